Context: an optimization exercise on an open-source flow, tuned for small area and few clock cycles per item. The choices shown serve that exercise and are no tape-out recipe. In this exercise RTL edits were held to simulation tests only and were not proved equivalent to the original. Runs are listed by start time; runs that overlapped did not see each other's results, and the first one shown may already differ from the original design. Some runs may be left out. An edit can pass the tests and still lose a function that they never use. Power and IR drop assume default switching activity.

==> flow/design.v <==
package apb_pkg;
  localparam int unsigned DATA_W   = 8;
  localparam int unsigned MAX_WAIT = 15;
  localparam int unsigned CTR_W    = $clog2(MAX_WAIT + 1);
  typedef enum logic [1:0] {
    ST_IDLE   = 2'd0,
    ST_SETUP  = 2'd1,
    ST_ACCESS = 2'd2
  } apb_state_e;
endpackage
module apb_wait_ctr (
  input  logic             clk,
  input  logic             rst_n,
  input  logic             load,
  input  logic [apb_pkg::CTR_W-1:0] load_val,
  input  logic             dec,
  output logic             zero_c,
  output logic             last_c
);
  logic [apb_pkg::CTR_W-1:0] count;
  always_ff @(posedge clk) begin
    if (!rst_n) begin
      count <= '0;
    end else if (load) begin
      count <= load_val;
    end else if (dec && (count != '0)) begin
      count <= count - apb_pkg::CTR_W'(1);
    end
  end
  assign zero_c = (count == '0);
  assign last_c = (count == apb_pkg::CTR_W'(1));
endmodule
module apb_completer_mem #(
  parameter int unsigned ADDR_W      = 9,
  parameter int unsigned DEPTH       = 256,
  parameter int unsigned WAIT_STATES = 0
) (
  input  logic              PCLK,
  input  logic              PRESETn,
  input  logic              PSEL,
  input  logic              PENABLE,
  input  logic              PWRITE,
  input  logic [ADDR_W-1:0] PADDR,
  input  logic [apb_pkg::DATA_W-1:0] PWDATA,
  output logic [apb_pkg::DATA_W-1:0] PRDATA,
  output logic              PREADY,
  output logic              PSLVERR
);
  localparam int unsigned IDX_W = $clog2(DEPTH);
  logic [apb_pkg::DATA_W-1:0] mem [DEPTH];
  logic                       oor_c;
  logic                       wr_c;
  logic [apb_pkg::DATA_W-1:0] wd_c;
  assign oor_c = ({1'b0, PADDR} >= (ADDR_W + 1)'(DEPTH));
  assign wr_c = PSEL && PENABLE && PWRITE && !oor_c;
  assign wd_c = PRESETn ? PWDATA : '0;
  always_ff @(posedge PCLK) begin
    for (int unsigned i = 0; i < DEPTH; i++) begin
      if (!PRESETn || (wr_c && (PADDR[IDX_W-1:0] == IDX_W'(i)))) begin
        mem[i] <= wd_c;
      end
    end
  end
  always_ff @(posedge PCLK) begin
    PRDATA <= oor_c ? '0 : mem[PADDR[IDX_W-1:0]];
  end
  assign PREADY  = PSEL && PENABLE;
  assign PSLVERR = oor_c;
endmodule
==> flow/run.sh <==
#!/bin/bash
# synth_recipe.tcl (not shown) runs the flow's synth.tcl, then flattens the netlist and writes it again
# the make line also repeats each setting of config.mk as NAME=value (left out here)
make -C /OpenROAD-flow-scripts/flow DESIGN_CONFIG=/design/flow/config.mk WORK_HOME=/design/flow/orfs CLKGATE_MAP_FILE= SYNTH_SCRIPT=/design/flow/synth_recipe.tcl finish
==> flow/config.mk <==
export PLATFORM = sky130hd
export DESIGN_NAME = apb_completer_mem
export DESIGN_NICKNAME = apb_completer_mem
export VERILOG_FILES = /design/flow/design.v
export SDC_FILE = /design/flow/constraint.sdc
export NUM_CORES = 4
export LEC_CHECK = 0
export CAP_MARGIN = 20
export CORE_MARGIN = 2
export CORE_UTILIZATION = 40
export SLEW_MARGIN = 20
==> flow/constraint.sdc <==
create_clock -name core_clock -period 5.0 [get_ports {PCLK}]
set_input_delay 1.0000 -clock core_clock [delete_from_list [all_inputs] [get_ports {PCLK}]]
set_output_delay 1.0000 -clock core_clock [all_outputs]
set_load 0.01 [all_outputs]
==> summary.txt, run 1 <==
Status = no timing/DRC/antenna violations
Initial antenna violation count = 65
First DRT Iteration DRCs = 13.5k
Power share of the clock group = 40.7%
WL final = 438,000 um
Total of max-cap violations = 0
CTS root buffer = clkbuf_16
Fmax = 211 MHz
Count of different cell masters after synthesis = 62
Asr flop ratio synth = 0%
Die extent in x = 445 um
CP startpoint kind = primary input
Via Count = 59.4k
Routed wire length per instance = 53.9 um
RSZ-0062 raised after global routing = no
Post-CTS Setup Bufs = 0
CTS clk-pin slew, worst paths = 0.06 ns
Net Sw Power = 9.90 mW
Worst R2R Start = mem[111][4]$_DFFE_PP_
Post-CTS sizing = 0
Most used cell, CP = buf_4
Most frequent cells in the layout = 2,048 x edfxtp_1, 791 x buf_4, 486 x a22oi_1, 216 x clkbuf_16, 215 x nand3_1
WHS = 0.610 ns
Top_reg_cell synth = edfxtp_1
Warnings, synthesis = 2
Synth area leaders = edfxtp_1 79%, a22oi_1 4.7%, a32oi_1 1.9%, nand3_1 1.4%, o22ai_1 1.3%
Least-Margin Pin Slew = 1.35 ns
Post-layout util = 49.4%
WP data arrival = 5.46 ns
CTS tree = built
Clock Sinks = 2,056
Int Pwr = 30.3 mW
First-pass GRT wire length = 556,000 um
Register bit total from synthesis = 2,056
Core Footprint = 193,000 sq um
Hold EP = PRDATA[3]$_SDFF_PP0_
Setup slack, reg-to-reg = 1.39 ns
Tot Pwr = 40.2 mW
Max-slew violations = 0
Setup violators final = 0
WP buf/inv = 5
Largest area contributor in the netlist = edfxtp_1
Seq pwr share = 52.2%
HP Class = flop to flop
Post-layout min period = 4.73 ns
Total grt overflow = 0
Sw Ratio = 24.6%
Clock Skew = 0.0554 ns
Yosys top cell area share = 79.0%
Nets = 5,412
H-tree depth = 4
Crit Path Class = primary input to flop
Post-route cell area = 95,300 sq um
Final Cycle Share = 94.6%
Hold_sp = mem[0][3]$_DFFE_PP_
Mapped Area = 77,800 sq um
Crit-path cells = clkdlybuf4s50_1 > buf_12 > or4b_2 > nor2_1 > a2111oi_2 > buf_4 > nand3_1 > or4_1 > buf_4 > nor4_1 > buf_4 > a311oi_1
Post-synthesis sequential area ratio = 79.2%
Vias per cell = 7.31
Leading cell type in the layout, fill and taps excluded = edfxtp_1
I/O pin count = 32
Total iterations of the first detailed-routing run = 11
Initial Utilization = 40.3%
Pwr dens = 422 nW/um^2
GPL Wtd Cong = 1.11
Vias in the first global route = 52.8k
Mean Syn Cell Area = 16.8 sq um
Data required, critical path = 5.73 ns
Logic pwr share = 7.1%
Largest net degree at the start of global routing = 91
Placement Cell Area = 88,200 sq um
# DRC = 0
Clock latency (worst-skew pair) = 0.91 ns
Deepest clock path buffer count = 3
Critical R2R Capture = PRDATA[4]$_SDFF_PP0_
Worst setup EP type = flop
Layout cell share with drive strength beyond 1 = 23.6%
Vert. Die Dim = 445 um
Worst path slowest cell = a2111oi_2
VDD IR max = 0.389 mV
Layout area overhead = 22.4%
Cts hold-fix bufs = 0
Fin. Hold Viols = 0
Post-route ant nets = 0
FF-to-FF path depth = 8
Max_slew headroom = 9.44%
Top delay family on crit path = simple AND/OR/NAND/NOR gates
Largest stage delay, worst path = 0.85 ns
Cell count after synthesis = 4,624
Fillers = 16.2k
IO Port Bufs = 31
Die area = 198,000 sq um
Synth Net Count = 4,646
All-Layer GR Usage = 43.6%
Critical path peak fanout = 32
Placement Rows = 161
Num CTS Buffers = 216
LEAKAGE = 31.6 nW
EDFF count, synth = 2,048
Dpl hpwl = 308,000 um
Hold path cells = 3
==> cell usage after synthesis (14+ instances only) <==
master and number:
and3_1 58, o21ai_0 207, buf_2 130, nor3_1 18, a222oi_1 24, nand4_1 101
nand2_1 109, edfxtp_1 2048, or4_1 27, a21oi_1 79, nand3_1 216, o31ai_1 37
o22ai_1 167, nor2_1 112, a2111oi_0 17, a31oi_1 14, a22oi_1 486, nor4_1 63
a221oi_1 51, a32oi_1 171, a22o_1 101, buf_1 55, clkbuf_1 176
==> final cells by class <==
class | instances | area [sq um] | share of cell area, %
multi-input cells | 2189 | 15000 | 15.8
flip-flops and latches | 2056 | 61700 | 64.7
clock buffers | 256 | 5560 | 5.83
well taps | 2526 | 3160 | 3.32
diodes | 30 | 75.1 | 0.0788
repair buffers | 927 | 8320 | 8.73
clock inverters | 146 | 1500 | 1.57
==> worst max-delay path by stage <==
stage	start	endpoint	slack, ns	cells past startpoint
after floorplan	PRESETn	mem[0][3]$_DFFE_PP_	1.19	3
after global placement	PADDR[0]	PRDATA[4]$_SDFF_PP0_	-1.18	12
after detailed placement	PADDR[0]	PRDATA[4]$_SDFF_PP0_	-0.45	12
after CTS	PADDR[0]	PRDATA[4]$_SDFF_PP0_	0.47	12
after global routing	PADDR[0]	PRDATA[4]$_SDFF_PP0_	0.26	12
final	PADDR[0]	PRDATA[4]$_SDFF_PP0_	0.27	12
==> stage by stage <==
stage | TNS (ns) | worst slack, ns | cells
finish | 0 | 0.269 | 8130
global route | 0 | 0.256 | 8100
CTS | 0 | 0.470 | 8098
detailed placement | -0.882 | -0.449 | 7696
global placement | -2.33 | -1.18 | 7696
floorplan | 0 | 1.19 | 4624
==> tightest hold or removal path, stage by stage (launching register included) <==
cell      delay [ns]
edfxtp_1        0.32
nor2_1          0.04
nor2_1          0.09
o31a_1          0.13
==> metal layers <==
layer	share of wire, %	wire length [um]	GRT usage (%)
met4	9.1	39700	30.2
met1	34	150000	54.4
met2	39	173000	58.7
met3	17	75500	21.5
met5	0.084	366	0
==> power by group through the flow <==
stage               clock [mW]  combinational (mW)  sequential [mW]
finish                    16.4                2.85             21.0
CTS                       16.3                2.65             21.0
global placement             0                2.63             21.3
floorplan                    0               0.823             21.1
detailed placement           0                2.65             21.3
global route              16.9                2.74             21.1
==> state kept, by name, indices dropped and copies added (netlist names) <==
signal,cells
mem,2048
PRDATA,8
==> logic make-up (layout without fill, tap and decap cells) <==
family,after synthesis,count (layout),share of synthesized area [%]
buffers and inverters,379,1329,2.14
flip-flops,2056,2056,79.2
AND/OR/NAND/NOR,784,784,5.60
other,0,30,0
AO/OA/AOI/OAI,1405,1405,13.1
Testbench counts, summed over its fixed seeds: cycles 24,576, items 12,288.
==> run 2, diff against run 1 <==
--- a/flow/design.v
+++ b/flow/design.v
@@ -56,5 +56,20 @@
   assign wd_c = PRESETn ? PWDATA : '0;
+  logic [15:0] row_c, col_c, wrow_c, wcol_c;
+  logic [DEPTH-1:0] we_c;
+  logic [apb_pkg::DATA_W-1:0] rowd_c [16];
+  logic [apb_pkg::DATA_W-1:0] rd_c;
+  always_comb begin
+    for (int unsigned j = 0; j < 16; j++) begin
+      row_c[j]  = (PADDR[7:4] == 4'(j));
+      col_c[j]  = (PADDR[3:0] == 4'(j));
+      wrow_c[j] = !PRESETn || (wr_c && row_c[j]);
+      wcol_c[j] = !PRESETn || col_c[j];
+    end
+    for (int unsigned i = 0; i < DEPTH; i++) begin
+      we_c[i] = wrow_c[i / 16] && wcol_c[i % 16];
+    end
+  end
   always_ff @(posedge PCLK) begin
     for (int unsigned i = 0; i < DEPTH; i++) begin
-      if (!PRESETn || (wr_c && (PADDR[IDX_W-1:0] == IDX_W'(i)))) begin
+      if (we_c[i]) begin
         mem[i] <= wd_c;
@@ -63,4 +78,14 @@
   end
+  always_comb begin
+    rd_c = '0;
+    for (int unsigned j = 0; j < 16; j++) begin
+      rowd_c[j] = '0;
+      for (int unsigned k = 0; k < 16; k++) begin
+        rowd_c[j] = rowd_c[j] | (mem[16 * j + k] & {apb_pkg::DATA_W{col_c[k]}});
+      end
+      rd_c = rd_c | (rowd_c[j] & {apb_pkg::DATA_W{row_c[j]}});
+    end
+  end
   always_ff @(posedge PCLK) begin
-    PRDATA <= oor_c ? '0 : mem[PADDR[IDX_W-1:0]];
+    PRDATA <= oor_c ? '0 : rd_c;
   end
--- a/flow/config.mk
+++ b/flow/config.mk
@@ -9,3 +9,5 @@
 export CORE_MARGIN = 2
-export CORE_UTILIZATION = 40
+export CORE_UTILIZATION = 65
+export CTS_CLUSTER_DIAMETER = 80
+export CTS_CLUSTER_SIZE = 30
 export SLEW_MARGIN = 20
==> run 2 against run 1 <==
Synthesized cell count is 6.8% lower; clock skew down 0.016 ns; first-iteration DRC count down 33%; worst hold slack better by 0.24 ns; critical path type unchanged; largest cell class unchanged.
==> summary.txt, run 2 <==
Vias per cell = 7.48 (+2.3%)
Final setup TNS = 0 ns (unchanged)
Fin. Hold Viols = 0 (unchanged)
Asr flop ratio synth = 0% (unchanged)
Routed wire length per instance = 37.8 um (-30%)
First-pass GRT wire length = 313,000 um (-44%)
Setup slack, reg-to-reg = 2.15 ns (+0.76 ns)
Cell total after placement = 5,814 (-24%)
Vias in the first global route = 41.7k (-21%)
FF-to-FF path depth = 7 (-1)
Placement Rows = 125 (-22%)
Post-Layout Cell Count = 5,940 (-27%)
Worst R2R Start = mem[145][7]$_DFFE_PP_
Total grt overflow = 0 (unchanged)
I/O pin count = 32 (unchanged)
Mapped Area = 76,500 sq um (-1.8%)
Warnings, synthesis = 3 (+1)
Clock Sinks = 2,056 (unchanged)
Nets = 4,397 (-19%)
Hold_sp = mem[40][4]$_DFFE_PP_
Clock Skew = 0.0393 ns (-0.0160 ns)
Cell count after synthesis = 4,309 (-6.8%)
Final Cycle Share = 85.4% (-9.2 points)
Tot Pwr = 32.1 mW (-20%)
Layout area overhead = 8.30%
Critical R2R Capture = PRDATA[7]$_SDFF_PP0_
CTS root buffer = clkbuf_16
CTS tree = built
Total iterations of the first detailed-routing run = 8 (-3)
First DRT Iteration DRCs = 9,060 (-33%)
Leading cell type in the layout, fill and taps excluded = edfxtp_1
Register bit total from synthesis = 2,056 (unchanged)
Die extent in x = 347 um (-22%)
Synth Net Count = 4,331 (-6.8%)
Num CTS Buffers = 83 (-62%)
Initial antenna violation count = 11 (-83%)
Post-CTS sizing = 0 (unchanged)
Post-layout min period = 4.27 ns (-0.459 ns)
All-Layer GR Usage = 37.2% (-6.4 points)
Most frequent cells after synthesis = 2,048 x edfxtp_1, 543 x a22oi_1, 339 x nor2_1
WL final = 224,000 um (-49%)
Largest net degree at the start of global routing = 115 (+26%)
Largest register FFs = 2,048 (unchanged)
Crit Path Class = primary input to flop
# DRC = 0 (unchanged)
Deepest clock path buffer count = 3 (unchanged)
Critical path peak fanout = 22 (-31%)
Least-Margin Pin Slew = 1.31 ns (-0.0465 ns)
Top_reg_cell synth = edfxtp_1
Data required, critical path = 5.59 ns (-0.14 ns)
Dpl hpwl = 141,000 um (-54%)
Count of different cell masters after synthesis = 67 (+8.1%)
Initial Utilization = 65.6% (+25 points)
Core Footprint = 117,000 sq um (-40%)
Fillers = 7,241 (-55%)
Total of max-cap violations = 0 (unchanged)
Biggest regs = mem x2048, PRDATA x8
EDFF count, synth = 2,048 (unchanged)
HP Class = flop to flop
Cts hold-fix bufs = 0 (unchanged)
Post-CTS Setup Bufs = 0 (unchanged)
Setup violators final = 0 (unchanged)
WP data arrival = 4.86 ns (-0.60 ns)
Vert. Die Dim = 347 um (-22%)
Pwr dens = 387 nW/um^2 (-8.2%)
Max_slew headroom = 12.8% (+3.3 points)
RSZ-0062 raised after global routing = no
Largest area contributor in the netlist = edfxtp_1
WHS = 0.848 ns (+0.238 ns)
Mean Syn Cell Area = 17.7 sq um (+5.4%)
Synth area leaders = edfxtp_1 80%, a22oi_1 5.3%, nor2_1 1.7%, a22o_1 1.6%, a222oi_1 1.4%
Worst setup EP type = flop
Layout cell share with drive strength beyond 1 = 10.7% (-13 points)
Hold path cells = 4 (+1)
CP startpoint kind = primary input
Via Count = 44.4k (-25%)
IO Port Bufs = 31 (unchanged)
Yosys top cell area share = 80.4% (+1.4 points)
H-tree depth = 3 (-1)
VDD IR max = 0.374 mV (-3.9%)
Die area = 120,000 sq um (-39%)
Count leader, synth = edfxtp_1
Post-route ant nets = 0 (unchanged)
Hold EP = PRDATA[4]$_SDFF_PP0_
Status = no timing/DRC/antenna violations
Biggest register = mem
GPL Wtd Cong = 0.946 (-15%)
CTS clk-pin slew, worst paths = 0.11 ns (+0.05 ns)
Fmax = 234 MHz (+11%)
LEAKAGE = 25.1 nW (-21%)
Max-slew violations = 0 (unchanged)
Setup WS pre-CTS = 0.184 ns (+0.633 ns)
Clock latency (worst-skew pair) = 0.74 ns (-0.17 ns)
Post-route setup slack = 0.729 ns (+0.459 ns)
Post-synthesis sequential area ratio = 80.6% (+1.4 points)
Most frequent cells in the layout = 2,048 x edfxtp_1, 543 x a22oi_1, 338 x nor2_1, 226 x buf_4, 139 x a22o_1
==> run 2: changes by cell type after synthesis, moves of 58 or more <==
cell	delta
a222oi_1	+82
o22ai_1	-160
a32oi_1	-170
nand3_1	-181
o21ai_0	-119
a21oi_1	-58
nor2_1	+227
nand4_1	-72
mux2i_1	+59
==> run 2: cells by family after synthesis <==
family / count (synthesis) / synth area share, %
compound gates: 1226 / 12.7
buf+inv: 323 / 1.79
flops: 2056 / 80.6
mux: 85 / 1.16
simple gates: 619 / 3.71
==> run 2: how the worst max path moves through the flow <==
stage / endpoint / cells after the start / slack, ns / start
finish: PRDATA[7]$_SDFF_PP0_ / 10 / 0.73 / PADDR[1]
global route: PRDATA[7]$_SDFF_PP0_ / 10 / 0.83 / PADDR[1]
CTS: PRDATA[7]$_SDFF_PP0_ / 10 / 0.91 / PADDR[1]
detailed placement: PRDATA[7]$_SDFF_PP0_ / 10 / 0.18 / PADDR[1]
global placement: PRDATA[7]$_SDFF_PP0_ / 10 / 0.26 / PADDR[1]
floorplan: mem[0][0]$_DFFE_PP_ / 3 / 1.22 / PRESETn
==> run 2: power breakdown <==
part	switching (mW)	internal, mW	leakage [nW]
Clock	5.14	3.57	1.25
Combinational	1.91	0.682	5.79
Sequential	0.365	20.4	18.0
Total	7.41	24.7	25.1
==> run 2: final cells by class <==
class | instances | area [sq um] | share of cell area (%)
antenna | 4 | 10.0 | 0.0121
clock buffer | 98 | 2220 | 2.68
clock inverter | 24 | 368 | 0.444
inverter | 2 | 7.51 | 0.00906
multi-input combinational | 1930 | 13700 | 16.6
sequential | 2056 | 61700 | 74.5
tap | 1524 | 1910 | 2.30
timing repair buffer | 302 | 2920 | 3.52
==> run 2: layer usage <==
layer  vias up  GRT usage (%)  routed length, um  share of wire [%]
met1     22494           54.1              82900                 37
li1      17957              -                  -                  -
met5         -              0                104              0.046
met2      3441           55.5             101000                 45
met4        16           14.8              10500                4.7
met3       507           8.59              29600                 13
==> run 2: worst max-delay path, stage by stage <==
cell and delay (ns):
buf_2 0.63, and4b_4 0.39, buf_4 0.31, buf_4 0.30, a22oi_1 0.32, o211ai_1 0.16
nor3_1 0.65, o32ai_1 0.23, nor4_1 0.57, a41oi_1 0.19
==> run 2: per-stage QoR <==
stage / instance area, sq um / util, %
after floorplan: 76500 / -
after global placement: 80200 / 68.9
after detailed placement: 80200 / 68.9
after CTS: 82800 / 71.1
after global routing: 82800 / 71.1
final: 82800 / 71.1
Testbench counts for the RTL of run 2, summed over its fixed seeds: cycles 24,576, items 12,288.
==> run 3, diff against run 2 <==
--- a/flow/design.v
+++ b/flow/design.v
@@ -48,14 +48,12 @@
 );
-  localparam int unsigned IDX_W = $clog2(DEPTH);
-  logic [apb_pkg::DATA_W-1:0] mem [DEPTH];
-  logic                       oor_c;
-  logic                       wr_c;
-  logic [apb_pkg::DATA_W-1:0] wd_c;
-  assign oor_c = ({1'b0, PADDR} >= (ADDR_W + 1)'(DEPTH));
+  localparam int unsigned DW = apb_pkg::DATA_W;
+  logic [DW-1:0] mem [256];
+  logic          oor_c;
+  logic          wr_c;
+  logic [DW-1:0] wd_c;
+  assign oor_c = PADDR[8];
   assign wr_c = PSEL && PENABLE && PWRITE && !oor_c;
   assign wd_c = PRESETn ? PWDATA : '0;
-  logic [15:0] row_c, col_c, wrow_c, wcol_c;
-  logic [DEPTH-1:0] we_c;
-  logic [apb_pkg::DATA_W-1:0] rowd_c [16];
-  logic [apb_pkg::DATA_W-1:0] rd_c;
+  logic [15:0] row_c, col_c, wrow_n, wcol_n;
+  logic [255:0] we_c;
   always_comb begin
@@ -64,11 +62,11 @@
       col_c[j]  = (PADDR[3:0] == 4'(j));
-      wrow_c[j] = !PRESETn || (wr_c && row_c[j]);
-      wcol_c[j] = !PRESETn || col_c[j];
-    end
-    for (int unsigned i = 0; i < DEPTH; i++) begin
-      we_c[i] = wrow_c[i / 16] && wcol_c[i % 16];
+      wrow_n[j] = PRESETn && !(wr_c && row_c[j]);
+      wcol_n[j] = PRESETn && !col_c[j];
     end
   end
+  for (genvar i = 0; i < 256; i++) begin : g_we
+    apb_nor2 u_we (.a(wrow_n[i / 16]), .b(wcol_n[i % 16]), .y(we_c[i]));
+  end
   always_ff @(posedge PCLK) begin
-    for (int unsigned i = 0; i < DEPTH; i++) begin
+    for (int unsigned i = 0; i < 256; i++) begin
       if (we_c[i]) begin
@@ -78,14 +76,32 @@
   end
-  always_comb begin
-    rd_c = '0;
-    for (int unsigned j = 0; j < 16; j++) begin
-      rowd_c[j] = '0;
-      for (int unsigned k = 0; k < 16; k++) begin
-        rowd_c[j] = rowd_c[j] | (mem[16 * j + k] & {apb_pkg::DATA_W{col_c[k]}});
+  logic [DW-1:0] rh0_c [16];
+  logic [DW-1:0] rh1_c [16];
+  logic [DW-1:0] rsel_n [16];
+  logic [DW-1:0] rq_c [4];
+  logic [DW-1:0] rd_n;
+  logic [DW-1:0] rd_c;
+  for (genvar j = 0; j < 16; j++) begin : g_row
+    for (genvar b = 0; b < DW; b++) begin : g_bit
+      logic [5:0] t_n;
+      for (genvar t = 0; t < 5; t++) begin : g_t
+        apb_aoi222 u_t (.a0(mem[16*j+3*t][b]),   .a1(col_c[3*t]),
+                        .b0(mem[16*j+3*t+1][b]), .b1(col_c[3*t+1]),
+                        .c0(mem[16*j+3*t+2][b]), .c1(col_c[3*t+2]), .y(t_n[t]));
       end
-      rd_c = rd_c | (rowd_c[j] & {apb_pkg::DATA_W{row_c[j]}});
+      apb_nand2  u_t5 (.a(mem[16*j+15][b]), .b(col_c[15]), .y(t_n[5]));
+      apb_nand3  u_h0 (.a(t_n[0]), .b(t_n[1]), .c(t_n[2]), .y(rh0_c[j][b]));
+      apb_nand3  u_h1 (.a(t_n[3]), .b(t_n[4]), .c(t_n[5]), .y(rh1_c[j][b]));
+      apb_oai21  u_s  (.a0(rh0_c[j][b]), .a1(rh1_c[j][b]), .b(row_c[j]), .y(rsel_n[j][b]));
     end
   end
+  for (genvar b = 0; b < DW; b++) begin : g_out
+    for (genvar q = 0; q < 4; q++) begin : g_q
+      apb_nand4 u_q (.a(rsel_n[4*q][b]), .b(rsel_n[4*q+1][b]), .c(rsel_n[4*q+2][b]),
+                     .d(rsel_n[4*q+3][b]), .y(rq_c[q][b]));
+    end
+    apb_nor4 u_o (.a(rq_c[0][b]), .b(rq_c[1][b]), .c(rq_c[2][b]), .d(rq_c[3][b]), .y(rd_n[b]));
+    apb_nor2 u_z (.a(rd_n[b]), .b(oor_c), .y(rd_c[b]));
+  end
   always_ff @(posedge PCLK) begin
-    PRDATA <= oor_c ? '0 : rd_c;
+    PRDATA <= rd_c;
   end
@@ -94 +110,43 @@
 endmodule
+module apb_aoi222 (
+  input  logic a0, a1, b0, b1, c0, c1,
+  output logic y
+);
+  assign y = !((a0 && a1) || (b0 && b1) || (c0 && c1));
+endmodule
+module apb_nand2 (
+  input  logic a, b,
+  output logic y
+);
+  assign y = !(a && b);
+endmodule
+module apb_oai21 (
+  input  logic a0, a1, b,
+  output logic y
+);
+  assign y = !((a0 || a1) && b);
+endmodule
+module apb_nand3 (
+  input  logic a, b, c,
+  output logic y
+);
+  assign y = !(a && b && c);
+endmodule
+module apb_nand4 (
+  input  logic a, b, c, d,
+  output logic y
+);
+  assign y = !(a && b && c && d);
+endmodule
+module apb_nor4 (
+  input  logic a, b, c, d,
+  output logic y
+);
+  assign y = !(a || b || c || d);
+endmodule
+module apb_nor2 (
+  input  logic a, b,
+  output logic y
+);
+  assign y = !(a || b);
+endmodule
--- a/flow/config.mk
+++ b/flow/config.mk
@@ -9,3 +9,3 @@
 export CORE_MARGIN = 2
-export CORE_UTILIZATION = 65
+export CORE_UTILIZATION = 75
 export CTS_CLUSTER_DIAMETER = 80
@@ -13 +13,3 @@
 export SLEW_MARGIN = 20
+export SYNTH_HIERARCHICAL = 1
+export SYNTH_MINIMUM_KEEP_SIZE = 0
==> run 3 against run 2 <==
Clock-buffer cell count increased by 3; sequential cell count unchanged; total power decreased by 4.4%; sequential share of layout area increased by 3.5 points.
==> summary.txt, run 3 <==
CTS root buffer = clkbuf_16
Fmax = 224 MHz (-4.4%)
Fillers = 4,549 (-37%)
Setup WS pre-CTS = 0.0416 ns (-0.142 ns)
Post-route ant nets = 0 (unchanged)
First DRT Iteration DRCs = 10.2k (+13%)
Max-slew violations = 0 (unchanged)
Register bit total from synthesis = 2,056 (unchanged)
Largest area contributor in the netlist = edfxtp_1
Worst setup EP type = flop
Total of max-cap violations = 0 (unchanged)
Mapped Area = 72,600 sq um (-5.0%)
Count of different cell masters after synthesis = 32 (-52%)
Most frequent cells in the layout = 2,048 x edfxtp_1, 640 x a222oi_1, 269 x nor2_1, 256 x nand3_1, 220 x buf_4
Setup violators final = 0 (unchanged)
I/O pin count = 32 (unchanged)
Top_reg_cell synth = edfxtp_1
Setup slack, reg-to-reg = 2.27 ns (+0.12 ns)
Crit Path Class = primary input to flop
Synth Net Count = 3,639 (-16%)
Post-CTS sizing = 0 (unchanged)
CTS tree = built
Fin. Hold Viols = 0 (unchanged)
Die extent in x = 315 um (-9.2%)
WHS = 0.769 ns (-0.0785 ns)
HP Class = flop to flop
IO Port Bufs = 31 (unchanged)
Least-Margin Pin Slew = 1.23 ns (-0.0736 ns)
WP data arrival = 5.12 ns (+0.26 ns)
Synth area leaders = edfxtp_1 85%, a222oi_1 8.8%, nand3_1 1.8%, nor2_1 1.4%, o21ai_1 0.88%
Nets = 3,991 (-9.2%)
Warnings, synthesis = 13 (+10)
Layout area overhead = 8.98%
Max_slew headroom = 17.8% (+5.1 points)
Via Count = 42.1k (-5.3%)
Total iterations of the first detailed-routing run = 15 (+7)
LEAKAGE = 24.3 nW (-3.1%)
Die area = 99,300 sq um (-18%)
Total grt overflow = 0 (unchanged)
Crit-path cells = clkdlybuf4s50_1 > buf_4 > nand2b_4 > nor2_4 > buf_4 > a222oi_1 > nand3_1 > o21ai_1 > nand4_1 > nor4_2 > nor2_1
CP startpoint kind = primary input
Data required, critical path = 5.65 ns (+0.06 ns)
Core Footprint = 96,300 sq um (-17%)
Most frequent cells after synthesis = 2,048 x edfxtp_1, 640 x a222oi_1, 278 x nor2_1
Pwr dens = 387 nW/um^2 (about the same)
Worst path slowest cell = nor2_4
Final Cycle Share = 89.4% (+3.9 points)
Routed wire length per instance = 36.2 um (-4.1%)
Multi-input gate area = 11,000 sq um (-20%)
Count leader, synth = edfxtp_1
Cts hold-fix bufs = 0 (unchanged)
Vias per cell = 7.98 (+6.7%)
Initial Utilization = 75.4% (+9.8 points)
Clock latency (worst-skew pair) = 0.71 ns (-0.03 ns)
Top Layer Used = met5
Clock Sinks = 2,056 (unchanged)
VDD IR max = 0.631 mV (+69%)
Final setup TNS = 0 ns (unchanged)
Mean Syn Cell Area = 20.1 sq um (+13%)
DR WL met3 = 30,300 um (+2.2%)
Biggest regs = mem x2048, PRDATA x8
Initial antenna violation count = 6 (-5)
Dpl hpwl = 118,000 um (-16%)
Tot Pwr = 30.7 mW (-4.4%)
EDFF count, synth = 2,048 (unchanged)
Most used cell, CP = buf_4
Cell count after synthesis = 3,617 (-16%)
Num CTS Buffers = 78 (-6.0%)
# DRC = 0 (unchanged)
Critical path peak fanout = 51 (+130%)
DRT met1 WL = 62,700 um (-24%)
H-tree depth = 3 (unchanged)
GPL Wtd Cong = 0.934 (-1.2%)
Post-layout min period = 4.47 ns (+0.197 ns)
Post-synthesis sequential area ratio = 84.9% (+4.3 points)
WL final = 191,000 um (-15%)
Vias in the first global route = 39.9k (-4.3%)
Layout cell share with drive strength beyond 1 = 10.0% (-0.67 points)
Leading cell type in the layout, fill and taps excluded = edfxtp_1
Post-CTS Setup Bufs = 0 (unchanged)
Post-layout util = 82.2% (+11 points)
Biggest register = mem
Largest stage delay, worst path = 0.94 ns (+0.29 ns)
Status = no timing/DRC/antenna violations
Clock Skew = 0.0268 ns (-0.0126 ns)
RSZ-0062 raised after global routing = no
CTS clk-pin slew, worst paths = 0.10 ns (about the same)
Post-route setup slack = 0.531 ns (-0.197 ns)
Met2 routed wirelength = 88,500 um (-12%)
All-Layer GR Usage = 38.9% (+1.7 points)
Deepest clock path buffer count = 3 (unchanged)
Placement Rows = 114 (-8.8%)
Seq. cell area = 61,700 sq um (unchanged)
First-pass GRT wire length = 274,000 um (-12%)
Yosys top cell area share = 84.7% (+4.3 points)
Largest register FFs = 2,048 (unchanged)
Vert. Die Dim = 315 um (-9.2%)
Largest net degree at the start of global routing = 114 (-0.87%)
Asr flop ratio synth = 0% (unchanged)
[run 3: cell families after synthesis]
logic type	after synthesis	synth area share, %
flops	2056	84.9
buf+inv	18	0.200
simple gates	744	4.82
compound gates	799	10.1
[run 3: final cells by class]
class                           instances  share of cell area [%]
Antenna cell                            2                 0.00632
Clock buffer                          101                    2.66
Clock inverter                          6                  0.0696
Multi-Input combinational cell       1543                    13.9
Sequential cell                      2056                    77.9
Tap cell                             1276                    2.02
Timing Repair Buffer                  290                    3.45
[run 3: routing by layer]
| layer | GRT usage, % | vias up |
|---|---|---|
| li1 | - | 16816 |
| met1 | 55.7 | 20823 |
| met2 | 59.0 | 3896 |
| met3 | 9.81 | 522 |
| met4 | 15.4 | 6 |
| met5 | 0 | - |
[run 3: worst paths after layout]
kind                               from           endpoint  cells past startpoint
setup reg to reg  mem[246][4]$_DFFE_PP_  PRDATA[4]$_DFF_P_                      6
setup / recovery               PADDR[1]  PRDATA[7]$_DFF_P_                     11
hold reg to reg   mem[159][6]$_DFFE_PP_  PRDATA[6]$_DFF_P_                      6
hold / removal    mem[159][6]$_DFFE_PP_  PRDATA[6]$_DFF_P_                      6
[run 3: report_power, final]
group          switching (mW)  internal, mW
Sequential              0.409          20.4
Clock                    4.71          3.01
Combinational            1.59         0.517
[run 3: modules after synthesis (local to each module, per instance)]
module,area [sq um],cells inside
apb_aoi222,10.0,1
apb_nand2,3.75,1
apb_completer_mem,62500,2161
apb_oai21,5.00,1
apb_nand3,5.00,1
apb_nand4,6.26,1
apb_nor4,12.5,1
apb_nor2,3.75,1
[run 3: worst max-delay path, delay by kind of cell]
family,cells,cell delay (ns)
simple gates,6,1.92
buf+inv,3,1.74
compound gates,2,0.37
[run 3: per-stage QoR]
step,instance area [sq um],std cells
floorplan,72700,3617
global placement,76900,5162
detailed placement,76900,5163
CTS,79100,5270
global route,79100,5273
finish,79100,5274
Testbench counts for the RTL of run 3, summed over its fixed seeds: cycles 24,576, items 12,288.
==> run 4, diff against run 3 <==
--- a/flow/design.v
+++ b/flow/design.v
@@ -48,35 +48,128 @@
 );
-  localparam int unsigned DW = apb_pkg::DATA_W;
-  logic [DW-1:0] mem [256];
+  localparam int unsigned DW    = apb_pkg::DATA_W;
+  localparam int unsigned NRING = 32;
+  localparam int unsigned NPEND = 4;
   logic          oor_c;
+  assign oor_c = PADDR[8];
+  logic [DW-1:0]    ring_q [NRING][8];    
+  logic [2:0]       phase_q;              
+  logic [7:0]       phoh_q;               
+  logic [7:0]       clr_q;                
+  logic [NPEND-1:0] pv_q;                 
+  logic [7:0]       pa_q [NPEND];         
+  logic [DW-1:0]    pd_q [NPEND];         
+  logic [2:0] wslot_c;
+  assign wslot_c = 3'd7 - phase_q;
   logic          wr_c;
-  logic [DW-1:0] wd_c;
-  assign oor_c = PADDR[8];
+  logic [NPEND-1:0] match_c, elig_c, csel_c, alloc_c, merge_c, free_c;
+  logic          any_match_c, any_elig_c, any_free_c, dslot_c, direct_c, stall_c;
   assign wr_c = PSEL && PENABLE && PWRITE && !oor_c;
-  assign wd_c = PRESETn ? PWDATA : '0;
-  logic [15:0] row_c, col_c, wrow_n, wcol_n;
-  logic [255:0] we_c;
-  always_comb begin
+  always_comb begin
+    for (int unsigned i = 0; i < NPEND; i++) begin
+      match_c[i] = pv_q[i] && (pa_q[i] == PADDR[7:0]);
+      elig_c[i]  = pv_q[i] && (pa_q[i][2:0] == wslot_c);
+      free_c[i]  = !pv_q[i];
+    end
+    any_match_c = |match_c;
+    any_elig_c  = |elig_c;
+    any_free_c  = |free_c;
+    csel_c = elig_c & ~(elig_c - NPEND'(1));
+    dslot_c  = (PADDR[2:0] == wslot_c) && !any_elig_c;
+    stall_c  = wr_c && !any_free_c && !dslot_c;
+    direct_c = wr_c && !any_match_c && dslot_c;
+    alloc_c  = (wr_c && !any_match_c && !dslot_c && !stall_c) ? (free_c & ~(free_c - NPEND'(1)))
+                                                               : '0;
+    merge_c  = (wr_c && !stall_c) ? match_c : '0;
+  end
+  logic          cvalid_c;
+  logic [4:0]    cring_c;
+  logic [DW-1:0] cdata_c;
+  always_comb begin
+    cring_c = '0;
+    cdata_c = '0;
+    for (int unsigned i = 0; i < NPEND; i++) begin
+      cring_c = cring_c | (pa_q[i][7:3] & {5{csel_c[i]}});
+      cdata_c = cdata_c | (pd_q[i] & {DW{csel_c[i]}});
+    end
+    if (direct_c) begin
+      cring_c = PADDR[7:3];
+      cdata_c = PWDATA;
+    end
+    cvalid_c = any_elig_c || direct_c;
+  end
+  always_ff @(posedge PCLK) begin
+    for (int unsigned i = 0; i < NPEND; i++) begin
+      if (!PRESETn) begin
+        pv_q[i] <= 1'b0;
+      end else if (alloc_c[i] || merge_c[i]) begin
+        pv_q[i] <= 1'b1;
+      end else if (csel_c[i]) begin
+        pv_q[i] <= 1'b0;
+      end
+      if (alloc_c[i]) begin
+        pa_q[i] <= PADDR[7:0];
+      end
+      if (alloc_c[i] || merge_c[i]) begin
+        pd_q[i] <= PWDATA;
+      end
+    end
+  end
+  logic [NRING-1:0] inj_c;
+  logic             keep_c;
+  assign keep_c = clr_q[wslot_c];
+  always_comb begin
+    for (int unsigned r = 0; r < NRING; r++) begin
+      inj_c[r] = cvalid_c && (cring_c == 5'(r));
+    end
+  end
+  always_ff @(posedge PCLK) begin
+    if (!PRESETn) begin
+      phase_q <= '0;
+      phoh_q  <= 8'd1;
+      clr_q   <= '0;
+    end else begin
+      phase_q <= phase_q + 3'd1;
+      phoh_q  <= {phoh_q[6:0], phoh_q[7]};
+      clr_q[wslot_c] <= 1'b1;
+    end
+  end
+  always_ff @(posedge PCLK) begin
+    for (int unsigned r = 0; r < NRING; r++) begin
+      for (int unsigned p = 1; p < 8; p++) begin
+        ring_q[r][p] <= ring_q[r][p-1];
+      end
+    end
+  end
+  for (genvar r = 0; r < NRING; r++) begin : g_wrap
+    logic inj_n, keep_r;
+    assign keep_r = keep_c && !inj_c[r];
+    for (genvar b = 0; b < DW; b++) begin : g_bit
+      logic d;
+      apb_ao22 u_w (.a0(inj_c[r]), .a1(cdata_c[b]), .b0(keep_r), .b1(ring_q[r][7][b]), .y(d));
+      always_ff @(posedge PCLK) ring_q[r][0][b] <= d;
+    end
+  end
+  logic [7:0]  sdec_c, pos_c;
+  logic [15:0] row_c, col_c;
+  logic [DW-1:0] mem_c [256];
+  always_comb begin
+    for (int unsigned s = 0; s < 8; s++) begin
+      sdec_c[s] = (PADDR[2:0] == 3'(s));
+    end
+    for (int unsigned p = 0; p < 8; p++) begin
+      pos_c[p] = 1'b0;
+      for (int unsigned s = 0; s < 8; s++) begin
+        pos_c[p] = pos_c[p] | (sdec_c[s] & phoh_q[(p + 8 - s) % 8]);
+      end
+    end
     for (int unsigned j = 0; j < 16; j++) begin
-      row_c[j]  = (PADDR[7:4] == 4'(j));
-      col_c[j]  = (PADDR[3:0] == 4'(j));
-      wrow_n[j] = PRESETn && !(wr_c && row_c[j]);
-      wcol_n[j] = PRESETn && !col_c[j];
-    end
-  end
-  for (genvar i = 0; i < 256; i++) begin : g_we
-    apb_nor2 u_we (.a(wrow_n[i / 16]), .b(wcol_n[i % 16]), .y(we_c[i]));
-  end
-  always_ff @(posedge PCLK) begin
+      row_c[j] = (PADDR[7:4] == 4'(j));
+      col_c[j] = pos_c[j % 8] & (PADDR[3] == (j >= 8));
+    end
     for (int unsigned i = 0; i < 256; i++) begin
-      if (we_c[i]) begin
-        mem[i] <= wd_c;
-      end
-    end
-  end
-  logic [DW-1:0] rh0_c [16];
-  logic [DW-1:0] rh1_c [16];
+      mem_c[i] = ring_q[i / 8][i % 8];
+    end
+  end
   logic [DW-1:0] rsel_n [16];
   logic [DW-1:0] rq_c [4];
-  logic [DW-1:0] rd_n;
   logic [DW-1:0] rd_c;
@@ -85,11 +178,12 @@
       logic [5:0] t_n;
+      logic       rh0, rh1;
       for (genvar t = 0; t < 5; t++) begin : g_t
-        apb_aoi222 u_t (.a0(mem[16*j+3*t][b]),   .a1(col_c[3*t]),
-                        .b0(mem[16*j+3*t+1][b]), .b1(col_c[3*t+1]),
-                        .c0(mem[16*j+3*t+2][b]), .c1(col_c[3*t+2]), .y(t_n[t]));
-      end
-      apb_nand2  u_t5 (.a(mem[16*j+15][b]), .b(col_c[15]), .y(t_n[5]));
-      apb_nand3  u_h0 (.a(t_n[0]), .b(t_n[1]), .c(t_n[2]), .y(rh0_c[j][b]));
-      apb_nand3  u_h1 (.a(t_n[3]), .b(t_n[4]), .c(t_n[5]), .y(rh1_c[j][b]));
-      apb_oai21  u_s  (.a0(rh0_c[j][b]), .a1(rh1_c[j][b]), .b(row_c[j]), .y(rsel_n[j][b]));
+        apb_aoi222 u_t (.a0(mem_c[16*j+3*t][b]),   .a1(col_c[3*t]),
+                        .b0(mem_c[16*j+3*t+1][b]), .b1(col_c[3*t+1]),
+                        .c0(mem_c[16*j+3*t+2][b]), .c1(col_c[3*t+2]), .y(t_n[t]));
+      end
+      apb_nand2  u_t5 (.a(mem_c[16*j+15][b]), .b(col_c[15]), .y(t_n[5]));
+      apb_nand3  u_h0 (.a(t_n[0]), .b(t_n[1]), .c(t_n[2]), .y(rh0));
+      apb_nand3  u_h1 (.a(t_n[3]), .b(t_n[4]), .c(t_n[5]), .y(rh1));
+      apb_oai21  u_s  (.a0(rh0), .a1(rh1), .b(row_c[j]), .y(rsel_n[j][b]));
     end
@@ -101,10 +195,35 @@
     end
-    apb_nor4 u_o (.a(rq_c[0][b]), .b(rq_c[1][b]), .c(rq_c[2][b]), .d(rq_c[3][b]), .y(rd_n[b]));
-    apb_nor2 u_z (.a(rd_n[b]), .b(oor_c), .y(rd_c[b]));
-  end
-  always_ff @(posedge PCLK) begin
-    PRDATA <= rd_c;
-  end
-  assign PREADY  = PSEL && PENABLE;
+    apb_or4 u_o (.a(rq_c[0][b]), .b(rq_c[1][b]), .c(rq_c[2][b]), .d(rq_c[3][b]), .y(rd_c[b]));
+  end
+  logic [DW-1:0] fwd_c;
+  always_comb begin
+    fwd_c = '0;
+    for (int unsigned i = 0; i < NPEND; i++) begin
+      fwd_c = fwd_c | (pd_q[i] & {DW{match_c[i]}});
+    end
+  end
+  logic          gring_c, gfwd_c;
+  logic [DW-1:0] rdd_c;
+  assign gring_c = !oor_c && !any_match_c && clr_q[PADDR[2:0]];
+  assign gfwd_c  = !oor_c && any_match_c;
+  for (genvar b = 0; b < DW; b++) begin : g_rdd
+    apb_ao22 u_d (.a0(rd_c[b]), .a1(gring_c), .b0(fwd_c[b]), .b1(gfwd_c), .y(rdd_c[b]));
+  end
+  always_ff @(posedge PCLK) begin
+    PRDATA <= rdd_c;
+  end
+  assign PREADY  = PSEL && PENABLE && !stall_c;
   assign PSLVERR = oor_c;
+endmodule
+module apb_or4 (
+  input  logic a, b, c, d,
+  output logic y
+);
+  assign y = a || b || c || d;
+endmodule
+module apb_ao22 (
+  input  logic a0, a1, b0, b1,
+  output logic y
+);
+  assign y = (a0 && a1) || (b0 && b1);
 endmodule
@@ -116,2 +235,8 @@
 endmodule
+module apb_and2 (
+  input  logic a, b,
+  output logic y
+);
+  assign y = a && b;
+endmodule
 module apb_nand2 (
--- a/flow/config.mk
+++ b/flow/config.mk
@@ -9,3 +9,3 @@
 export CORE_MARGIN = 2
-export CORE_UTILIZATION = 75
+export CORE_UTILIZATION = 80
 export CTS_CLUSTER_DIAMETER = 80
==> run 4 against run 3 <==
Die area shrank 25%; critical endpoint is now PRDATA[4]$_DFF_P_; still clean; register-to-register slack lost 2.1 ns; critical path type unchanged; via count grew 0.62%; highest routed layer unchanged.
==> summary.txt, run 4 <==
Worst setup EP type = flop
Vert. Die Dim = 274 um (-13%)
Total iterations of the first detailed-routing run = 15 (unchanged)
Routed wire length per instance = 34.6 um (-4.3%)
Layout area overhead = 10.7%
Final Cycle Share = 97.1% (+7.8 points)
Multi-input gate area = 14,700 sq um (+33%)
I/O pin count = 32 (unchanged)
Clock latency (worst-skew pair) = 0.68 ns (-0.03 ns)
Mean Syn Cell Area = 14.3 sq um (-29%)
Layout cell share with drive strength beyond 1 = 9.22% (-0.79 points)
CP startpoint kind = primary input
Crit Path Class = primary input to flop
WP data arrival = 5.42 ns (+0.30 ns)
Count leader, synth = dfxtp_1
Placement Cell Area = 62,300 sq um (-19%)
Yosys top cell area share = 71.5% (-13 points)
Vias in the first global route = 43.5k (+9.2%)
Critical path peak fanout = 38 (-25%)
Tot Pwr = 26.1 mW (-15%)
Largest family of logic cells by synthesized area = compound AO/OA/AOI/OAI gates
HP Class = flop to flop
Initial Utilization = 81.2% (+5.7 points)
EDFF count, synth = 64 (-97%)
Die extent in x = 274 um (-13%)
Simple-Gate Fraction of Synth Area = 5.75% (+0.93 points)
CTS root buffer = clkbuf_16
Most frequent cells after synthesis = 2,079 x dfxtp_1, 640 x a222oi_1, 269 x nand3_1
Max_slew headroom = 13.9% (-3.9 points)
Pwr dens = 405 nW/um^2 (+4.5%)
Via Count = 42.3k (+0.62%)
Most frequent cells in the layout = 2,079 x dfxtp_1, 640 x a222oi_1, 269 x nand3_1, 264 x a22o_1, 193 x buf_4
Fillers = 2,825 (-38%)
Clock Sinks = 2,143 (+4.2%)
Status = no timing/DRC/antenna violations
LEAKAGE = 24.3 nW (-0.20%)
Synth Net Count = 4,107 (+13%)
Placement Rows = 98 (-14%)
GPL Wtd Cong = 0.952 (+1.8%)
IO Port Bufs = 31 (unchanged)
Warnings, synthesis = 17 (+4)
Dpl hpwl = 114,000 um (-4.0%)
Seq. cell area = 43,500 sq um (-29%)
Nets = 4,431 (+11%)
Deepest clock path buffer count = 3 (unchanged)
Core Footprint = 71,700 sq um (-25%)
Post-route ant nets = 0 (unchanged)
H-tree depth = 3 (unchanged)
# DRC = 0 (unchanged)
Max-slew violations = 0 (unchanged)
Compound-Gate Fraction of Synth Area = 17.8% (+7.7 points)
Biggest regs = ring_q x2048, pa_q x32, pd_q x32
Die area = 74,900 sq um (-25%)
Fin. Hold Viols = 0 (unchanged)
Total grt overflow = 0 (unchanged)
Post-synthesis sequential area ratio = 74.8% (-10 points)
First-pass GRT wire length = 275,000 um (+0.22%)
Num CTS Buffers = 81 (+3.8%)
Largest register FFs = 2,048 (unchanged)
CTS tree = built
WL final = 186,000 um (-2.6%)
VDD IR max = 0.539 mV (-15%)
Cell count after synthesis = 4,082 (+13%)
Synth area leaders = dfxtp_1 71%, a222oi_1 11%, a22o_1 4.0%, edfxtp_1 3.3%, nand3_1 2.3%
Multiplexer share of the synthesized area = 0.449% (+0.45 points)
Largest net degree at the start of global routing = 75 (-34%)
Setup violators final = 0 (unchanged)
Post-layout util = 89.8% (+7.6 points)
Largest area contributor in the netlist = dfxtp_1
Top_reg_cell synth = dfxtp_1
Cts hold-fix bufs = 0 (unchanged)
Data required, critical path = 5.57 ns (-0.08 ns)
RSZ-0062 raised after global routing = no
Vias per cell = 7.89 (-1.1%)
Total of max-cap violations = 0 (unchanged)
Initial antenna violation count = 6 (unchanged)
Post-layout min period = 4.86 ns (+0.389 ns)
Asr flop ratio synth = 0% (unchanged)
Fmax = 206 MHz (-8.0%)
Count of different cell masters after synthesis = 75 (+130%)
Post-route cell area = 64,400 sq um (-19%)
First DRT Iteration DRCs = 9,466 (-7.6%)
Clock Skew = 0.0255 ns (-0.00124 ns)
Leading cell type in the layout, fill and taps excluded = dfxtp_1
All-Layer GR Usage = 49.1% (+10 points)
CTS clk-pin slew, worst paths = 0.11 ns (about the same)
Register bit total from synthesis = 2,143 (+4.2%)
Biggest register = ring_q
Xor and xnor area share after synthesis = 0.750% (+0.75 points)
Post-synthesis adder-cell area fraction = 0.0645% (+0.064 points)
Mapped Area = 58,200 sq um (-20%)
Least-Margin Pin Slew = 1.28 ns (+0.0482 ns)
[run 4: area by class of cell]
cell class / instances / area share, %
well taps: 950 / 1.84
clock inverters: 4 / 0.0816
clock buffers: 89 / 3.26
diodes: 1 / 0.00388
multi-input cells: 1891 / 22.7
repair buffers: 280 / 4.45
flip-flops and latches: 2143 / 67.6
inverters: 9 / 0.0524
[run 4: worst max-delay path, cell delays in order]
cell	delay, ns
clkdlybuf4s50_1	0.50
buf_12	0.17
nor2b_1	0.07
nand2_1	0.06
o21ai_0	0.11
a21oi_1	0.22
nand2_1	0.07
a21oi_1	0.19
buf_4	0.19
nor2_4	0.14
buf_12	0.28
buf_4	0.19
a222oi_1	0.72
nand3_1	0.17
o21ai_1	0.26
nand4_1	0.15
or4_1	0.58
a22o_1	0.28
[run 4: path summary, 6_finish.rpt]
path	end	cells after the start	slack, ns	from
hold / removal	ring_q[191][1]$_DFF_P_	0	0.34	ring_q[190][1]$_DFF_P_
hold reg to reg	ring_q[191][1]$_DFF_P_	0	0.34	ring_q[190][1]$_DFF_P_
setup / recovery	PRDATA[4]$_DFF_P_	18	0.14	PADDR[2]
setup reg to reg	ring_q[208][3]$_DFF_P_	8	0.21	phase_q[1]$_SDFF_PN0_
[run 4: cells by family (layout without fill, tap and decap cells)]
logic type	count (synthesis)	in the layout
compound gates	1164	1164
xor+xnor	49	49
fa+ha+maj	3	3
buf+inv	48	382
flops	2143	2143
mux	16	16
other cells	0	1
simple gates	659	659
[run 4: repair_timing]
action / CTS / global route
setup buffers: 0 / 0
setup endpoints to repair: 0 / 1
resized for setup: 0 / 1
[run 4: per-module statistics from Yosys (local to each module, per instance), a selection]
module,flops+latches,area (sq um),times used,cells inside
apb_ao22,0,8.76,264,1
apb_nand2,0,3.75,128,1
apb_nand3,0,5.00,256,1
apb_nand4,0,6.26,32,1
apb_oai21,0,5.00,128,1
apb_completer_mem,2143,46800,1,2626
apb_or4,0,7.51,8,1
[run 4: power by group]
group / switching [mW] / total [mW] / internal (mW)
clock network: 4.96 / 8.01 / 3.04
logic: 0.686 / 0.912 / 0.226
registers: 0.0148 / 17.2 / 17.2
total: 5.66 / 26.1 / 20.4
[run 4: layer usage]
layer	up-vias	share of wire [%]	global-route usage, %
met5	-	0.052	0
met4	12	8.8	36.0
met3	1162	15	15.5
met2	4002	44	73.4
met1	20130	33	60.2
li1	17017	-	-
[run 4: through the flow]
step | worst slack [ns] | TNS (ns) | std cells | hold slack, ns
6_report | 0.143 | 0 | 5367 | 0.339
5_1_grt | 0.0926 | 0 | 5366 | 0.339
4_1_cts | 0.330 | 0 | 5365 | 0.344
2_1_floorplan | 0.207 | 0 | 4082 | 0.330
3_3_place_gp | 0.0388 | 0 | 5272 | 0.331
3_5_place_dp | -0.0357 | -0.112 | 5272 | 0.335
Testbench counts for the RTL of run 4, summed over its fixed seeds: cycles 24,799, items 12,288.
==> run 5, diff against run 4 <==
--- a/flow/config.mk
+++ b/flow/config.mk
@@ -9,3 +9,3 @@
 export CORE_MARGIN = 2
-export CORE_UTILIZATION = 80
+export CORE_UTILIZATION = 75
 export CTS_CLUSTER_DIAMETER = 80
==> run 5 against run 4 <==
Utilization is 6.6 points lower; global-route usage shrank 8.7 points; sequential cell count did not move; combinational power decreased by 8.7%; critical endpoint is now PREADY; largest power group unchanged.
==> summary.txt, run 5 <==
Status = no timing/DRC/antenna violations
WP data arrival = 3.66 ns (-1.76 ns)
Deepest clock path buffer count = 3 (unchanged)
Synth Net Count = 4,107 (unchanged)
Post-layout min period = 4.66 ns (-0.202 ns)
Mapped Area = 58,200 sq um (unchanged)
Hold_sp = ring_q[139][5]$_DFF_P_
Layout area overhead = 10.3%
Core Footprint = 77,200 sq um (+7.6%)
Vert. Die Dim = 283 um (+3.2%)
Multi-input gate area = 14,600 sq um (about the same)
Pwr dens = 406 nW/um^2 (+0.33%)
Top Layer Used = met5
Most frequent cells after synthesis = 2,079 x dfxtp_1, 640 x a222oi_1, 269 x nand3_1
Layout cell share with drive strength beyond 1 = 8.39% (-0.83 points)
Clock Skew = 0.0232 ns (-0.00229 ns)
Post-CTS sizing = 0 (unchanged)
Setup violators final = 0 (unchanged)
Setup slack, reg-to-reg = 0.53 ns (+0.32 ns)
Yosys top cell area share = 71.5% (unchanged)
EDFF count, synth = 64 (unchanged)
Register bit total from synthesis = 2,143 (unchanged)
Cts hold-fix bufs = 0 (unchanged)
CTS root buffer = clkbuf_16
Warnings, synthesis = 17 (unchanged)
# diodes = 0 (-1)
Least-Margin Pin Slew = 1.14 ns (-0.142 ns)
Post-synthesis sequential area ratio = 74.8% (unchanged)
Fillers = 4,147 (+47%)
Clock latency (worst-skew pair) = 0.69 ns (about the same)
All-Layer GR Usage = 40.4% (-8.7 points)
Final Cycle Share = 93.1% (-4.0 points)
Total grt overflow = 0 (unchanged)
Max_slew headroom = 23.8% (+9.9 points)
Data required, critical path = 4.00 ns (-1.57 ns)
H-tree depth = 3 (unchanged)
VDD IR max = 0.336 mV (-38%)
Mean Syn Cell Area = 14.3 sq um (unchanged)
LEAKAGE = 24.1 nW (-0.81%)
Placement Rows = 102 (+4.1%)
Total iterations of the first detailed-routing run = 14 (-1)
Num CTS Buffers = 82 (+1.2%)
Final setup TNS = 0 ns (unchanged)
Biggest regs = ring_q x2048, pa_q x32, pd_q x32
FF-to-FF path depth = 8 (unchanged)
First DRT Iteration DRCs = 7,911 (-16%)
RSZ-0062 raised after global routing = no
Met2 routed wirelength = 71,600 um (-11%)
Worst R2R Start = phase_q[2]$_SDFF_PN0_
Critical R2R Capture = ring_q[192][1]$_DFF_P_
GPL Wtd Cong = 0.904 (-5.0%)
Critical path peak fanout = 24 (-37%)
I/O pin count = 32 (unchanged)
Worst setup EP type = output pin
Seq. cell area = 43,500 sq um (unchanged)
Fmax = 215 MHz (+4.3%)
HP Class = flop to flop
Vias per cell = 7.35 (-6.9%)
Count leader, synth = dfxtp_1
Post-route ant nets = 0 (unchanged)
Max-slew violations = 0 (unchanged)
Largest net degree at the start of global routing = 66 (-12%)
CTS tree = built
Crit Path Class = primary input to output pin
Critical path startpoint = PADDR[2]
Initial Utilization = 75.4% (-5.8 points)
Leading cell type in the layout, fill and taps excluded = dfxtp_1
# DRC = 0 (unchanged)
Die extent in x = 283 um (+3.2%)
Die area = 79,900 sq um (+6.6%)
Initial antenna violation count = 3 (-3)
DRT met1 WL = 63,200 um (+3.8%)
Most frequent cells in the layout = 2,079 x dfxtp_1, 640 x a222oi_1, 269 x nand3_1, 264 x a22o_1, 170 x nand2_1
Via Count = 39.8k (-6.0%)
Vias in the first global route = 39.2k (-9.9%)
CTS clk-pin slew, worst paths = 0.11 ns (about the same)
Asr flop ratio synth = 0% (unchanged)
Clock Sinks = 2,143 (unchanged)
Synth area leaders = dfxtp_1 71%, a222oi_1 11%, a22o_1 4.0%, edfxtp_1 3.3%, nand3_1 2.3%
Hold path cells = 0 (unchanged)
Count of different cell masters after synthesis = 75 (unchanged)
Top_reg_cell synth = dfxtp_1
First-pass GRT wire length = 243,000 um (-12%)
Largest register FFs = 2,048 (unchanged)
Post-CTS Setup Bufs = 0 (unchanged)
Largest area contributor in the netlist = dfxtp_1
Nets = 4,388 (-0.97%)
CP startpoint kind = primary input
Fin. Hold Viols = 0 (unchanged)
Cell count after synthesis = 4,082 (unchanged)
Dpl hpwl = 103,000 um (-9.4%)
IO Port Bufs = 31 (unchanged)
Routed wire length per instance = 30.3 um (-12%)
Biggest register = ring_q
Total of max-cap violations = 0 (unchanged)
DR WL met3 = 20,500 um (-26%)
WL final = 164,000 um (-12%)
WHS = 0.340 ns (+0.00121 ns)
Hold EP = ring_q[140][5]$_DFF_P_
[run 5: cell counts after synthesis]
No cell type changed its count.
[run 5: where the power goes]
group          switching [mW]  leakage (nW)  internal [mW]  total (mW)
sequential             0.0141          17.3           17.2        17.2
combinational           0.636          5.65          0.198       0.833
clock                    4.96          1.11           3.13        8.09
[run 5: worst max-delay path by stage]
stage                        end  depth (start not counted)
6_report                  PREADY                          8
5_1_grt                   PREADY                          8
4_1_cts                   PREADY                          8
3_5_place_dp   PRDATA[3]$_DFF_P_                         16
3_3_place_gp   PRDATA[3]$_DFF_P_                         16
2_1_floorplan  PRDATA[0]$_DFF_P_                         13
[run 5: cell families after synthesis]
group / synth area share, %
flip-flops: 74.8
AO/OA/AOI/OAI: 17.8
AND/OR/NAND/NOR: 5.75
XOR/XNOR: 0.750
buffers and inverters: 0.380
multiplexers: 0.449
adder cells (fa/ha/maj): 0.0645
[run 5: final cells by class]
| type | count | share of cell area (%) |
|---|---|---|
| Timing Repair Buffer | 236 | 3.83 |
| Multi-Input combinational cell | 1891 | 22.8 |
| Tap cell | 1040 | 2.03 |
| Clock buffer | 87 | 3.29 |
| Clock inverter | 10 | 0.224 |
| Sequential cell | 2143 | 67.8 |
| Inverter | 9 | 0.0526 |
[run 5: metal layers]
layer,GRT usage [%],up-vias
met5,0,-
met3,9.09,461
met4,20.2,2
met2,60.2,2836
met1,56.1,19529
li1,-,16955
[run 5: worst max-delay path, cell delays in order]
cell and delay (ns):
clkdlybuf4s50_1 0.50, buf_12 0.16, buf_4 0.20, xor2_1 0.15
nand3_1 0.31, o21ai_0 0.54, o211a_1 0.23, clkdlybuf4s50_1 0.55
[run 5: modules after synthesis (local to each module, per instance)]
module | flip-flops and latches | cells inside | times used
apb_nand3 | 0 | 1 | 256
apb_oai21 | 0 | 1 | 128
apb_ao22 | 0 | 1 | 264
apb_nand4 | 0 | 1 | 32
apb_or4 | 0 | 1 | 8
apb_completer_mem | 2143 | 2626 | 1
apb_aoi222 | 0 | 1 | 640
apb_nand2 | 0 | 1 | 128
[run 5: per-stage QoR]
stage	utilization, %	worst slack (ns)	instances	power (mW)	instance area, sq um
6_report	83.2	0.345	5416	26.1	64200
5_1_grt	83.2	0.193	5416	26.7	64200
4_1_cts	83.2	0.381	5416	26.0	64200
3_5_place_dp	80.3	-0.153	5319	18.4	62000
3_3_place_gp	80.3	-0.106	5319	18.3	62000
2_1_floorplan	-	0.207	4082	17.9	58300
==> run 6, diff against run 5 <==
--- a/flow/design.v
+++ b/flow/design.v
@@ -165,7 +165,9 @@
     for (int unsigned j = 0; j < 16; j++) begin
-      row_c[j] = (PADDR[7:4] == 4'(j));
-      col_c[j] = pos_c[j % 8] & (PADDR[3] == (j >= 8));
-    end
-    for (int unsigned i = 0; i < 256; i++) begin
-      mem_c[i] = ring_q[i / 8][i % 8];
+      row_c[j] = pos_c[j / 2] & (PADDR[3] == (j % 2 == 1));
+      col_c[j] = (PADDR[7:4] == 4'(j));
+    end
+    for (int unsigned j = 0; j < 16; j++) begin
+      for (int unsigned k = 0; k < 16; k++) begin
+        mem_c[16 * j + k] = ring_q[2 * k + j % 2][j / 2];
+      end
     end
--- a/flow/config.mk
+++ b/flow/config.mk
@@ -9,3 +9,3 @@
 export CORE_MARGIN = 2
-export CORE_UTILIZATION = 75
+export CORE_UTILIZATION = 70
 export CTS_CLUSTER_DIAMETER = 80
==> run 6 against run 5 <==
Still clean; final cell count increased by 0.11%; clock power decreased by 0.9%; first-iteration DRC count increased by 6.4%; total power decreased by 0.53%; via count decreased by 1.3%; combinational power decreased by 8.3%; clock skew increased by 0.012 ns; clock-buffer cell count unchanged; final area decreased by 0.88%; routed wire length increased by 7.1%; largest power group unchanged; highest routed layer unchanged.
==> summary.txt, run 6 <==
Status = no timing/DRC/antenna violations
Crit-path cells = clkdlybuf4s50_1 > buf_4 > nand2_1 > nor2_4 > buf_12 > a222oi_1 > nand3_1 > o21ai_1 > nand4_1 > or4_1 > a22o_1
Post-CTS Setup Bufs = 0 (unchanged)
Max_slew headroom = 10.3% (-14 points)
CTS tree = built
Via Count = 39.3k (-1.3%)
Num CTS Buffers = 82 (unchanged)
Most frequent cells after synthesis = 2,079 x dfxtp_1, 640 x a222oi_1, 269 x nand3_1
Most frequent cells in the layout = 2,079 x dfxtp_1, 640 x a222oi_1, 269 x nand3_1, 264 x a22o_1, 175 x buf_4
Yosys top cell area share = 71.6% (about the same)
Fin. Hold Viols = 0 (unchanged)
LEAKAGE = 23.8 nW (-1.2%)
Register bit total from synthesis = 2,143 (unchanged)
VDD IR max = 0.338 mV (+0.86%)
Max-slew violations = 0 (unchanged)
WP data arrival = 5.31 ns (+1.65 ns)
Mapped Area = 58,200 sq um (about the same)
Total grt overflow = 0 (unchanged)
Final Cycle Share = 94.2% (+1.0 points)
Mean Syn Cell Area = 14.3 sq um (about the same)
Biggest register = ring_q
# DRC = 0 (unchanged)
Setup WS pre-CTS = -0.0894 ns (+0.0637 ns)
Die extent in x = 292 um (+3.4%)
IO Port Bufs = 31 (unchanged)
GPL Wtd Cong = 0.998 (+10%)
Largest stage delay, worst path = 0.65 ns (+0.10 ns)
Worst path slowest cell = or4_1
Clock latency (worst-skew pair) = 0.69 ns (about the same)
Cell count after synthesis = 4,075 (-0.17%)
WL final = 176,000 um (+7.1%)
Layout area overhead = 9.46%
Biggest regs = ring_q x2048, pa_q x32, pd_q x32
Pwr dens = 408 nW/um^2 (+0.35%)
CTS clk-pin slew, worst paths = 0.11 ns (about the same)
Total of max-cap violations = 0 (unchanged)
Core Footprint = 82,200 sq um (+6.5%)
Critical path peak fanout = 89 (+270%)
First DRT Iteration DRCs = 8,417 (+6.4%)
First-pass GRT wire length = 250,000 um (+3.1%)
Final setup TNS = 0 ns (unchanged)
Top_reg_cell synth = dfxtp_1
Crit Path Class = primary input to flop
Fmax = 212 MHz (-1.1%)
Count leader, synth = dfxtp_1
Setup violators final = 0 (unchanged)
Post-CTS sizing = 0 (unchanged)
Post-route setup slack = 0.292 ns (-0.0523 ns)
Nets = 4,364 (-0.55%)
Post-route ant nets = 0 (unchanged)
Worst R2R Start = phase_q[2]$_SDFF_PN0_
Largest register FFs = 2,048 (unchanged)
Critical path startpoint = PADDR[6]
Least-Margin Pin Slew = 1.34 ns (+0.202 ns)
Clock Sinks = 2,143 (unchanged)
Vias per cell = 7.24 (-1.4%)
Vert. Die Dim = 292 um (+3.4%)
All-Layer GR Usage = 40.2% (-0.16 points)
Layout cell share with drive strength beyond 1 = 8.37% (-0.021 points)
Total iterations of the first detailed-routing run = 17 (+3)
Asr flop ratio synth = 0% (unchanged)
Synth area leaders = dfxtp_1 72%, a222oi_1 11%, a22o_1 4.0%, edfxtp_1 3.3%, nand3_1 2.3%
I/O pin count = 32 (unchanged)
CP startpoint kind = primary input
Clock Skew = 0.0351 ns (+0.0118 ns)
Initial antenna violation count = 6 (+3)
Cts hold-fix bufs = 0 (unchanged)
Synth Net Count = 4,100 (-0.17%)
Routed wire length per instance = 32.4 um (+7.0%)
RSZ-0062 raised after global routing = no
Count of different cell masters after synthesis = 74 (-1.3%)
Post-synthesis sequential area ratio = 74.9% (about the same)
Post-layout min period = 4.71 ns (+0.0523 ns)
Die area = 85,400 sq um (+6.9%)
Largest area contributor in the netlist = dfxtp_1
Leading cell type in the layout, fill and taps excluded = dfxtp_1
EDFF count, synth = 64 (unchanged)
Worst setup EP type = flop
Placement Rows = 105 (+2.9%)
Deepest clock path buffer count = 3 (unchanged)
Largest net degree at the start of global routing = 90 (+36%)
HP Class = flop to flop
Hold_sp = ring_q[204][4]$_DFF_P_
Initial Utilization = 70.7% (-4.7 points)
Dpl hpwl = 122,000 um (+18%)
Warnings, synthesis = 17 (unchanged)
CTS root buffer = clkbuf_16
Data required, critical path = 5.60 ns (+1.60 ns)
Vias in the first global route = 37.7k (-3.9%)
H-tree depth = 3 (unchanged)
run 6: changes by cell type in the layout (fill, tap and decap cells not counted), sizes merged, moves of 5 or more:
| cell | change |
|---|---|
| a31oi | +5 |
| nor2 | +41 |
| nand2b | -6 |
| a221oi | +6 |
| a21oi | -13 |
| nor2b | -10 |
| nand2 | -14 |
| and2 | -15 |
| buf | -21 |
| nor3 | +15 |
| inv | +8 |
| a221o | -8 |
| mux2i | +7 |
run 6: cell families (layout without fill, tap and decap cells):
family,Yosys count,count (layout),synth area share [%]
fa+ha+maj,3,3,0.0645
simple gates,651,651,5.54
xor+xnor,49,49,0.777
flops,2143,2143,74.9
mux,22,22,0.493
compound gates,1152,1152,17.8
other cells,0,1,0
buf+inv,55,331,0.447
run 6: critical path: cells and delay by family:
family          cells  cell delay (ns)
buf+inv             3             1.09
simple gates        5             1.84
compound gates      3             1.32
run 6: metrics by stage:
| step | std cells | instance area, sq um | util (%) | hold slack (ns) | power [mW] |
|---|---|---|---|---|---|
| 4_1_cts | 5421 | 63700 | 77.4 | 0.330 | 25.9 |
| 6_report | 5422 | 63700 | 77.4 | 0.328 | 25.9 |
| 3_5_place_dp | 5325 | 61400 | 74.7 | 0.335 | 18.3 |
| 3_3_place_gp | 5322 | 61300 | 74.6 | 0.331 | 18.3 |
| 2_1_floorplan | 4075 | 58300 | - | 0.330 | 17.9 |
| 5_1_grt | 5421 | 63700 | 77.4 | 0.346 | 26.6 |
run 6: modules after synthesis (local to each module, per instance):
module,cells inside,times used,flip-flops and latches
apb_completer_mem,2619,1,2143
apb_aoi222,1,640,0
apb_ao22,1,264,0
apb_or4,1,8,0
apb_nand4,1,32,0
apb_nand3,1,256,0
apb_oai21,1,128,0
apb_nand2,1,128,0
run 6: metal layers:
metal / track usage [%] / vias to the layer above / wire [um]
met4: 24.2 / 8 / 12400
met1: 53.6 / 19195 / 65100
met5: 0 / - / 57
met3: 10.1 / 509 / 22400
met2: 59.8 / 2689 / 75900
li1: - / 16854 / -
run 6: worst paths after layout:
path | slack [ns] | end | cells past startpoint
worst max-delay path | 0.29 | PRDATA[3]$_DFF_P_ | 11
worst min-delay path | 0.33 | ring_q[205][4]$_DFF_P_ | 0
worst max register to register | 0.33 | ring_q[152][7]$_DFF_P_ | 9
worst min register to register | 0.33 | ring_q[205][4]$_DFF_P_ | 0
run 6: area by class of cell:
class | instances | area, sq um
fill | 5170 | 18600
inverter | 19 | 71.3
clock inverter | 9 | 130
sequential | 2143 | 43500
antenna | 1 | 2.50
multi-input combinational | 1877 | 14600
tap | 1070 | 1340
timing repair buffer | 216 | 1850
clock buffer | 87 | 2110
run 6: where the power goes:
group	internal (mW)	switching [mW]
sequential	17.2	0.0154
combinational	0.173	0.591
clock	3.10	4.92
total	20.4	5.53
Testbench counts for the RTL of run 6, summed over its fixed seeds: cycles 24,799, items 12,288.
==> run 7, diff against run 6 <==
--- a/flow/design.v
+++ b/flow/design.v
@@ -86,15 +86,20 @@
   logic [DW-1:0] cdata_c;
-  always_comb begin
-    cring_c = '0;
-    cdata_c = '0;
+  logic [12:0] cw_c [NPEND+1];
+  logic [12:0] cbus_c;
+  always_comb begin
     for (int unsigned i = 0; i < NPEND; i++) begin
-      cring_c = cring_c | (pa_q[i][7:3] & {5{csel_c[i]}});
-      cdata_c = cdata_c | (pd_q[i] & {DW{csel_c[i]}});
-    end
-    if (direct_c) begin
-      cring_c = PADDR[7:3];
-      cdata_c = PWDATA;
-    end
+      cw_c[i] = {pa_q[i][7:3], pd_q[i]};
+    end
+    cw_c[NPEND] = {PADDR[7:3], PWDATA};
     cvalid_c = any_elig_c || direct_c;
   end
+  for (genvar b = 0; b < 13; b++) begin : g_cbus
+    logic t0_n, t1_n;
+    apb_aoi222 u_c0 (.a0(cw_c[0][b]), .a1(csel_c[0]), .b0(cw_c[1][b]), .b1(csel_c[1]),
+                     .c0(cw_c[2][b]), .c1(csel_c[2]), .y(t0_n));
+    apb_aoi22  u_c1 (.a0(cw_c[3][b]), .a1(csel_c[3]), .b0(cw_c[4][b]), .b1(direct_c), .y(t1_n));
+    apb_nand2  u_c2 (.a(t0_n), .b(t1_n), .y(cbus_c[b]));
+  end
+  assign cring_c = cbus_c[12:8];
+  assign cdata_c = cbus_c[7:0];
   always_ff @(posedge PCLK) begin
@@ -119,6 +124,16 @@
   assign keep_c = clr_q[wslot_c];
-  always_comb begin
-    for (int unsigned r = 0; r < NRING; r++) begin
-      inj_c[r] = cvalid_c && (cring_c == 5'(r));
-    end
+  logic [3:0] cvh_n;
+  logic [7:0] cl_n;
+  logic       keep_n;
+  always_comb begin
+    for (int unsigned k = 0; k < 4; k++) begin
+      cvh_n[k] = !(cvalid_c && (cring_c[4:3] == 2'(k)));
+    end
+    for (int unsigned m = 0; m < 8; m++) begin
+      cl_n[m] = !(cring_c[2:0] == 3'(m));
+    end
+    keep_n = !keep_c;
+  end
+  for (genvar r = 0; r < NRING; r++) begin : g_inj
+    apb_nor2 u_i (.a(cvh_n[r / 8]), .b(cl_n[r % 8]), .y(inj_c[r]));
   end
@@ -143,4 +158,4 @@
   for (genvar r = 0; r < NRING; r++) begin : g_wrap
-    logic inj_n, keep_r;
-    assign keep_r = keep_c && !inj_c[r];
+    logic keep_r;
+    apb_nor2 u_k (.a(keep_n), .b(inj_c[r]), .y(keep_r));
     for (genvar b = 0; b < DW; b++) begin : g_bit
@@ -158,8 +173,2 @@
     end
-    for (int unsigned p = 0; p < 8; p++) begin
-      pos_c[p] = 1'b0;
-      for (int unsigned s = 0; s < 8; s++) begin
-        pos_c[p] = pos_c[p] | (sdec_c[s] & phoh_q[(p + 8 - s) % 8]);
-      end
-    end
     for (int unsigned j = 0; j < 16; j++) begin
@@ -173,2 +182,12 @@
     end
+  end
+  for (genvar p = 0; p < 8; p++) begin : g_pos
+    logic [2:0] t_n;
+    apb_aoi222 u_p0 (.a0(sdec_c[0]), .a1(phoh_q[(p + 8) % 8]), .b0(sdec_c[1]), .b1(phoh_q[(p + 7) % 8]),
+                     .c0(sdec_c[2]), .c1(phoh_q[(p + 6) % 8]), .y(t_n[0]));
+    apb_aoi222 u_p1 (.a0(sdec_c[3]), .a1(phoh_q[(p + 5) % 8]), .b0(sdec_c[4]), .b1(phoh_q[(p + 4) % 8]),
+                     .c0(sdec_c[5]), .c1(phoh_q[(p + 3) % 8]), .y(t_n[1]));
+    apb_aoi22  u_p2 (.a0(sdec_c[6]), .a1(phoh_q[(p + 2) % 8]), .b0(sdec_c[7]), .b1(phoh_q[(p + 1) % 8]),
+                     .y(t_n[2]));
+    apb_nand3  u_p3 (.a(t_n[0]), .b(t_n[1]), .c(t_n[2]), .y(pos_c[p]));
   end
@@ -237,2 +256,8 @@
 endmodule
+module apb_aoi22 (
+  input  logic a0, a1, b0, b1,
+  output logic y
+);
+  assign y = !((a0 && a1) || (b0 && b1));
+endmodule
 module apb_and2 (
==> run 7 against run 6 <==
Global-route usage shrank 3.6 points; fmax increased by 6.9%; final cell count down 1.8%; still clean on timing, DRC and antenna; via count decreased by 3.1%; highest routed layer unchanged.
==> summary.txt, run 7 <==
Status = no timing/DRC/antenna violations
Post-route setup slack = 0.598 ns (+0.305 ns)
Largest stage delay, worst path = 0.76 ns (+0.11 ns)
Xor and xnor area share after synthesis = 0.745% (-0.032 points)
Post-route ant nets = 0 (unchanged)
First-pass GRT wire length = 232,000 um (-7.2%)
Count of different cell masters after synthesis = 48 (-35%)
WL final = 158,000 um (-10%)
Post-synthesis sequential area ratio = 75.6% (+0.69 points)
Largest area contributor in the netlist = dfxtp_1
Vias per cell = 7.14 (-1.3%)
Deepest clock path buffer count = 3 (unchanged)
Biggest regs = ring_q x2048, pa_q x32, pd_q x32
Post-synthesis adder-cell area fraction = 0.0651% (+0.00060 points)
Total of max-cap violations = 0 (unchanged)
Initial Utilization = 70.4% (-0.31 points)
Via Count = 38.0k (-3.1%)
Clock Sinks = 2,143 (unchanged)
Asr flop ratio synth = 0% (unchanged)
CTS root buffer = clkbuf_16
Final Cycle Share = 88.0% (-6.1 points)
Initial antenna violation count = 3 (-3)
Cell count after synthesis = 4,000 (-1.8%)
Max-slew violations = 0 (unchanged)
Core Footprint = 81,800 sq um (-0.48%)
I/O pin count = 32 (unchanged)
Post-Layout Cell Count = 5,323 (-1.8%)
Final setup TNS = 0 ns (unchanged)
Crit-path cells = clkdlybuf4s50_1 > xnor2_1 > nor3_1 > and2_1 > nor2_1 > a21oi_1 > clkdlybuf4s50_1
Logic pwr share = 2.5% (-0.4 points)
Most frequent cells in the layout = 2,079 x dfxtp_1, 669 x a222oi_1, 271 x nand3_1, 264 x a22o_1, 169 x nand2_1
Setup WS pre-CTS = 0.136 ns (+0.225 ns)
Routed wire length per instance = 29.8 um (-8.3%)
Nets = 4,266 (-2.2%)
Die area = 84,600 sq um (-0.90%)
Post-CTS sizing = 0 (unchanged)
Pwr dens = 411 nW/um^2 (+0.81%)
Most used cell, CP = clkdlybuf4s50_1
Register bit total from synthesis = 2,143 (unchanged)
Critical path startpoint = PADDR[0]
GPL Wtd Cong = 0.954 (-4.4%)
Worst Setup EP = PREADY
Biggest register = ring_q
Die extent in x = 291 um (-0.45%)
Data required, critical path = 4.00 ns (-1.60 ns)
LEAKAGE = 23.6 nW (-0.82%)
Placement Cell Area = 60,600 sq um (-1.3%)
Num CTS Buffers = 82 (unchanged)
Worst R2R Start = phase_q[2]$_SDFF_PN0_
Layout area overhead = 9.16%
Mapped Area = 57,600 sq um (-0.92%)
Count leader, synth = dfxtp_1
CTS clk-pin slew, worst paths = 0.12 ns (about the same)
Clock latency (worst-skew pair) = 0.68 ns (about the same)
Critical R2R Capture = ring_q[56][4]$_DFF_P_
CTS tree = built
Total grt overflow = 0 (unchanged)
WHS = 0.342 ns (+0.0137 ns)
RSZ-0062 raised after global routing = no
Post-layout util = 76.9% (-0.56 points)
FF-to-FF path depth = 12 (+3)
Vias in the first global route = 36.3k (-3.7%)
Layout cell share with drive strength beyond 1 = 6.82% (-1.5 points)
Least-Margin Pin Slew = 1.17 ns (-0.175 ns)
Vert. Die Dim = 291 um (-0.45%)
Total iterations of the first detailed-routing run = 15 (-2)
Synth area leaders = dfxtp_1 72%, a222oi_1 12%, a22o_1 4.0%, edfxtp_1 3.3%, nand3_1 2.4%
Largest register FFs = 2,048 (unchanged)
Dpl hpwl = 109,000 um (-10%)
Sw Ratio = 21.1% (-0.16 points)
H-tree depth = 3 (unchanged)
Yosys top cell area share = 72.2% (+0.66 points)
Setup violators final = 0 (unchanged)
Int Pwr = 20.4 mW (-0.19%)
Post-route cell area = 62,900 sq um (-1.2%)
Largest net degree at the start of global routing = 73 (-19%)
Post-layout min period = 4.40 ns (-0.305 ns)
Critical path peak fanout = 9 (-90%)
Multiplexer share of the synthesized area = 0.191% (-0.30 points)
Warnings, synthesis = 19 (+2)
Power share of the clock group = 31.1% (+0.2 points)
Net Sw Power = 5.46 mW (-1.2%)
Fin. Hold Viols = 0 (unchanged)
Clock Skew = 0.0370 ns (+0.00189 ns)
HP Class = flop to flop
Max_slew headroom = 22.3% (+12 points)
First DRT Iteration DRCs = 8,128 (-3.4%)
Tot Pwr = 25.8 mW (-0.40%)
Mean Syn Cell Area = 14.4 sq um (+0.94%)
Seq pwr share = 66.4% (+0.2 points)
VDD IR max = 0.376 mV (+11%)
All-Layer GR Usage = 36.6% (-3.6 points)
Setup slack, reg-to-reg = 0.91 ns (+0.58 ns)
Cts hold-fix bufs = 0 (unchanged)
Fmax = 227 MHz (+6.9%)
EDFF count, synth = 64 (unchanged)
Simple-Gate Fraction of Synth Area = 5.55% (+0.0078 points)
# diodes = 0 (-1)
IO Port Bufs = 31 (unchanged)
Top_reg_cell synth = dfxtp_1
WP data arrival = 3.40 ns (-1.91 ns)
Compound-Gate Fraction of Synth Area = 17.6% (-0.20 points)
Cell total after placement = 5,225 (-1.9%)
Worst setup EP type = output pin
Post-CTS Setup Bufs = 0 (unchanged)
Largest family of logic cells by synthesized area = compound AO/OA/AOI/OAI gates
Worst path slowest cell = clkdlybuf4s50_1
Crit Path Class = primary input to output pin
Most frequent cells after synthesis = 2,079 x dfxtp_1, 669 x a222oi_1, 271 x nand3_1
Placement Rows = 105 (unchanged)
Synth Net Count = 4,025 (-1.8%)
CP startpoint kind = primary input
# DRC = 0 (unchanged)
Leading cell type in the layout, fill and taps excluded = dfxtp_1
## run 7: cell count changes after synthesis, moves of 11 or more
cell,change
a22oi_2,+21
mux2i_1,-12
a222oi_1,+29
nor3_2,-18
o21ai_0,-11
clkbuf_1,-13
nor2_1,+11
a21oi_1,-16
## run 7: kinds of logic after synthesis
kind of cell               count (synthesis)
DFF                                     2143
AOI/OAI and AO/OA                       1117
and+or+nand+nor                          655
xor gates and xnor gates                  49
buffers and inverters                     27
muxes                                      6
adders and majority gates                  3
## run 7: worst min-delay path by stage
stage                                       from                      to  cells past startpoint
final                     ring_q[245][0]$_DFF_P_  ring_q[246][0]$_DFF_P_                      0
after global routing      ring_q[253][0]$_DFF_P_  ring_q[254][0]$_DFF_P_                      0
after CTS                 ring_q[228][0]$_DFF_P_  ring_q[229][0]$_DFF_P_                      0
after detailed placement  ring_q[243][3]$_DFF_P_  ring_q[244][3]$_DFF_P_                      0
after global placement     ring_q[12][1]$_DFF_P_   ring_q[13][1]$_DFF_P_                      0
after floorplan            ring_q[99][0]$_DFF_P_  ring_q[100][0]$_DFF_P_                      0
## run 7: metal layers
layer,global-route usage [%],part of all wire [%],up-vias,wire length [um]
met5,0,0.016,-,25
met1,53.1,41,18775,64500
met3,6.53,11,381,16700
met4,14.3,4.5,4,7150
met2,55.2,44,2314,70000
li1,-,-,16552,-
## run 7: per-module statistics from Yosys, one instance, submodules excluded, a selection
module | times used | area [sq um] | cells inside | flops+latches
apb_or4 | 8 | 7.51 | 1 | 0
apb_nor2 | 64 | 3.75 | 1 | 0
apb_nand2 | 141 | 3.75 | 1 | 0
apb_aoi22 | 21 | 12.5 | 1 | 0
apb_oai21 | 128 | 5.00 | 1 | 0
apb_nand4 | 32 | 6.26 | 1 | 0
## run 7: power groups by stage
stage          Clock [mW]  Sequential, mW  Combinational, mW
6_report             8.03            17.2              0.657
5_1_grt              8.67            17.2              0.664
4_1_cts              8.07            17.2              0.625
3_5_place_dp            0            17.6              0.623
3_3_place_gp            0            17.6              0.621
2_1_floorplan           0            17.6              0.291
## run 7: area by class of cell
type | count | area [sq um]
sequential | 2143 | 43500
fill | 5120 | 18900
multi-input combinational | 1830 | 14100
clock buffer | 88 | 2120
timing repair buffer | 176 | 1670
tap | 1070 | 1340
clock inverter | 8 | 120
inverter | 8 | 30.0
## run 7: worst max-delay path: cells and delay by family
kind / cells / cell delay [ns]
AO/OA/AOI/OAI: 1 / 0.22
XOR/XNOR: 1 / 0.14
buffers and inverters: 2 / 1.34
AND/OR/NAND/NOR: 3 / 0.72
Testbench counts for the RTL of run 7, summed over its fixed seeds: cycles 24,799, items 12,288.
==> run 8, diff against run 7 <==
--- a/flow/design.v
+++ b/flow/design.v
@@ -77,6 +77,6 @@
     dslot_c  = (PADDR[2:0] == wslot_c) && !any_elig_c;
-    stall_c  = wr_c && !any_free_c && !dslot_c;
+    stall_c  = wr_c && !any_free_c && !any_elig_c && !dslot_c;
     direct_c = wr_c && !any_match_c && dslot_c;
-    alloc_c  = (wr_c && !any_match_c && !dslot_c && !stall_c) ? (free_c & ~(free_c - NPEND'(1)))
-                                                               : '0;
+    alloc_c  = (wr_c && !any_match_c && !dslot_c && !stall_c) ?
+               (any_free_c ? (free_c & ~(free_c - NPEND'(1))) : csel_c) : '0;
     merge_c  = (wr_c && !stall_c) ? match_c : '0;
==> run 8 against run 7 <==
Still clean; register-to-register slack lost 0.19 ns; clock power shrank 0.9%; sequential share of layout area rose by 0.15 points; worst hold slack worse by 0.0097 ns; critical path type is now primary input to flop; critical endpoint is now PRDATA[5]$_DFF_P_; largest cell class unchanged.
==> summary.txt, run 8 <==
Vert. Die Dim = 291 um (about the same)
Setup slack, reg-to-reg = 0.72 ns (-0.19 ns)
Vias per cell = 7.21 (+0.88%)
IO Port Bufs = 31 (unchanged)
FF-to-FF path depth = 11 (-1)
Register bit total from synthesis = 2,143 (unchanged)
GPL Wtd Cong = 1.01 (+6.0%)
CTS root buffer = clkbuf_16
VDD IR max = 0.397 mV (+5.5%)
Die area = 84,700 sq um (about the same)
HP Class = flop to flop
Pwr dens = 411 nW/um^2 (about the same)
Clock Sinks = 2,143 (unchanged)
Post-route setup slack = 0.269 ns (-0.328 ns)
Die extent in x = 291 um (about the same)
# DRC = 0 (unchanged)
Core Footprint = 81,800 sq um (unchanged)
Fmax = 211 MHz (-6.9%)
Net Sw Power = 5.44 mW (-0.38%)
Synth area leaders = dfxtp_1 72%, a222oi_1 12%, a22o_1 4.0%, edfxtp_1 3.3%, nand3_1 2.4%
Crit Path Class = primary input to flop
Mapped Area = 57,600 sq um (about the same)
Max-slew violations = 0 (unchanged)
First DRT Iteration DRCs = 7,865 (-3.2%)
Layout cell share with drive strength beyond 1 = 6.45% (-0.37 points)
Top_reg_cell synth = dfxtp_1
Nets = 4,263 (-0.070%)
Max_slew headroom = 15.4% (-6.9 points)
Mean Syn Cell Area = 14.4 sq um (-0.37%)
LEAKAGE = 23.4 nW (-0.78%)
Placement Rows = 105 (unchanged)
Most frequent cells after synthesis = 2,079 x dfxtp_1, 669 x a222oi_1, 274 x nand3_1
WL final = 172,000 um (+8.3%)
Setup WS pre-CTS = -0.217 ns (-0.353 ns)
H-tree depth = 3 (unchanged)
Initial Utilization = 70.4% (about the same)
Synth Net Count = 4,041 (+0.40%)
Yosys top cell area share = 72.2% (about the same)
Dpl hpwl = 116,000 um (+6.3%)
Cts hold-fix bufs = 0 (unchanged)
CTS tree = built
Vias in the first global route = 36.8k (+1.4%)
Critical R2R Capture = ring_q[40][3]$_DFF_P_
Via Count = 38.3k (+0.84%)
RSZ-0062 raised after global routing = no
CTS clk-pin slew, worst paths = 0.11 ns (about the same)
Post-CTS Setup Bufs = 0 (unchanged)
Fin. Hold Viols = 0 (unchanged)
Tot Pwr = 25.8 mW (-0.29%)
I/O pin count = 32 (unchanged)
Initial antenna violation count = 8 (+5)
Layout area overhead = 8.89%
Asr flop ratio synth = 0% (unchanged)
Critical path peak fanout = 64 (+55)
WP data arrival = 5.32 ns (+1.92 ns)
Most frequent cells in the layout = 2,079 x dfxtp_1, 669 x a222oi_1, 274 x nand3_1, 264 x a22o_1, 174 x nand2_1
Worst path slowest cell = clkdlybuf4s50_1
Total iterations of the first detailed-routing run = 17 (+2)
Worst R2R Start = pa_q[0][1]$_DFFE_PP_
Hold path cells = 0 (unchanged)
Power share of the clock group = 30.9% (-0.2 points)
Clock Skew = 0.0262 ns (-0.0107 ns)
Largest register FFs = 2,048 (unchanged)
Largest area contributor in the netlist = dfxtp_1
Post-CTS sizing = 0 (unchanged)
Post-layout util = 76.7% (-0.17 points)
CP startpoint kind = primary input
Setup violators final = 0 (unchanged)
Count leader, synth = dfxtp_1
WHS = 0.332 ns (-0.00974 ns)
WP buf/inv = 2 (unchanged)
First-pass GRT wire length = 246,000 um (+5.7%)
Sw Ratio = 21.1% (about the same)
Warnings, synthesis = 19 (unchanged)
Post-synthesis sequential area ratio = 75.5% (about the same)
Count of different cell masters after synthesis = 48 (unchanged)
Biggest register = ring_q
Top delay family on crit path = simple AND/OR/NAND/NOR gates
Post-route ant nets = 0 (unchanged)
Routed wire length per instance = 32.2 um (+8.4%)
Cell count after synthesis = 4,016 (+0.40%)
Largest stage delay, worst path = 0.65 ns (-0.11 ns)
Int Pwr = 20.3 mW (-0.27%)
Hold EP = ring_q[31][6]$_DFF_P_
Status = no timing/DRC/antenna violations
Crit-path cells = clkdlybuf4s50_1 > nand2b_1 > nor2_4 > buf_12 > a222oi_1 > nand3_1 > o21ai_1 > nand4_1 > or4_1 > a22o_1
Biggest regs = ring_q x2048, pa_q x32, pd_q x32
All-Layer GR Usage = 39.5% (+2.8 points)
EDFF count, synth = 64 (unchanged)
Total grt overflow = 0 (unchanged)
Worst setup EP type = flop
Post-layout min period = 4.73 ns (+0.328 ns)
Seq pwr share = 66.6% (+0.2 points)
Deepest clock path buffer count = 3 (unchanged)
Largest net degree at the start of global routing = 129 (+77%)
Total of max-cap violations = 0 (unchanged)
Data required, critical path = 5.59 ns (+1.59 ns)
Leading cell type in the layout, fill and taps excluded = dfxtp_1
Num CTS Buffers = 81 (-1.2%)
Final Cycle Share = 94.6% (+6.6 points)
Logic pwr share = 2.5% (about the same)
Hold_sp = ring_q[30][6]$_DFF_P_
Clock latency (worst-skew pair) = 0.69 ns (about the same)
Least-Margin Pin Slew = 1.27 ns (+0.0991 ns)
==> run 8: cell types whose count changed in the layout (fill, tap and decap cells not counted), sizes merged, moves of 3 or more <==
| cell | change |
|---|---|
| nand4 | -4 |
| nor2 | -3 |
| o211ai | -4 |
| and3 | +5 |
| buf | -15 |
| xnor2 | +3 |
| nand2 | +5 |
==> run 8: layout make-up <==
| class | count | area (sq um) |
|---|---|---|
| Inverter | 8 | 30.0 |
| Tap cell | 1070 | 1340 |
| Antenna cell | 2 | 5.00 |
| Clock buffer | 87 | 2090 |
| Multi-Input combinational cell | 1843 | 14100 |
| Fill cell | 5190 | 19100 |
| Clock inverter | 7 | 90.1 |
| Timing Repair Buffer | 161 | 1550 |
| Sequential cell | 2143 | 43500 |
==> run 8: worst max path at each step <==
stage          slack (ns)  depth (start not counted)           endpoint  startpoint
2_1_floorplan      -0.004                          8  PRDATA[0]$_DFF_P_    PADDR[7]
3_3_place_gp        -0.20                         10  PRDATA[5]$_DFF_P_    PADDR[4]
3_5_place_dp        -0.22                         10  PRDATA[5]$_DFF_P_    PADDR[4]
4_1_cts              0.48                         10  PRDATA[5]$_DFF_P_    PADDR[4]
5_1_grt              0.33                         10  PRDATA[5]$_DFF_P_    PADDR[4]
6_report             0.27                         10  PRDATA[5]$_DFF_P_    PADDR[4]
==> run 8: metal layers <==
layer / share of wire, % / track usage [%] / vias to the layer above
li1: - / - / 16567
met1: 38 / 52.4 / 18942
met2: 43 / 58.4 / 2390
met3: 11 / 9.44 / 438
met4: 7.6 / 25.2 / 10
met5: 0.045 / 0 / -
==> run 8: kinds of logic after synthesis <==
| family | Yosys count | share of synthesized area [%] |
|---|---|---|
| fa+ha+maj | 3 | 0.0651 |
| mux | 6 | 0.191 |
| flops | 2143 | 75.5 |
| buf+inv | 30 | 0.271 |
| compound gates | 1118 | 17.6 |
| simple gates | 664 | 5.51 |
| xor+xnor | 52 | 0.790 |
==> run 8: power by group through the flow <==
stage	combinational, mW	sequential [mW]	clock [mW]
after floorplan	0.289	17.6	0
after global placement	0.601	17.6	0
after global routing	0.649	17.2	8.54
after detailed placement	0.611	17.6	0
final	0.644	17.2	7.96
after CTS	0.613	17.2	7.96
==> run 8: metrics by stage <==
| stage | cells | area (sq um) | setup TNS [ns] |
|---|---|---|---|
| floorplan | 4016 | 57800 | -0.0290 |
| global placement | 5219 | 60500 | -0.433 |
| detailed placement | 5222 | 60500 | -0.383 |
| CTS | 5316 | 62700 | 0 |
| global route | 5319 | 62800 | 0 |
| finish | 5321 | 62800 | 0 |
==> run 8: worst register-to-register path, stage by stage, from the launching register on <==
cell      delay [ns]
edfxtp_1        0.48
xor2_1          0.21
nand4_1         0.15
inv_2           0.18
or4b_1          0.62
inv_1           0.30
a22oi_2         0.13
nand2_1         0.36
nand3b_1        0.49
nor2_1          0.14
nor2_1          0.90
a22o_1          0.27
==> run 8: per-module statistics from Yosys (local to each module, per instance) <==
module / flip-flops and latches / cells / copies in the design / area, sq um
apb_ao22: 0 / 1 / 264 / 8.76
apb_nand3: 0 / 1 / 264 / 5.00
apb_nor2: 0 / 1 / 64 / 3.75
apb_aoi22: 0 / 1 / 21 / 12.5
apb_or4: 0 / 1 / 8 / 7.51
apb_aoi222: 0 / 1 / 669 / 10.0
apb_oai21: 0 / 1 / 128 / 5.00
apb_nand4: 0 / 1 / 32 / 6.26
apb_completer_mem: 2143 / 2425 / 1 / 45400
apb_nand2: 0 / 1 / 141 / 3.75
Testbench counts for the RTL of run 8, summed over its fixed seeds: cycles 24,712, items 12,288.

-- port drivers added, routing unchanged --
No port has a modelled driver above. Below, the same layouts with a new extraction and two added sets of constraints. Step 1, drivers: a clkbuf_16 drives PCLK and a buf_2 each remaining input, both assumed. Step 2 also shifts input and output timing later by t, the mid clock arrival at the registers, as if the neighbouring blocks saw the same clock. Slacks: ideal ports / drivers / drivers and shift; pairs: ideal ports / drivers.
| run | shift t [ns] | setup slack, ns | latest minus earliest clock arrival (ns) | worst register clock-pin slew, ns | cell pins on the clock port's net |
|---|---|---|---|---|---|
| run 1 | 0.989 | 0.269 / 0.333 / -0.656 | 0.077 / 0.078 | 0.07 / 0.07 | 1 |
| run 2 | 0.794 | 0.729 / 0.778 / -0.016 | 0.042 / 0.041 | 0.12 / 0.12 | 1 |
| run 3 | 0.770 | 0.531 / 0.584 / -0.186 | 0.032 / 0.032 | 0.11 / 0.11 | 1 |
| run 4 | 0.744 | 0.143 / 0.191 / -0.553 | 0.033 / 0.034 | 0.12 / 0.12 | 1 |
| run 5 | 0.754 | 0.345 / 0.294 / -0.235 | 0.027 / 0.027 | 0.11 / 0.11 | 1 |
| run 6 | 0.741 | 0.292 / 0.333 / -0.407 | 0.036 / 0.036 | 0.11 / 0.11 | 1 |
| run 7 | 0.738 | 0.598 / 0.574 / -0.014 | 0.037 / 0.037 | 0.12 / 0.12 | 1 |
| run 8 | 0.750 | 0.269 / 0.281 / -0.469 | 0.031 / 0.031 | 0.11 / 0.11 | 1 |
With both steps, setup timing fails in every run listed, where it was met with ideal ports. For run 1, which loses most, drivers alone change the setup slack by +0.064 ns; drivers and shift together by -0.925 ns.
